Source: an optimization exercise on an open RTL-to-GDS flow (aim: a short achievable clock period and few clock cycles per item). Production flows keep margins and buffers that such runs may drop.
RTL that was checked went through simulation tests only; none was proved equivalent to the original.
The runs stand in the order in which they began. Some may have run side by side, so a run need not build on the results above it, and the first need not be the original design.
The series may have gaps, and a smaller design here may also do less where the tests do not look.
No functional check of the RTL was part of run 2.
Power and IR drop assume default switching activity.

--- design.v ---
package cache_pkg;
    localparam int word_width     = 32;
    localparam int words_per_line = 4;
    localparam int num_lines      = 8;
    localparam int word_sel_width = 2;
    localparam int index_width    = 3;
    localparam int tag_width      = 25;
    typedef logic [word_width-1:0]                word_t;
    typedef logic [tag_width-1:0]                 tag_t;
    typedef logic [index_width-1:0]               index_t;
    typedef logic [word_sel_width-1:0]            word_sel_t;
    typedef logic [words_per_line*word_width-1:0] line_t;
    typedef struct packed {
        tag_t      tag;
        index_t    index;
        word_sel_t word_sel;
    } cache_addr_t;
    typedef struct packed {
        logic        read;
        logic        write;
        cache_addr_t addr;
        word_t       wdata;
    } proc_req_t;
    typedef enum logic [1:0] {
        st_compare,
        st_write_back,
        st_allocate
    } ctrl_state_t;
    typedef enum logic [1:0] {
        upd_none,
        upd_word,
        upd_fill
    } update_op_t;
    typedef struct packed {
        update_op_t op;
        index_t     index;
        word_sel_t  word_sel;
        tag_t       tag;
        word_t      word;
        line_t      line;
    } line_update_t;
endpackage
package mem_bus_pkg;
    localparam int mem_addr_width = 28;
    localparam int mem_data_width = 128;
    typedef logic [mem_addr_width-1:0] mem_addr_t;
    typedef struct packed {
        logic                      read;
        logic                      write;
        mem_addr_t                 addr;
        logic [mem_data_width-1:0] wdata;
    } mem_req_t;
    typedef struct packed {
        logic                      ready;
        logic [mem_data_width-1:0] rdata;
    } mem_resp_t;
endpackage
`timescale 1ns/1ps
module cache_line_store (
    input  logic         clk,
    input  logic         proc_reset,
    input  cache_pkg::index_t       lookup_index,
    input  cache_pkg::line_update_t update,
    output cache_pkg::line_t        rd_line,
    output cache_pkg::tag_t         rd_tag,
    output logic         rd_valid,
    output logic         rd_dirty
);
    cache_pkg::line_t                data_mem [cache_pkg::num_lines];
    cache_pkg::tag_t                 tag_mem  [cache_pkg::num_lines];
    logic [cache_pkg::num_lines-1:0] valid_bits;
    logic [cache_pkg::num_lines-1:0] dirty_bits;
    assign rd_line  = data_mem[lookup_index];
    assign rd_tag   = tag_mem[lookup_index];
    assign rd_valid = valid_bits[lookup_index];
    assign rd_dirty = dirty_bits[lookup_index];
    always_ff @(posedge clk) begin
        case (update.op)
            cache_pkg::upd_word: begin
                data_mem[update.index][update.word_sel * cache_pkg::word_width +: cache_pkg::word_width]
                    <= update.word;
            end
            cache_pkg::upd_fill: begin
                data_mem[update.index] <= update.line;
                tag_mem[update.index]  <= update.tag;
            end
            default: begin
            end
        endcase
    end
    always_ff @(posedge clk or posedge proc_reset) begin
        if (proc_reset) begin
            valid_bits <= '0;
            dirty_bits <= '0;
        end else begin
            case (update.op)
                cache_pkg::upd_word: begin
                    dirty_bits[update.index] <= 1'b1;
                end
                cache_pkg::upd_fill: begin
                    valid_bits[update.index] <= 1'b1;
                    dirty_bits[update.index] <= 1'b0;
                end
                default: begin
                end
            endcase
        end
    end
endmodule
`timescale 1ns/1ps
module cache_controller (
    input  logic         clk,
    input  logic         proc_reset,
    input  cache_pkg::proc_req_t    proc_req,
    input  cache_pkg::line_t        rd_line,
    input  cache_pkg::tag_t         rd_tag,
    input  logic         rd_valid,
    input  logic         rd_dirty,
    input  mem_bus_pkg::mem_resp_t    mem_resp,
    output logic         proc_stall,
    output cache_pkg::word_t        proc_rdata,
    output cache_pkg::line_update_t update,
    output mem_bus_pkg::mem_req_t     mem_req
);
    cache_pkg::ctrl_state_t state;
    cache_pkg::ctrl_state_t state_next;
    mem_bus_pkg::mem_req_t    mem_req_next;
    logic        access;
    logic        hit;
    mem_bus_pkg::mem_addr_t   req_line_addr;
    mem_bus_pkg::mem_addr_t   victim_line_addr;
    assign access = proc_req.read || proc_req.write;
    assign hit = rd_valid && (rd_tag == proc_req.addr.tag);
    assign proc_stall = (state != cache_pkg::st_compare) || (access && !hit);
    assign proc_rdata = rd_line[proc_req.addr.word_sel * cache_pkg::word_width +: cache_pkg::word_width];
    assign req_line_addr    = {proc_req.addr.tag, proc_req.addr.index};
    assign victim_line_addr = {rd_tag, proc_req.addr.index};
    always_comb begin
        state_next   = state;
        mem_req_next = mem_req;
        update.op       = cache_pkg::upd_none;
        update.index    = proc_req.addr.index;
        update.word_sel = proc_req.addr.word_sel;
        update.tag      = proc_req.addr.tag;
        update.word     = proc_req.wdata;
        update.line     = mem_resp.rdata;
        case (state)
            cache_pkg::st_compare: begin
                if (access && hit) begin
                    if (proc_req.write) begin
                        update.op = cache_pkg::upd_word;
                    end
                end else if (access && rd_valid && rd_dirty) begin
                    state_next         = cache_pkg::st_write_back;
                    mem_req_next.write = 1'b1;
                    mem_req_next.addr  = victim_line_addr;
                    mem_req_next.wdata = rd_line;
                end else if (access) begin
                    state_next        = cache_pkg::st_allocate;
                    mem_req_next.read = 1'b1;
                    mem_req_next.addr = req_line_addr;
                end
            end
            cache_pkg::st_write_back: begin
                if (mem_resp.ready) begin
                    state_next         = cache_pkg::st_allocate;
                    mem_req_next.write = 1'b0;
                    mem_req_next.read  = 1'b1;
                    mem_req_next.addr  = req_line_addr;
                end
            end
            cache_pkg::st_allocate: begin
                if (mem_resp.ready) begin
                    state_next        = cache_pkg::st_compare;
                    mem_req_next.read = 1'b0;
                    update.op         = cache_pkg::upd_fill;
                end
            end
            default: begin
                state_next   = cache_pkg::st_compare;
                mem_req_next = '0;
            end
        endcase
    end
    always_ff @(posedge clk or posedge proc_reset) begin
        if (proc_reset) begin
            state   <= cache_pkg::st_compare;
            mem_req <= '0;
        end else begin
            state   <= state_next;
            mem_req <= mem_req_next;
        end
    end
endmodule
`timescale 1ns/1ps
module cache (
    input  logic                         clk,
    input  logic                         proc_reset,
    input  logic                         proc_read,
    input  logic                         proc_write,
    input  logic [29:0]                  proc_addr,
    input  cache_pkg::word_t                        proc_wdata,
    output logic                         proc_stall,
    output cache_pkg::word_t                        proc_rdata,
    output logic                         mem_read,
    output logic                         mem_write,
    output mem_bus_pkg::mem_addr_t                    mem_addr,
    output cache_pkg::line_t                        mem_wdata,
    input  logic                         mem_ready,
    input  cache_pkg::line_t                        mem_rdata
);
    cache_pkg::proc_req_t    proc_req;
    mem_bus_pkg::mem_req_t     mem_req;
    mem_bus_pkg::mem_resp_t    mem_resp;
    cache_pkg::line_update_t update;
    cache_pkg::line_t        rd_line;
    cache_pkg::tag_t         rd_tag;
    logic         rd_valid;
    logic         rd_dirty;
    assign proc_req = {proc_read, proc_write, proc_addr, proc_wdata};
    assign mem_resp = {mem_ready, mem_rdata};
    assign mem_read  = mem_req.read;
    assign mem_write = mem_req.write;
    assign mem_addr  = mem_req.addr;
    assign mem_wdata = mem_req.wdata;
    cache_controller i_controller (
        .clk        (clk),
        .proc_reset (proc_reset),
        .proc_req   (proc_req),
        .rd_line    (rd_line),
        .rd_tag     (rd_tag),
        .rd_valid   (rd_valid),
        .rd_dirty   (rd_dirty),
        .mem_resp   (mem_resp),
        .proc_stall (proc_stall),
        .proc_rdata (proc_rdata),
        .update     (update),
        .mem_req    (mem_req)
    );
    cache_line_store i_line_store (
        .clk          (clk),
        .proc_reset   (proc_reset),
        .lookup_index (proc_req.addr.index),
        .update       (update),
        .rd_line      (rd_line),
        .rd_tag       (rd_tag),
        .rd_valid     (rd_valid),
        .rd_dirty     (rd_dirty)
    );
endmodule
--- run.sh ---
#!/bin/bash
# synth_recipe.tcl (not shown) runs the flow's synth.tcl, then flattens the netlist and writes it again
# the make line also repeats each setting of config.mk as NAME=value (left out here)
make -C /OpenROAD-flow-scripts/flow DESIGN_CONFIG=/design/flow/config.mk WORK_HOME=/design/flow/orfs CLKGATE_MAP_FILE= SYNTH_SCRIPT=/design/flow/synth_recipe.tcl finish
--- config.mk ---
export PLATFORM = sky130hd
export DESIGN_NAME = cache
export DESIGN_NICKNAME = cache
export VERILOG_FILES = /design/flow/design.v
export SDC_FILE = /design/flow/constraint.sdc
export NUM_CORES = 4
export LEC_CHECK = 0
export CAP_MARGIN = 20
export CORE_MARGIN = 2
export CORE_UTILIZATION = 40
export SETUP_SLACK_MARGIN = 0.2
export SLEW_MARGIN = 20
--- constraint.sdc ---
create_clock -name core_clock -period 5.0 [get_ports {clk}]
set_input_delay 1.0000 -clock core_clock [delete_from_list [all_inputs] [get_ports {clk}]]
set_output_delay 1.0000 -clock core_clock [all_outputs]
set_load 0.01 [all_outputs]
==> results.ini, run 1 <==
[timing]
hold_viol = 0
rsz0062_at_grt = yes
setup_viol = 0
clock_skew_ps = 59.46
tightest_slew_ps = 908.2
setup_ws_ps = 86.77
fin_tns_setup_ps = 0
max_freq_mhz = 203.5
timing.final.max_slew_violations = 0
period_share_pct = 98.26
period_minus_slack_ps = 4913
slew_headroom_pct = 39.27
hold_slack_ps = 467.9

[synth]
synth_comb_area_leader = compound AO/OA/AOI/OAI gates
ys_warn_count = 2
yosysSeqAreaShare_pct = 74.29
synth_edf_count = 1224
synth_area_leader_cell = edfxtp_1
synthMuxAreaShare_pct = 8.597
synth-xor-area-share_pct = 0.1265
yosys-top-cells-count = edfxtp_1 (1224), a22oi_1 (280), mux2i_1 (198), nand2_1 (198), dfrtp_1 (176)
synth-seq-cells = 1400
synthesis.area_um2 = 55410
ys.flop_type = edfxtp_1
avgSynthCellArea_um2 = 16.54
syn_inst = 3350
synth_most_common_cell = edfxtp_1
yosysTopAreaCellShare_pct = 66.34
synthAdderAreaFrac_pct = 0.1807
synth.distinct_cells = 60
yosys-top-cells-area = edfxtp_1 (66%), dfrtp_1 (7.9%), a22oi_1 (3.8%)
synthSimpleGateAreaFrac_pct = 3.665
async_reset_ff_share_pct = 12.57
syn_nets = 3553
synth_compound_area_share_pct = 10.14

[clocking]
clock-sinks = 1400
cts_tree = done
cts.htree.levels = 4
cts_hold_buffers = 0
numCtsBuffers = 146
clock_latency_ps = 810
ctsRootBufferMaster = clkbuf_16
clk_path_buf_depth = 3
clkTransAtPathRegs_ps = 60

[drt]
wl_per_cell_um = 31.95
detail-route-antenna-nets = 0
wl_mm = 194.1
post-route-drc-count = 0
first_iter_violations = 5519
dr_total_vias = 36310
first_pass_iters = 7
via_per_inst = 5.977

[power_and_ir_drop]
pwr_density_cell_nw_per_um2 = 466.9
p_leak_nw = 25.78
peakVddDrop_mv = 0.3695

[min_path]
hold_class = reg2reg
hold_depth = 1

[global_routing]
grt_overflow = 0
antenna_found_initial = 15
grt_max_degree = 77
grt_pass1_wl_mm = 268.9
grt_pass1_vias = 34220
gr-usage-all-layers_pct = 27.07

[cells_and_area]
final_nets = 4353
fin_util_pct = 52.12
area_delta_synth_final_pct = 29.33
layout-drive-gt1-share_pct = 22.92
final_cell_area_um2 = 71660

[outcome]
status = complete, no violations

[critical_path]
endpoint_kind = output port
crit_arrival_ps = 3910
path_class = in2out
start_kind = primary input
worstPathRequired_ps = 4000
cp_max_fo = 21
worstRegToRegCells = 13

[placement]
place_area_um2 = 66300
hpwlAfterDp_mm = 133.3
gp_congestion = 0.9029
place_ws_ps = -131.8
port_buffers = 385

[run]
max_cap_viol_count = 0

[die]
num_rows = 136
core_um2 = 137500
io_pins = 386
dieArea_um2 = 141500
die_width_um = 376.2
die_y_um = 376.2
start_util_pct = 40.30

==> cell families (layout without fill, tap and decap cells) <==
logic type / Yosys count / count (layout)
adder cells (fa/ha/maj): 8 / 8
AND/OR/NAND/NOR: 449 / 449
flip-flops: 1400 / 1400
multiplexers: 388 / 388
AO/OA/AOI/OAI: 739 / 739
buffers and inverters: 358 / 1284
XOR/XNOR: 8 / 8
other: 0 / 5
==> state kept, by name, indices dropped and copies added (netlist names), named ones only <==
| signal | count |
|---|---|
| i_line_store.data_mem | 1024 |
| i_line_store.tag_mem | 200 |
| i_controller.mem_req | 158 |
| i_line_store.valid_bits | 8 |
| i_controller.state | 2 |
==> area by class of cell <==
cell class,count,area [um2]
diodes,5,12.51
clock buffers,182,3820
clock inverters,92,1030
fillers,11140,65840
inverters,146,558.0
multi-input cells,1592,13170
flip-flops and latches,1400,41160
well taps,1794,2245
repair buffers,864,9664
==> cells in the final DEF, fill, tap and decap left out, types with 7 or more instances in the layout <==
cell type	netlist	final
buf_4	5	308
a221o_1	18	13
clkbuf_1	136	34
bufinv_16	0	15
clkinv_2	0	22
dfrtp_1	176	176
nand2_1	198	198
a221oi_1	78	70
edfxtp_1	1224	1224
clkbuf_16	0	148
o21ai_0	47	46
mux2i_1	198	197
a31o_2	7	7
a22oi_1	280	279
a22o_1	163	163
or3_1	13	12
mux2_2	116	116
a221oi_2	0	8
buf_12	11	158
dlygate4sd2_1	0	9
mux2_4	18	18
nand4_1	54	54
inv_1	144	141
nand3_1	42	30
o22ai_1	42	41
clkdlybuf4s50_1	0	368
nor2_4	0	40
nand3_2	0	12
o31ai_1	18	18
a21oi_1	55	55
and2_1	8	8
o221ai_1	8	7
nor3_1	12	8
nor2_1	97	56
mux4_2	50	50
clkinv_1	0	35
==> stage by stage <==
| stage | instances | power, W |
|---|---|---|
| 2_1_floorplan | 3350 | 0.01858 |
| 3_3_place_gp | 5784 | 0.02245 |
| 3_5_place_dp | 5785 | 0.02254 |
| 4_1_cts | 6067 | 0.03345 |
| 5_1_grt | 6070 | 0.03447 |
| 6_report | 6075 | 0.03345 |
==> worst max-delay path, cell delays in order <==
cell and delay, ps:
buf_4 150, or2_2 190, buf_12 180, nor2_4 50
buf_12 160, buf_12 220, a22oi_1 240, nand4_1 420
buf_4 320, mux4_2 540, dlygate4sd2_1 330
==> final timing paths <==
check                                            start                           end  slack, ps
max                                       proc_addr[4]                 proc_rdata[5]         90
min                         i_line_store.valid_bits[3]    i_line_store.valid_bits[3]        470
max reg2reg                i_line_store.tag_mem[1][15]  i_line_store.data_mem[6][19]       1220
min reg2reg                 i_line_store.valid_bits[3]    i_line_store.valid_bits[3]        470
max in group asynchronous                   proc_reset     i_controller.mem_req[139]       3350
min in group asynchronous                   proc_reset     i_controller.mem_req[125]        600
==> power by group <==
part | switching (W) | internal, W
combinational | 0.00440 | 0.00344
clock | 0.00472 | 0.00629
sequential | 0.000450 | 0.0142
total | 0.00957 | 0.0239
==> metal layers <==
layer,part of all wire (%),track usage [%],vias up
met5,0.050,0,-
met4,2.6,7.034,14
met3,12,7.512,265
met2,43,39.26,2356
met1,42,40.05,18720
li1,-,-,14960
==> repair_timing <==
action,in CTS,in global routing
pin swaps,10,6
gates cloned,4,1
setup endpoints to repair,30,26
endpoints found under the hold margin,0,0
gates resized for setup,36,39
setup buffers,4,2
Testbench counts, summed over its fixed seeds: cycles 59,862, accesses 16,000.
==> run 2: changes to the inputs <==
==> design.v (replaced) <==
package cache_pkg;
    localparam int word_width     = 32;
    localparam int words_per_line = 4;
    localparam int num_lines      = 8;
    localparam int word_sel_width = 2;
    localparam int index_width    = 3;
    localparam int tag_width      = 25;
    typedef logic [word_width-1:0]                word_t;
    typedef logic [tag_width-1:0]                 tag_t;
    typedef logic [index_width-1:0]               index_t;
    typedef logic [word_sel_width-1:0]            word_sel_t;
    typedef logic [words_per_line*word_width-1:0] line_t;
    typedef struct packed {
        tag_t      tag;
        index_t    index;
        word_sel_t word_sel;
    } cache_addr_t;
    typedef struct packed {
        logic        read;
        logic        write;
        cache_addr_t addr;
        word_t       wdata;
    } proc_req_t;
    typedef enum logic [1:0] {
        st_compare,
        st_write_back,
        st_allocate
    } ctrl_state_t;
    typedef enum logic [1:0] {
        upd_none,
        upd_word,
        upd_fill
    } update_op_t;
    typedef struct packed {
        update_op_t op;
        index_t     index;
        word_sel_t  word_sel;
        tag_t       tag;
        word_t      word;
        line_t      line;
    } line_update_t;
endpackage
package mem_bus_pkg;
    localparam int mem_addr_width = 28;
    localparam int mem_data_width = 128;
    typedef logic [mem_addr_width-1:0] mem_addr_t;
    typedef struct packed {
        logic                      read;
        logic                      write;
        mem_addr_t                 addr;
        logic [mem_data_width-1:0] wdata;
    } mem_req_t;
    typedef struct packed {
        logic                      ready;
        logic [mem_data_width-1:0] rdata;
    } mem_resp_t;
endpackage
`timescale 1ns/1ps
module cache_line_store (
    input  logic                  clk,
    input  logic                  proc_reset,
    input  cache_pkg::index_t     lookup_index,
    input  cache_pkg::tag_t       lookup_tag,
    input  logic                  word_we,
    input  logic                  fill_we,
    input  logic                  fill_dirty,
    input  cache_pkg::index_t     wr_index,
    input  cache_pkg::word_sel_t  wr_word_sel,
    input  cache_pkg::tag_t       wr_tag,
    input  cache_pkg::word_t      wr_word,
    input  cache_pkg::line_t      wr_line,
    output cache_pkg::line_t      rd_line,
    output cache_pkg::tag_t       rd_tag,
    output logic                  rd_hit,
    output logic                  rd_dirty_valid
);
    cache_pkg::line_t                data_mem [cache_pkg::num_lines];
    cache_pkg::tag_t                 tag_mem  [cache_pkg::num_lines];
    logic [cache_pkg::num_lines-1:0] valid_bits;
    logic [cache_pkg::num_lines-1:0] dirty_bits;
    logic [cache_pkg::num_lines-1:0] line_hit;
    always_comb begin
        for (int i = 0; i < cache_pkg::num_lines; i++)
            line_hit[i] = valid_bits[i] && (tag_mem[i] == lookup_tag);
    end
    assign rd_line        = data_mem[lookup_index];
    assign rd_tag         = tag_mem[lookup_index];
    assign rd_hit         = line_hit[lookup_index];
    assign rd_dirty_valid = valid_bits[lookup_index] && dirty_bits[lookup_index];
    always_ff @(posedge clk) begin
        if (fill_we) begin
            data_mem[wr_index] <= wr_line;
            tag_mem[wr_index]  <= wr_tag;
        end else if (word_we) begin
            data_mem[wr_index][wr_word_sel * cache_pkg::word_width +: cache_pkg::word_width]
                <= wr_word;
        end
    end
    always_ff @(posedge clk or posedge proc_reset) begin
        if (proc_reset) begin
            valid_bits <= '0;
            dirty_bits <= '0;
        end else if (fill_we) begin
            valid_bits[wr_index] <= 1'b1;
            dirty_bits[wr_index] <= fill_dirty;
        end else if (word_we) begin
            dirty_bits[wr_index] <= 1'b1;
        end
    end
endmodule
`timescale 1ns/1ps
module cache_controller (
    input  logic                   clk,
    input  logic                   proc_reset,
    input  cache_pkg::proc_req_t   proc_req,
    input  cache_pkg::line_t       rd_line,
    input  cache_pkg::tag_t        rd_tag,
    input  logic                   rd_hit,
    input  logic                   rd_dirty_valid,
    input  mem_bus_pkg::mem_resp_t mem_resp,
    output logic                   proc_stall,
    output cache_pkg::word_t       proc_rdata,
    output logic                   word_we,
    output logic                   fill_we,
    output logic                   fill_dirty,
    output cache_pkg::line_t       fill_line,
    output mem_bus_pkg::mem_req_t  mem_req
);
    cache_pkg::ctrl_state_t state;
    cache_pkg::ctrl_state_t state_next;
    logic access;
    logic miss;
    logic in_compare;
    logic in_allocate;
    assign access      = proc_req.read || proc_req.write;
    assign miss        = access && !rd_hit;
    assign in_compare  = (state == cache_pkg::st_compare);
    assign in_allocate = (state == cache_pkg::st_allocate);
    assign mem_req.write = in_compare ? (miss && rd_dirty_valid)
                                      : (state == cache_pkg::st_write_back);
    assign mem_req.read  = in_compare ? (miss && !rd_dirty_valid) : in_allocate;
    assign mem_req.addr  = (!in_allocate && rd_dirty_valid) ? {rd_tag, proc_req.addr.index}
                                                            : {proc_req.addr.tag, proc_req.addr.index};
    assign mem_req.wdata = rd_line;
    assign proc_stall = in_compare ? miss : !(in_allocate && mem_resp.ready);
    always_comb begin
        fill_line = mem_resp.rdata;
        fill_line[proc_req.addr.word_sel * cache_pkg::word_width +: cache_pkg::word_width] = proc_req.wdata;
        if (!proc_req.write) fill_line = mem_resp.rdata;
    end
    assign proc_rdata = in_allocate
        ? mem_resp.rdata[proc_req.addr.word_sel * cache_pkg::word_width +: cache_pkg::word_width]
        : rd_line[proc_req.addr.word_sel * cache_pkg::word_width +: cache_pkg::word_width];
    assign word_we    = in_compare && proc_req.write && rd_hit;
    assign fill_we    = in_allocate && mem_resp.ready;
    assign fill_dirty = proc_req.write;
    always_comb begin
        state_next = state;
        case (state)
            cache_pkg::st_compare:
                if (miss) state_next = rd_dirty_valid ? cache_pkg::st_write_back
                                                      : cache_pkg::st_allocate;
            cache_pkg::st_write_back:
                if (mem_resp.ready) state_next = cache_pkg::st_allocate;
            cache_pkg::st_allocate:
                if (mem_resp.ready) state_next = cache_pkg::st_compare;
            default:
                state_next = cache_pkg::st_compare;
        endcase
    end
    always_ff @(posedge clk or posedge proc_reset) begin
        if (proc_reset) state <= cache_pkg::st_compare;
        else            state <= state_next;
    end
endmodule
`timescale 1ns/1ps
module cache (
    input  logic                         clk,
    input  logic                         proc_reset,
    input  logic                         proc_read,
    input  logic                         proc_write,
    input  logic [29:0]                  proc_addr,
    input  cache_pkg::word_t                        proc_wdata,
    output logic                         proc_stall,
    output cache_pkg::word_t                        proc_rdata,
    output logic                         mem_read,
    output logic                         mem_write,
    output mem_bus_pkg::mem_addr_t                    mem_addr,
    output cache_pkg::line_t                        mem_wdata,
    input  logic                         mem_ready,
    input  cache_pkg::line_t                        mem_rdata
);
    cache_pkg::proc_req_t    proc_req;
    mem_bus_pkg::mem_req_t   mem_req;
    mem_bus_pkg::mem_resp_t  mem_resp;
    cache_pkg::line_t        rd_line;
    cache_pkg::tag_t         rd_tag;
    cache_pkg::line_t        fill_line;
    logic                    rd_hit;
    logic                    rd_dirty_valid;
    logic                    word_we;
    logic                    fill_we;
    logic                    fill_dirty;
    assign proc_req = {proc_read, proc_write, proc_addr, proc_wdata};
    assign mem_resp = {mem_ready, mem_rdata};
    assign mem_read  = mem_req.read;
    assign mem_write = mem_req.write;
    assign mem_addr  = mem_req.addr;
    assign mem_wdata = mem_req.wdata;
    cache_controller i_controller (
        .clk            (clk),
        .proc_reset     (proc_reset),
        .proc_req       (proc_req),
        .rd_line        (rd_line),
        .rd_tag         (rd_tag),
        .rd_hit         (rd_hit),
        .rd_dirty_valid (rd_dirty_valid),
        .mem_resp       (mem_resp),
        .proc_stall     (proc_stall),
        .proc_rdata     (proc_rdata),
        .word_we        (word_we),
        .fill_we        (fill_we),
        .fill_dirty     (fill_dirty),
        .fill_line      (fill_line),
        .mem_req        (mem_req)
    );
    cache_line_store i_line_store (
        .clk            (clk),
        .proc_reset     (proc_reset),
        .lookup_index   (proc_req.addr.index),
        .lookup_tag     (proc_req.addr.tag),
        .word_we        (word_we),
        .fill_we        (fill_we),
        .fill_dirty     (fill_dirty),
        .wr_index       (proc_req.addr.index),
        .wr_word_sel    (proc_req.addr.word_sel),
        .wr_tag         (proc_req.addr.tag),
        .wr_word        (proc_req.wdata),
        .wr_line        (fill_line),
        .rd_line        (rd_line),
        .rd_tag         (rd_tag),
        .rd_hit         (rd_hit),
        .rd_dirty_valid (rd_dirty_valid)
    );
endmodule
==> run 2 against run 1 <==
  * Setup slack better by 110 ps
  * Maximum frequency is 2.2% higher
  * Largest power group unchanged
  * Critical path depth is 2 lower
  * Synthesized area is 4.9% lower
  * Count of clock-buffer cells in the layout is 16 lower
  * Routed wire length is 5.9% higher
  * Cell area is 5.6% lower
  * Flip-flop and latch count is 158 lower
  * Combinational power is about 40% lower
  * Still clean
==> results.ini, run 2 <==
[clocking]
clock_latency_ps = 780
ctsRootBufferMaster = clkbuf_16
clk_path_buf_depth = 3
clkTransAtPathRegs_ps = 60
clock-sinks = 1242
cts_tree = done
numCtsBuffers = 135
cts.htree.levels = 4
cts_hold_buffers = 0

[synth]
syn_nets = 3637
avgSynthCellArea_um2 = 15.36
syn_inst = 3432
synth-seq-cells = 1242
yosys-top-cells-count = edfxtp_1 (1224), nor2_1 (256), a22oi_1 (249)
yosysTopAreaCellShare_pct = 69.74
async_reset_ff_share_pct = 1.449
yosys-top-cells-area = edfxtp_1 (70%), a22oi_1 (3.5%), mux4_2 (3.2%)
ys.flop_type = edfxtp_1
synth_most_common_cell = edfxtp_1
synth_edf_count = 1224
synth_area_leader_cell = edfxtp_1
synthesis.area_um2 = 52710
yosysSeqAreaShare_pct = 70.59
ys_warn_count = 2
synth.distinct_cells = 56

[timing]
hold_slack_ps = 481.2
max_freq_mhz = 208.1
period_share_pct = 96.12
rsz0062_at_grt = yes
tightest_slew_ps = 888.7
setup_viol = 0
timing.final.max_slew_violations = 0
clock_skew_ps = 24.42
slew_headroom_pct = 40.75
hold_viol = 0
setup_ws_ps = 194.0
period_minus_slack_ps = 4806

[die]
io_pins = 386
die_width_um = 367.0
core_um2 = 131100
die_y_um = 367.0
num_rows = 133
dieArea_um2 = 134700
start_util_pct = 40.19

[global_routing]
antenna_found_initial = 14
grt_pass1_wl_mm = 283.3
gr-usage-all-layers_pct = 29.84
grt_max_degree = 60
grt_overflow = 0
grt_pass1_vias = 35990

[min_path]
hold_class = reg2reg
min_from = i_line_store.dirty_bits[4]
hold_depth = 2

[cells_and_area]
final-seq-area_um2 = 37210
final_nets = 4380
reg.largest.list = i_line_store.data_mem: 1024 flops, i_line_store.tag_mem: 200 flops
final_cell_mix = edfxtp_1 (1224), buf_4 (372), clkdlybuf4s50_1 (359)
fin_util_pct = 51.60
largest_reg_flops = 1024
layout-drive-gt1-share_pct = 22.24
largest-register = i_line_store.data_mem
fin_cells = 6037
layout_commonest_cell = edfxtp_1
fillers = 10920
multi_input_area_um2 = 15010
area_delta_synth_final_pct = 28.37

[placement]
dp.cells = 5756
place_ws_ps = -333.8
port_buffers = 385
gp_congestion = 0.9264
hpwlAfterDp_mm = 136.5

[drt]
first_pass_iters = 6
dr_total_vias = 38300
wl_mm = 205.6
wl_per_cell_um = 34.05
via_per_inst = 6.344
first_iter_violations = 5024
detail-route-antenna-nets = 0
post-route-drc-count = 0

[critical_path]
worstRegToRegCells = 12
r2r_start = i_line_store.tag_mem[1][0]
endpoint_kind = output port
path_class = in2out
worstPathCellList = clkbuf_8 -> buf_12 -> buf_16 -> mux4_2 -> a221o_2 -> mux4_2 -> nor2_1 -> nor2_1 -> clkdlybuf4s50_1
start_kind = primary input
cpPeakStageDelay_ps = 530
cp_max_fo = 30
worstPathRequired_ps = 4000
crit_arrival_ps = 3810
regToRegSetupSlack_ps = 1170
crit_slowest_cell = mux4_2
startpoint = proc_addr[2]

[power_and_ir_drop]
design_power_total_w = 0.02655
peakVddDrop_mv = 0.3275
p_leak_nw = 22.58
pwr_density_cell_nw_per_um2 = 392.4

[outcome]
status = complete, no violations

[run]
max_cap_viol_count = 0

[run 2: layout make-up]
class | instances | share of cell area [%]
sequential | 1242 | 54.99
multi-input combinational | 1886 | 22.18
timing repair buffer | 870 | 13.07
clock buffer | 166 | 5.165
tap | 1755 | 3.245
clock inverter | 77 | 1.130
inverter | 40 | 0.2219
antenna | 1 | 0.003698
[run 2: final timing paths]
check / endpoint
setup reg to reg: i_line_store.data_mem[0][61]
min in group asynchronous: i_line_store.valid_bits[4]
max in group asynchronous: i_line_store.dirty_bits[7]
setup / recovery: proc_rdata[13]
hold / removal: i_line_store.dirty_bits[4]
hold reg to reg: i_line_store.dirty_bits[4]
[run 2: cells by family (layout without fill, tap and decap cells)]
logic type | count (synthesis) | in the layout | synth area share [%]
AO/OA/AOI/OAI | 818 | 818 | 11.68
XOR/XNOR | 202 | 202 | 3.357
adder cells (fa/ha/maj) | 10 | 10 | 0.2374
buffers and inverters | 304 | 1153 | 2.514
flip-flops | 1242 | 1242 | 70.59
multiplexers | 214 | 214 | 5.970
other | 0 | 1 | 0
AND/OR/NAND/NOR | 642 | 642 | 5.647
[run 2: critical path, delay by kind of cell]
kind	cells	cell delay, ps
AND/OR/NAND/NOR	2	230
multiplexers	2	1010
AO/OA/AOI/OAI	1	470
buffers and inverters	4	1040
[run 2: timing repair]
action / in CTS / in global routing
gates cloned: 1 / 0
pin swaps: 10 / 36
endpoints found under the setup margin: 42 / 37
resized for setup: 43 / 82
setup buffers: 11 / 25
[run 2: layer usage]
metal	wire, um	part of all wire (%)	global-route usage [%]	up-vias
li1	-	-	-	15440
met1	80130	39	42.09	19600
met2	91520	45	44.92	2815
met3	26180	13	7.511	439
met4	7646	3.7	10.35	14
met5	103	0.050	0	-
[run 2: report_power, final]
part / switching, W / internal, W / leakage, nW
logic: 0.00278 / 0.00189 / 9.23
clock network: 0.00419 / 0.00554 / 2.07
registers: 0.000165 / 0.0120 / 11.3
[run 2: metrics by stage]
step | TNS [ps] | area (um2)
after global routing | 0 | 67660
after detailed placement | -937.1 | 62570
after CTS | 0 | 67110
after global placement | -996.3 | 62570
after floorplan | -14840 | 52710
final | 0 | 67660
==> run 3: changes to the inputs <==
--- a/design.v
+++ b/design.v
@@ -126,51 +126,89 @@
     output cache_pkg::line_t       fill_line,
     output mem_bus_pkg::mem_req_t  mem_req
 );
-    cache_pkg::ctrl_state_t state;
-    cache_pkg::ctrl_state_t state_next;
-    logic access;
-    logic miss;
-    logic in_compare;
-    logic in_allocate;
+    typedef enum logic [1:0] {
+        st_compare,
+        st_write_back,
+        st_allocate,
+        st_done
+    } state_t;
+    state_t           state;
+    logic             stall_q;
+    logic             word_we_q;
+    cache_pkg::word_t rdata_q;
+    mem_bus_pkg::mem_req_t mem_req_q;
+    logic             access;
+    logic             miss;
+    logic             ready_alloc;
     assign access      = proc_req.read || proc_req.write;
     assign miss        = access && !rd_hit;
-    assign in_compare  = (state == cache_pkg::st_compare);
-    assign in_allocate = (state == cache_pkg::st_allocate);
-    assign mem_req.write = in_compare ? (miss && rd_dirty_valid)
-                                      : (state == cache_pkg::st_write_back);
-    assign mem_req.read  = in_compare ? (miss && !rd_dirty_valid) : in_allocate;
-    assign mem_req.addr  = (!in_allocate && rd_dirty_valid) ? {rd_tag, proc_req.addr.index}
-                                                            : {proc_req.addr.tag, proc_req.addr.index};
-    assign mem_req.wdata = rd_line;
-    assign proc_stall = in_compare ? miss : !(in_allocate && mem_resp.ready);
+    assign ready_alloc = (state == st_allocate) && mem_resp.ready;
+    assign proc_stall = stall_q;
+    assign proc_rdata = rdata_q;
+    assign mem_req    = mem_req_q;
+    assign word_we    = word_we_q;
+    assign fill_we    = ready_alloc;
+    assign fill_dirty = proc_req.write;
     always_comb begin
         fill_line = mem_resp.rdata;
         fill_line[proc_req.addr.word_sel * cache_pkg::word_width +: cache_pkg::word_width] = proc_req.wdata;
         if (!proc_req.write) fill_line = mem_resp.rdata;
     end
-    assign proc_rdata = in_allocate
-        ? mem_resp.rdata[proc_req.addr.word_sel * cache_pkg::word_width +: cache_pkg::word_width]
-        : rd_line[proc_req.addr.word_sel * cache_pkg::word_width +: cache_pkg::word_width];
-    assign word_we    = in_compare && proc_req.write && rd_hit;
-    assign fill_we    = in_allocate && mem_resp.ready;
-    assign fill_dirty = proc_req.write;
-    always_comb begin
-        state_next = state;
-        case (state)
-            cache_pkg::st_compare:
-                if (miss) state_next = rd_dirty_valid ? cache_pkg::st_write_back
-                                                      : cache_pkg::st_allocate;
-            cache_pkg::st_write_back:
-                if (mem_resp.ready) state_next = cache_pkg::st_allocate;
-            cache_pkg::st_allocate:
-                if (mem_resp.ready) state_next = cache_pkg::st_compare;
-            default:
-                state_next = cache_pkg::st_compare;
-        endcase
-    end
     always_ff @(posedge clk or posedge proc_reset) begin
-        if (proc_reset) state <= cache_pkg::st_compare;
-        else            state <= state_next;
+        if (proc_reset) begin
+            state           <= st_compare;
+            stall_q         <= 1'b1;
+            word_we_q       <= 1'b0;
+            mem_req_q.read  <= 1'b0;
+            mem_req_q.write <= 1'b0;
+        end else begin
+            word_we_q <= 1'b0;
+            case (state)
+                st_compare: begin
+                    if (access && !miss) begin
+                        state     <= st_done;
+                        stall_q   <= 1'b0;
+                        word_we_q <= proc_req.write;
+                    end else if (miss && rd_dirty_valid) begin
+                        state           <= st_write_back;
+                        mem_req_q.write <= 1'b1;
+                    end else if (miss) begin
+                        state          <= st_allocate;
+                        mem_req_q.read <= 1'b1;
+                    end
+                end
+                st_write_back: begin
+                    if (mem_resp.ready) begin
+                        state           <= st_allocate;
+                        mem_req_q.write <= 1'b0;
+                        mem_req_q.read  <= 1'b1;
+                    end
+                end
+                st_allocate: begin
+                    if (mem_resp.ready) begin
+                        state          <= st_done;
+                        stall_q        <= 1'b0;
+                        mem_req_q.read <= 1'b0;
+                    end
+                end
+                default: begin
+                    state   <= st_compare;
+                    stall_q <= 1'b1;
+                end
+            endcase
+        end
+    end
+    always_ff @(posedge clk) begin
+        if (state == st_compare) begin
+            rdata_q         <= rd_line[proc_req.addr.word_sel * cache_pkg::word_width +: cache_pkg::word_width];
+            mem_req_q.wdata <= rd_line;
+            mem_req_q.addr  <= rd_dirty_valid ? {rd_tag, proc_req.addr.index}
+                                              : {proc_req.addr.tag, proc_req.addr.index};
+        end else if (state == st_write_back && mem_resp.ready) begin
+            mem_req_q.addr  <= {proc_req.addr.tag, proc_req.addr.index};
+        end else if (ready_alloc) begin
+            rdata_q <= mem_resp.rdata[proc_req.addr.word_sel * cache_pkg::word_width +: cache_pkg::word_width];
+        end
     end
 endmodule
 `timescale 1ns/1ps
--- a/config.mk
+++ b/config.mk
@@ -5,8 +5,11 @@
 export SDC_FILE = /design/flow/constraint.sdc
 export NUM_CORES = 4
 export LEC_CHECK = 0
+export ABC_CLOCK_PERIOD_IN_PS = 1500
 export CAP_MARGIN = 20
 export CORE_MARGIN = 2
 export CORE_UTILIZATION = 40
-export SETUP_SLACK_MARGIN = 0.2
+export GPL_TIMING_DRIVEN = 1
+export SETUP_SLACK_MARGIN = 2.5
 export SLEW_MARGIN = 20
+export TNS_END_PERCENT = 100
==> run 3 against run 2 <==
  * Still clean
  * Register-to-register slack gained 1300 ps
  * Worst hold slack better by 7.0 ps
  * Routed wire length is 16% higher
  * Synthesized area rose by 9.5%
  * Critical path depth decreased by 8
  * First-iteration DRC count increased by 29%
  * Non-clock buffer count decreased by 38
  * Sequential power rose by 26%
  * Die area is 9.4% higher
  * Cell count increased by 3.6%
  * Flip-flop and latch count rose by 192
  * Count of clock-buffer cells in the layout up 22
  * Critical path type is now reg2out
  * Largest cell class unchanged
==> results.ini, run 3 <==
[outcome]
status = complete, no violations

[critical_path]
regToRegSetupSlack_ps = 2460
worst-path-stages = 1
path_delay_family = flip-flops
cpPeakStageDelay_ps = 650
start_kind = flop
cp_max_fo = 1
r2r_start = i_line_store.tag_mem[7][14]
crit_arrival_ps = 1700
crit_slowest_cell = edfxtp_1
startpoint = i_controller.rdata_q[28]
cp.buffers_inverters = 1
worstPathRequired_ps = 4000
rr_endpoint = i_controller.state[0]
path_class = reg2out
endpoint_kind = output port
worstRegToRegCells = 9
worstPathCellList = buf_2
critPathCapture = proc_rdata[28]

[synth]
syn_inst = 3461
async_reset_ff_share_pct = 1.534
synth_area_leader_cell = edfxtp_1
yosysSeqAreaShare_pct = 74.45
ys.flop_type = edfxtp_1
synth_edf_count = 1412
yosys-top-cells-count = edfxtp_1 (1412), a22oi_1 (363), nand2_1 (221)
syn_nets = 3672
avgSynthCellArea_um2 = 16.67
yosys-top-cells-area = edfxtp_1 (73%), a22oi_1 (4.7%), mux4_2 (3.1%)
synth-seq-cells = 1434
synthesis.area_um2 = 57700
ys_warn_count = 2
synth.distinct_cells = 57
yosysTopAreaCellShare_pct = 73.49
synth_most_common_cell = edfxtp_1

[placement]
place_area_um2 = 65620
gp_congestion = 0.9279
port_buffers = 385
hpwlAfterDp_mm = 142.0

[clocking]
cts.htree.levels = 4
numCtsBuffers = 154
cts_tree = done
clock_latency_ps = 820
clkTransAtPathRegs_ps = 60
cts_hold_buffers = 0
clk_path_buf_depth = 3
clock-sinks = 1434
ctsRootBufferMaster = clkbuf_16

[cells_and_area]
final_cell_mix = edfxtp_1 (1412), a22oi_1 (315), buf_4 (286)
layout-drive-gt1-share_pct = 30.29
final_nets = 4428
area_delta_synth_final_pct = 30.65
layout_commonest_cell = edfxtp_1
final_cell_area_um2 = 75380
largest-register = i_line_store.data_mem
reg.largest.list = i_line_store.data_mem: 1024 flops, i_line_store.tag_mem: 200 flops, i_controller.mem_req_q: 158 flops
largest_reg_flops = 1024

[global_routing]
grt_pass1_wl_mm = 311.4
grt_max_degree = 82
grt_overflow = 0
gr-usage-all-layers_pct = 30.82
grt_pass1_vias = 37170
antenna_found_initial = 21

[drt]
detail-route-antenna-nets = 0
wl_mm = 239.2
dr_total_vias = 40300
via_per_inst = 6.445
first_iter_violations = 6468
post-route-drc-count = 0
wl_per_cell_um = 38.26
first_pass_iters = 9

[die]
die_y_um = 383.8
io_pins = 386
core_um2 = 143300
start_util_pct = 40.26
dieArea_um2 = 147300
num_rows = 139
die_width_um = 383.8

[timing]
clock_skew_ps = 44.22
period_minus_slack_ps = 2697
timing.final.max_slew_violations = 0
period_share_pct = 53.94
slew_headroom_pct = 38.56
hold_slack_ps = 488.2
tightest_slew_ps = 920.7
max_freq_mhz = 370.8
fin_tns_setup_ps = 0
setup_viol = 0
hold_viol = 0
rsz0062_at_grt = yes

[power_and_ir_drop]
peakVddDrop_mv = 0.3513
pwr_density_cell_nw_per_um2 = 427.8
p_leak_nw = 25.41

[min_path]
hold_class = reg2reg

[run]
max_cap_viol_count = 0

==> run 3: worst reg2reg max path: stages (launching register included) <==
cell	delay, ps
edfxtp_1	420
xor2_1	210
nor4_4	420
nand4_1	260
nor4_2	360
nor3_2	110
nor4_4	150
buf_6	170
nor2_2	60
o41ai_2	280
==> run 3: kinds of logic after synthesis <==
| group | synth area share (%) |
|---|---|
| muxes | 4.829 |
| and+or+nand+nor | 4.307 |
| adders and majority gates | 0.3470 |
| AOI/OAI and AO/OA | 10.91 |
| DFF | 74.45 |
| xor gates and xnor gates | 3.036 |
| buffers and inverters | 2.127 |
==> run 3: worst min path at each step <==
stage	start	endpoint	cells past startpoint
3_5_place_dp	i_line_store.valid_bits[0]	i_line_store.valid_bits[0]	2
4_1_cts	i_line_store.valid_bits[0]	i_line_store.valid_bits[0]	2
3_3_place_gp	i_line_store.valid_bits[0]	i_line_store.valid_bits[0]	2
2_1_floorplan	i_line_store.valid_bits[4]	i_line_store.valid_bits[4]	1
5_1_grt	i_line_store.valid_bits[0]	i_line_store.valid_bits[0]	2
6_report	i_line_store.valid_bits[0]	i_line_store.valid_bits[0]	2
==> run 3: area by class of cell <==
class	instances	area [um2]
antenna	6	15.01
timing repair buffer	832	8852
multi-input combinational	1780	16140
clock inverter	95	972.2
fill	11570	67930
clock buffer	188	3991
inverter	15	78.83
sequential	1434	42950
tap	1903	2381
==> run 3: metal layers <==
layer	vias to the layer above	global-route usage [%]	share of wire, %
li1	15680	-	-
met1	20430	41.96	36
met2	3491	44.48	43
met3	679	10.98	16
met4	20	13.35	5.4
met5	-	0	0.074
==> run 3: where the power goes <==
| group | internal (W) | switching, W |
|---|---|---|
| Clock | 0.00638 | 0.00498 |
| Combinational | 0.00207 | 0.00366 |
| Sequential | 0.0146 | 0.000578 |
==> run 3: per-stage QoR <==
step	power [W]	utilization, %	std cells	worst slack (ps)
after floorplan	0.01748	-	3461	2119
after global placement	0.02061	45.79	5693	275.3
after detailed placement	0.02062	45.79	5693	355.6
after CTS	0.03187	51.05	6132	2132
after global routing	0.03295	52.59	6248	2338
final	0.03225	52.60	6253	2303
==> run 3: repair_timing <==
item | CTS | global route
endpoints found under the setup margin | 2322 | 1008
hold endpoints to repair | 0 | 0
gates cloned | 25 | 22
resized for setup | 824 | 290
pin swaps | 72 | 110
setup buffers | 131 | 93
Testbench counts for the RTL of run 3, summed over its fixed seeds: cycles 69,204, accesses 16,000.
==> run 4: changes to the inputs <==
--- a/design.v
+++ b/design.v
@@ -133,7 +133,7 @@
         st_done
     } state_t;
     state_t           state;
-    logic             stall_q;
+    logic             done_q;
     logic             word_we_q;
     cache_pkg::word_t rdata_q;
     mem_bus_pkg::mem_req_t mem_req_q;
@@ -143,7 +143,7 @@
     assign access      = proc_req.read || proc_req.write;
     assign miss        = access && !rd_hit;
     assign ready_alloc = (state == st_allocate) && mem_resp.ready;
-    assign proc_stall = stall_q;
+    assign proc_stall = !done_q;
     assign proc_rdata = rdata_q;
     assign mem_req    = mem_req_q;
     assign word_we    = word_we_q;
@@ -157,7 +157,7 @@
     always_ff @(posedge clk or posedge proc_reset) begin
         if (proc_reset) begin
             state           <= st_compare;
-            stall_q         <= 1'b1;
+            done_q          <= 1'b0;
             word_we_q       <= 1'b0;
             mem_req_q.read  <= 1'b0;
             mem_req_q.write <= 1'b0;
@@ -167,7 +167,7 @@
                 st_compare: begin
                     if (access && !miss) begin
                         state     <= st_done;
-                        stall_q   <= 1'b0;
+                        done_q    <= 1'b1;
                         word_we_q <= proc_req.write;
                     end else if (miss && rd_dirty_valid) begin
                         state           <= st_write_back;
@@ -187,28 +187,27 @@
                 st_allocate: begin
                     if (mem_resp.ready) begin
                         state          <= st_done;
-                        stall_q        <= 1'b0;
+                        done_q         <= 1'b1;
                         mem_req_q.read <= 1'b0;
                     end
                 end
                 default: begin
                     state   <= st_compare;
-                    stall_q <= 1'b1;
+                    done_q  <= 1'b0;
                 end
             endcase
         end
     end
+    logic use_victim;
+    assign use_victim = (state == st_compare) ? rd_dirty_valid
+                                              : ((state == st_write_back) && !mem_resp.ready);
     always_ff @(posedge clk) begin
-        if (state == st_compare) begin
-            rdata_q         <= rd_line[proc_req.addr.word_sel * cache_pkg::word_width +: cache_pkg::word_width];
-            mem_req_q.wdata <= rd_line;
-            mem_req_q.addr  <= rd_dirty_valid ? {rd_tag, proc_req.addr.index}
-                                              : {proc_req.addr.tag, proc_req.addr.index};
-        end else if (state == st_write_back && mem_resp.ready) begin
-            mem_req_q.addr  <= {proc_req.addr.tag, proc_req.addr.index};
-        end else if (ready_alloc) begin
-            rdata_q <= mem_resp.rdata[proc_req.addr.word_sel * cache_pkg::word_width +: cache_pkg::word_width];
-        end
+        rdata_q <= (state == st_allocate)
+            ? mem_resp.rdata[proc_req.addr.word_sel * cache_pkg::word_width +: cache_pkg::word_width]
+            : rd_line[proc_req.addr.word_sel * cache_pkg::word_width +: cache_pkg::word_width];
+        mem_req_q.wdata <= rd_line;
+        mem_req_q.addr  <= use_victim ? {rd_tag, proc_req.addr.index}
+                                      : {proc_req.addr.tag, proc_req.addr.index};
     end
 endmodule
 `timescale 1ns/1ps
==> config.mk (replaced) <==
export PLATFORM = sky130hd
export DESIGN_NAME = cache
export DESIGN_NICKNAME = cache
export VERILOG_FILES = /design/flow/design.v
export SDC_FILE = /design/flow/constraint.sdc
export NUM_CORES = 4
export LEC_CHECK = 0
export CAP_MARGIN = 20
export CORE_MARGIN = 2
export CORE_UTILIZATION = 50
export CTS_CLUSTER_DIAMETER = 60
export CTS_CLUSTER_SIZE = 30
export GPL_TIMING_DRIVEN = 1
export SETUP_SLACK_MARGIN = 2.8
export SLEW_MARGIN = 20
export TNS_END_PERCENT = 100
==> run 4 against run 3 <==
  * Setup slack better by 140 ps
  * Synthesized area is 3.1% lower
  * Cell area grew 1.7%
  * Sequential power fell by 6%
  * Die area fell by 22%
  * Routed wire length is 0.34% higher
  * Clock power down 11%
  * Highest routed layer unchanged
==> results.ini, run 4 <==
[global_routing]
gr-usage-all-layers_pct = 40.49
grt_max_degree = 74
grt_pass1_wl_mm = 320.1
grt_pass1_vias = 38760
antenna_found_initial = 15
grt_overflow = 0

[clocking]
clock-sinks = 1434
numCtsBuffers = 114
ctsRootBufferMaster = clkbuf_16
cts_tree = done
clkTransAtPathRegs_ps = 100
clk_path_buf_depth = 3
cts.htree.levels = 3
cts_hold_buffers = 0
clock_latency_ps = 760

[synth]
ys.flop_type = edfxtp_1
async_reset_ff_share_pct = 1.534
yosys-top-cells-count = edfxtp_1 (1224), a22oi_1 (281), dfxtp_1 (188)
syn_nets = 3635
synth_most_common_cell = edfxtp_1
avgSynthCellArea_um2 = 16.32
synth-seq-cells = 1434
synth_area_leader_cell = edfxtp_1
synthesis.area_um2 = 55890
yosysSeqAreaShare_pct = 73.48
syn_inst = 3425
yosysTopAreaCellShare_pct = 65.77
synth_edf_count = 1224
ys_warn_count = 2
yosys-top-cells-area = edfxtp_1 (66%), dfxtp_1 (6.7%), a22oi_1 (3.8%)
synth.distinct_cells = 63

[critical_path]
cpPeakStageDelay_ps = 520
start_kind = primary input
path_class = in2reg
crit_arrival_ps = 3210
worst-path-stages = 9
regToRegSetupSlack_ps = 2630
worstPathCellList = buf_16 -> buf_12 -> and2_4 -> buf_12 -> buf_16 -> a222oi_1 -> nand2_1 -> mux4_2 -> mux2_4
worstRegToRegCells = 8
path_delay_family = multiplexers
rr_endpoint = i_controller.mem_req_q[156]
r2r_start = i_line_store.tag_mem[6][3]
crit_slowest_cell = mux4_2
cp_max_fo = 8
worstPathRequired_ps = 5650
cp.buffers_inverters = 4
endpoint_kind = flop

[min_path]
hold_depth = 1
hold_end = i_line_store.valid_bits[4]
hold_class = reg2reg
min_from = i_line_store.valid_bits[4]

[cells_and_area]
final_nets = 4478
fin_cells = 5864
largest-register = i_line_store.data_mem
layout_commonest_cell = edfxtp_1
reg.largest.list = i_line_store.data_mem: 1024 flops, i_line_store.tag_mem: 200 flops, i_controller.mem_req_q: 158 flops
final_cell_area_um2 = 76640
largest_reg_flops = 1024
area_delta_synth_final_pct = 37.13
layout-drive-gt1-share_pct = 42.24
final_cell_mix = edfxtp_1 (1224), buf_4 (318), a22oi_1 (227)

[drt]
wl_per_cell_um = 40.93
dr_total_vias = 40520
first_iter_violations = 6440
wl_mm = 240.0
via_per_inst = 6.911
post-route-drc-count = 0
detail-route-antenna-nets = 0
first_pass_iters = 6

[die]
dieArea_um2 = 114500
num_rows = 122
core_um2 = 110800
start_util_pct = 50.43
die_width_um = 338.3
io_pins = 386
die_y_um = 338.3

[run]
max_cap_viol_count = 0

[timing]
rsz0062_at_grt = yes
fin_tns_setup_ps = 0
clock_skew_ps = 34.40
slew_headroom_pct = 36.31
hold_viol = 0
period_share_pct = 51.07
setup_viol = 0
tightest_slew_ps = 954.3
timing.final.max_slew_violations = 0
max_freq_mhz = 391.6
setup_ws_ps = 2447
period_minus_slack_ps = 2553

[power_and_ir_drop]
peakVddDrop_mv = 0.3631
design_power_total_w = 0.03019
pwr_density_cell_nw_per_um2 = 393.9
p_leak_nw = 26.46

[placement]
port_buffers = 385
place_area_um2 = 63940
place_ws_ps = 777.4
gp_congestion = 0.9327
dp.cells = 5206
hpwlAfterDp_mm = 131.1

[outcome]
status = complete, no violations

[run 4: cell types whose count changed after synthesis, sizes merged, moves of 24 or more]
cell / change
nand3: +39
nand2: -139
a22oi: -82
a21oi: +41
a32o: +34
buf: -48
clkbuf: +57
mux2: +32
dfxtp: +188
edfxtp: -188
nor2: +57
o22ai: -30
o21ai: -24
[run 4: layout make-up]
type / count / area [um2]
clock buffer: 117 / 2895
tap: 1488 / 1862
timing repair buffer: 962 / 11380
timing repair inverter: 4 / 42.54
fill: 7330 / 34180
multi-input combinational: 1738 / 17650
inverter: 14 / 133.9
antenna: 6 / 15.01
sequential: 1434 / 41330
clock inverter: 101 / 1326
[run 4: worst register-to-register path, delay by kind of cell, from the launching register on]
kind | cells | cell delay, ps
simple gates | 4 | 1050
flops | 1 | 480
compound gates | 2 | 390
xor+xnor | 1 | 200
buf+inv | 1 | 130
[run 4: routing by layer]
layer | part of all wire (%) | wire length [um] | vias to the layer above | track usage (%)
met3 | 14 | 32510 | 792 | 11.21
met5 | 0.046 | 111 | - | 0
li1 | - | - | 15660 | -
met1 | 35 | 82990 | 20560 | 52.86
met2 | 45 | 106900 | 3495 | 60.97
met4 | 7.3 | 17490 | 16 | 23.76
[run 4: logic make-up after synthesis]
kind of cell,count (synthesis),share of synthesized area [%]
AO/OA/AOI/OAI,817,11.02
XOR/XNOR,200,3.134
adder cells (fa/ha/maj),15,0.3358
buffers and inverters,260,1.948
flip-flops,1434,73.48
multiplexers,219,5.971
AND/OR/NAND/NOR,480,4.108
[run 4: per-stage QoR]
step	util, %	hold slack [ps]
detailed placement	57.70	460.5
global route	69.14	467.6
CTS	67.30	484.3
floorplan	-	434.8
finish	69.16	473.8
global placement	57.70	459.1
[run 4: what timing repair did]
action	in CTS	in global routing
gates cloned	58	15
pin swaps	161	103
endpoints found under the setup margin	2638	1254
setup buffers	296	65
resized for setup	1678	217
[run 4: report_power, final]
group | internal, W | switching, W | total, W
combinational | 0.00254 | 0.00325 | 0.00578
sequential | 0.0139 | 0.000431 | 0.0143
clock | 0.00492 | 0.00520 | 0.0101
[run 4: worst max-delay path by stage]
| stage | from | endpoint | slack (ps) |
|---|---|---|---|
| after floorplan | proc_addr[4] | i_line_store.data_mem[1][100] | 1750 |
| after global placement | proc_addr[4] | i_controller.rdata_q[25] | 850 |
| after detailed placement | proc_addr[20] | i_controller.state[0] | 780 |
| after CTS | proc_addr[4] | i_controller.rdata_q[12] | 2490 |
| after global routing | proc_addr[4] | i_controller.rdata_q[12] | 2460 |
| final | proc_addr[4] | i_controller.rdata_q[12] | 2450 |
Testbench counts for the RTL of run 4, summed over its fixed seeds: cycles 69,204, accesses 16,000.
==> run 5: changes to the inputs <==
--- a/design.v
+++ b/design.v
@@ -61,6 +61,7 @@
     input  logic                  proc_reset,
     input  cache_pkg::index_t     lookup_index,
     input  cache_pkg::tag_t       lookup_tag,
+    input  cache_pkg::word_sel_t  lookup_word_sel,
     input  logic                  word_we,
     input  logic                  fill_we,
     input  logic                  fill_dirty,
@@ -71,6 +72,7 @@
     input  cache_pkg::line_t      wr_line,
     output cache_pkg::line_t      rd_line,
     output cache_pkg::tag_t       rd_tag,
+    output cache_pkg::word_t      rd_word,
     output logic                  rd_hit,
     output logic                  rd_dirty_valid
 );
@@ -82,6 +84,13 @@
     always_comb begin
         for (int i = 0; i < cache_pkg::num_lines; i++)
             line_hit[i] = valid_bits[i] && (tag_mem[i] == lookup_tag);
+    end
+    always_comb begin
+        rd_word = '0;
+        for (int l = 0; l < cache_pkg::num_lines; l++)
+            for (int w = 0; w < cache_pkg::words_per_line; w++)
+                if (lookup_index == l[2:0] && lookup_word_sel == w[1:0])
+                    rd_word = rd_word | data_mem[l][w*cache_pkg::word_width +: cache_pkg::word_width];
     end
     assign rd_line        = data_mem[lookup_index];
     assign rd_tag         = tag_mem[lookup_index];
@@ -115,6 +124,7 @@
     input  cache_pkg::proc_req_t   proc_req,
     input  cache_pkg::line_t       rd_line,
     input  cache_pkg::tag_t        rd_tag,
+    input  cache_pkg::word_t       rd_word,
     input  logic                   rd_hit,
     input  logic                   rd_dirty_valid,
     input  mem_bus_pkg::mem_resp_t mem_resp,
@@ -204,7 +214,7 @@
     always_ff @(posedge clk) begin
         rdata_q <= (state == st_allocate)
             ? mem_resp.rdata[proc_req.addr.word_sel * cache_pkg::word_width +: cache_pkg::word_width]
-            : rd_line[proc_req.addr.word_sel * cache_pkg::word_width +: cache_pkg::word_width];
+            : rd_word;
         mem_req_q.wdata <= rd_line;
         mem_req_q.addr  <= use_victim ? {rd_tag, proc_req.addr.index}
                                       : {proc_req.addr.tag, proc_req.addr.index};
@@ -232,6 +242,7 @@
     mem_bus_pkg::mem_resp_t  mem_resp;
     cache_pkg::line_t        rd_line;
     cache_pkg::tag_t         rd_tag;
+    cache_pkg::word_t        rd_word;
     cache_pkg::line_t        fill_line;
     logic                    rd_hit;
     logic                    rd_dirty_valid;
@@ -250,6 +261,7 @@
         .proc_req       (proc_req),
         .rd_line        (rd_line),
         .rd_tag         (rd_tag),
+        .rd_word        (rd_word),
         .rd_hit         (rd_hit),
         .rd_dirty_valid (rd_dirty_valid),
         .mem_resp       (mem_resp),
@@ -266,6 +278,7 @@
         .proc_reset     (proc_reset),
         .lookup_index   (proc_req.addr.index),
         .lookup_tag     (proc_req.addr.tag),
+        .lookup_word_sel(proc_req.addr.word_sel),
         .word_we        (word_we),
         .fill_we        (fill_we),
         .fill_dirty     (fill_dirty),
@@ -276,6 +289,7 @@
         .wr_line        (fill_line),
         .rd_line        (rd_line),
         .rd_tag         (rd_tag),
+        .rd_word        (rd_word),
         .rd_hit         (rd_hit),
         .rd_dirty_valid (rd_dirty_valid)
     );
==> run 5 against run 4 <==
  * First-iteration DRC count grew 81%
  * Global-route usage up 7.2 points
  * Setup slack got worse by 350 ps
  * Critical path depth is 1 lower
  * Via count rose by 29%
  * Sequential power about the same
  * Die area up 6.5%
  * Clock power hardly changed
  * Largest cell class unchanged
  * Still clean
  * Synthesized area rose by 6.6%
  * Count of clock-buffer cells in the layout is 2 higher
  * Clock skew up 25 ps
==> results.ini, run 5 <==
[die]
dieArea_um2 = 122000
io_pins = 386
start_util_pct = 50.47
die_width_um = 349.2
core_um2 = 118100
num_rows = 126
die_y_um = 349.2

[critical_path]
path_delay_family = simple AND/OR/NAND/NOR gates
path_common_cell = buf_16
worstPathRequired_ps = 5260
cpPeakStageDelay_ps = 890
crit_slowest_cell = nand4_1
regToRegSetupSlack_ps = 2530
cp.buffers_inverters = 5
worstRegToRegCells = 9
start_kind = primary input
endpoint_kind = flop
worstPathCellList = buf_16 -> buf_16 -> buf_6 -> nor3_4 -> buf_4 -> buf_16 -> a22oi_2 -> nand4_1
cp_max_fo = 36
crit_arrival_ps = 3160
rr_endpoint = i_controller.mem_req_q[157]
path_class = in2reg
startpoint = proc_addr[3]
r2r_start = i_line_store.tag_mem[1][15]

[clocking]
clkTransAtPathRegs_ps = 80
clk_path_buf_depth = 3
clock-sinks = 1434
cts_tree = done
clock_latency_ps = 790
cts.htree.levels = 3
numCtsBuffers = 111
ctsRootBufferMaster = clkbuf_16

[drt]
via_per_inst = 8.061
detail-route-antenna-nets = 0
first_pass_iters = 13
wl_per_cell_um = 48.11
dr_total_vias = 52470
wl_mm = 313.2
post-route-drc-count = 0
first_iter_violations = 11660

[synth]
synth_most_common_cell = edfxtp_1
yosys-top-cells-count = edfxtp_1 (1224), a22oi_1 (846), clkbuf_1 (269)
synth_area_leader_cell = edfxtp_1
synth_edf_count = 1224
synthesis.area_um2 = 59590
yosys-top-cells-area = edfxtp_1 (62%), a22oi_1 (11%), dfxtp_1 (6.3%)
synth.distinct_cells = 62
synth-seq-cells = 1434
syn_nets = 4294
ys_warn_count = 2
syn_inst = 4080
yosysTopAreaCellShare_pct = 61.68
yosysSeqAreaShare_pct = 68.92
async_reset_ff_share_pct = 1.534
ys.flop_type = edfxtp_1
avgSynthCellArea_um2 = 14.61

[cells_and_area]
final_cell_area_um2 = 79660
final_nets = 5075
largest-register = i_line_store.data_mem
final_cell_mix = edfxtp_1 (1224), a22oi_1 (804), buf_4 (354)
fillers = 8024
layout_commonest_cell = edfxtp_1
reg.largest.list = i_line_store.data_mem: 1024 flops, i_line_store.tag_mem: 200 flops, i_controller.mem_req_q: 158 flops
layout-drive-gt1-share_pct = 35.02
area_delta_synth_final_pct = 33.67
largest_reg_flops = 1024

[global_routing]
grt_max_degree = 73
grt_overflow = 0
grt_pass1_vias = 47610
grt_pass1_wl_mm = 396.9
antenna_found_initial = 19
gr-usage-all-layers_pct = 47.67

[timing]
slew_headroom_pct = 24.11
period_share_pct = 58.08
clock_skew_ps = 59.88
period_minus_slack_ps = 2904
tightest_slew_ps = 1135
hold_viol = 0
max_freq_mhz = 344.4
fin_tns_setup_ps = 0
timing.final.max_slew_violations = 0
rsz0062_at_grt = yes
setup_viol = 0

[placement]
port_buffers = 385
hpwlAfterDp_mm = 157.5
gp_congestion = 0.9704
place_area_um2 = 67360

[power_and_ir_drop]
pwr_density_cell_nw_per_um2 = 377.7
peakVddDrop_mv = 0.3081
p_leak_nw = 26.82

[min_path]
hold_end = i_line_store.valid_bits[6]
hold_depth = 1
hold_class = reg2reg
min_from = i_line_store.valid_bits[6]

[outcome]
status = complete, no violations

[run]
max_cap_viol_count = 0

## run 5: changes by cell type after synthesis, sizes merged, moves of 26 or more
cell / before / now
a22oi: 281 / 846
nand4: 66 / 250
clkbuf: 170 / 269
nor2: 167 / 90
mux2i: 60 / 6
nand3: 81 / 34
mux4: 84 / 38
a222oi: 10 / 52
a21oi: 100 / 64
mux2: 75 / 39
a32o: 34 / 0
inv: 13 / 44
nand2: 83 / 111
nor4: 34 / 60
## run 5: how the worst max path moves through the flow
stage | to | depth (start not counted) | slack, ps
2_1_floorplan | i_controller.rdata_q[20] | 14 | 1930
3_3_place_gp | i_controller.rdata_q[24] | 10 | 600
3_5_place_dp | i_controller.state[1] | 9 | 570
4_1_cts | i_controller.state[0] | 9 | 2520
5_1_grt | i_controller.mem_req_q[28] | 10 | 2280
6_report | i_controller.mem_req_q[28] | 8 | 2100
## run 5: where the power goes
part	switching (W)	internal [W]
Clock	0.00525	0.00465
Combinational	0.00353	0.00232
Sequential	0.000468	0.0139
## run 5: layout make-up
class / count / area (um2) / area share (%)
Multi-Input combinational cell: 2266 / 20800 / 26.11
Sequential cell: 1434 / 41230 / 51.76
Timing Repair Buffer: 1004 / 11440 / 14.36
Inverter: 44 / 230.2 / 0.2890
Clock inverter: 93 / 1192 / 1.497
Clock buffer: 119 / 2818 / 3.537
Antenna cell: 13 / 32.53 / 0.04084
Tap cell: 1536 / 1922 / 2.413
## run 5: cell families (layout without fill, tap and decap cells)
group	after synthesis	count (layout)	share of synthesized area (%)
fa+ha+maj	19	19	0.3989
simple gates	617	629	5.637
buf+inv	392	1260	2.656
flops	1434	1434	68.92
xor+xnor	200	200	2.939
other cells	0	13	0
mux	83	83	2.274
compound gates	1335	1335	17.18
## run 5: per-layer routing
layer | vias up | wire [um] | track usage (%)
li1 | 18650 | - | -
met2 | 6424 | 122000 | 65.12
met5 | - | 812 | 1.761
met3 | 1872 | 60070 | 21.93
met1 | 25490 | 99530 | 60.65
met4 | 40 | 30730 | 30.88
## run 5: through the flow
stage                     hold WS, ps  setup slack [ps]  util [%]  power, W  std cells
after floorplan                 420.2              1935         -   0.01656       4080
after global placement          449.7             601.2     57.05   0.01890       5825
after detailed placement        438.3             572.4     57.05   0.01890       5825
after CTS                       468.9              2519     64.78   0.02914       6356
after global routing            508.8              2277     67.44   0.03053       6499
final                           478.4              2096     67.46   0.03009       6509
## run 5: worst reg2reg max path: cells and delay by family (launching register included)
family                 cells  cell delay [ps]
XOR/XNOR                   1              190
AND/OR/NAND/NOR            6             1280
flip-flops                 1              480
buffers and inverters      1              190
AO/OA/AOI/OAI              1              230
## run 5: timing repair
item	CTS	global route
gates resized for setup	1504	320
pin swaps	159	154
endpoints found under the setup margin	2629	1144
gates cloned	38	25
hold buffers	0	0
setup buffers	281	115
Testbench counts for the RTL of run 5, summed over its fixed seeds: cycles 69,204, accesses 16,000.
==> run 6: changes to the inputs <==
--- a/design.v
+++ b/design.v
@@ -144,6 +144,7 @@
     } state_t;
     state_t           state;
     logic             done_q;
+    logic             wr_alloc_q;
     logic             word_we_q;
     cache_pkg::word_t rdata_q;
     mem_bus_pkg::mem_req_t mem_req_q;
@@ -153,7 +154,7 @@
     assign access      = proc_req.read || proc_req.write;
     assign miss        = access && !rd_hit;
     assign ready_alloc = (state == st_allocate) && mem_resp.ready;
-    assign proc_stall = !done_q;
+    assign proc_stall = !(done_q || (wr_alloc_q && mem_resp.ready));
     assign proc_rdata = rdata_q;
     assign mem_req    = mem_req_q;
     assign word_we    = word_we_q;
@@ -168,6 +169,7 @@
         if (proc_reset) begin
             state           <= st_compare;
             done_q          <= 1'b0;
+            wr_alloc_q      <= 1'b0;
             word_we_q       <= 1'b0;
             mem_req_q.read  <= 1'b0;
             mem_req_q.write <= 1'b0;
@@ -185,6 +187,7 @@
                     end else if (miss) begin
                         state          <= st_allocate;
                         mem_req_q.read <= 1'b1;
+                        wr_alloc_q     <= proc_req.write;
                     end
                 end
                 st_write_back: begin
@@ -192,12 +195,14 @@
                         state           <= st_allocate;
                         mem_req_q.write <= 1'b0;
                         mem_req_q.read  <= 1'b1;
+                        wr_alloc_q      <= proc_req.write;
                     end
                 end
                 st_allocate: begin
                     if (mem_resp.ready) begin
-                        state          <= st_done;
-                        done_q         <= 1'b1;
+                        state          <= wr_alloc_q ? st_compare : st_done;
+                        done_q         <= !wr_alloc_q;
+                        wr_alloc_q     <= 1'b0;
                         mem_req_q.read <= 1'b0;
                     end
                 end
==> run 6 against run 5 <==
  * Worst hold slack better by 20 ps
  * Synthesized cell count is 1.6% lower
  * Count of clock-buffer cells in the layout up 6
  * Critical endpoint is now proc_stall
  * Largest power group unchanged
==> results.ini, run 6 <==
[outcome]
status = complete, no violations

[power_and_ir_drop]
pwr-share-comb_pct = 19.7
design_power_total_w = 0.03009
p_leak_nw = 27.54
seqPwrFrac_pct = 47.8
p_sw_w = 0.009019
pwr_density_cell_nw_per_um2 = 373.8
internal-power_w = 0.02107
p_sw_share_pct = 29.97
power_frac_clock_pct = 32.5
peakVddDrop_mv = 0.3469

[drt]
post-route-drc-count = 0
via_per_inst = 7.794
wl_per_cell_um = 45.98
dr_total_vias = 50930
detail-route-antenna-nets = 0
first_pass_iters = 12
first_iter_violations = 10820
wl_mm = 300.4

[clocking]
cts_tree = done
ctsRootBufferMaster = clkbuf_16
clkTransAtPathRegs_ps = 70
cts.htree.levels = 3
numCtsBuffers = 110
cts_hold_buffers = 0
clock_latency_ps = 750
clock-sinks = 1435
clk_path_buf_depth = 3

[cells_and_area]
largest-register = i_line_store.data_mem
layout_commonest_cell = edfxtp_1
area_delta_synth_final_pct = 34.18
final_cell_mix = edfxtp_1 (1224), a22oi_1 (473), buf_4 (327)
layout-drive-gt1-share_pct = 36.58
reg.largest.list = i_line_store.data_mem: 1024 flops, i_line_store.tag_mem: 200 flops, i_controller.mem_req_q: 158 flops
final_nets = 5018
fin_util_pct = 67.38
largest_reg_flops = 1024

[global_routing]
grt_pass1_vias = 46820
grt_overflow = 0
antenna_found_initial = 13
grt_max_degree = 78
gr-usage-all-layers_pct = 46.95
grt_pass1_wl_mm = 390.7

[critical_path]
worstPathRequired_ps = 4000
regToRegSetupSlack_ps = 2470
worstRegToRegCells = 9
start_kind = flop
r2r_start = i_line_store.tag_mem[7][16]
path_class = reg2out
cp_max_fo = 5
rr_endpoint = i_controller.wr_alloc_q
endpoint_kind = output port
crit_arrival_ps = 1540

[timing]
period_share_pct = 50.71
setup_viol = 0
rsz0062_at_grt = yes
slew_headroom_pct = 25.71
hold_viol = 0
timing.final.max_slew_violations = 0
tightest_slew_ps = 1114
period_minus_slack_ps = 2535
max_freq_mhz = 394.4
clock_skew_ps = 25.95
fin_tns_setup_ps = 0

[die]
dieArea_um2 = 122800
num_rows = 127
io_pins = 386
core_um2 = 119500
die_y_um = 350.4
start_util_pct = 50.21
die_width_um = 350.4

[placement]
gp_congestion = 0.9550
hpwlAfterDp_mm = 164.7
port_buffers = 385

[synth]
syn_inst = 4016
syn_nets = 4226
synth_most_common_cell = edfxtp_1
avgSynthCellArea_um2 = 14.94
synthesis.area_um2 = 60000
async_reset_ff_share_pct = 1.603
synth-seq-cells = 1435
synth_edf_count = 1224
yosysTopAreaCellShare_pct = 61.26
yosys-top-cells-area = edfxtp_1 (61%), dfxtp_1 (6.3%), a22oi_1 (6.2%)
ys.flop_type = edfxtp_1
ys_warn_count = 2
yosys-top-cells-count = edfxtp_1 (1224), a22oi_1 (492), a22o_1 (303)
synth.distinct_cells = 63
synth_area_leader_cell = edfxtp_1
yosysSeqAreaShare_pct = 68.49

[min_path]
min_from = i_line_store.dirty_bits[0]
hold_depth = 1
hold_end = i_line_store.dirty_bits[0]
hold_class = reg2reg

[run]
max_cap_viol_count = 0

## run 6: cell count changes in the layout (fill, tap and decap cells not counted), moves of 27 or more
| cell | change |
|---|---|
| a22oi_1 | -331 |
| a22o_1 | +118 |
| a221oi_1 | +86 |
| nand4_1 | -86 |
| a22o_4 | +73 |
| mux2i_1 | +66 |
| a221oi_2 | +56 |
| nand2_1 | -51 |
| nor2_1 | +42 |
| inv_1 | -32 |
| a32oi_1 | -28 |
| buf_2 | +27 |
| buf_4 | -27 |
## run 6: layout make-up
class / count / area [um2]
timing repair buffer: 1025 / 11610
tap: 1612 / 2017
sequential: 1435 / 41220
multi-input combinational: 2225 / 21500
fill: 8174 / 38980
clock buffer: 125 / 2978
antenna: 20 / 50.05
clock inverter: 81 / 1011
inverter: 11 / 121.4
## run 6: cells by family (layout without fill, tap and decap cells)
group,count (synthesis),in the layout,share of synthesized area [%]
simple gates,536,544,4.611
flops,1435,1435,68.49
mux,154,154,3.491
fa+ha+maj,15,15,0.3128
buf+inv,365,1242,2.640
other cells,0,20,0
xor+xnor,200,200,2.957
compound gates,1311,1312,17.50
## run 6: worst max-delay path by stage
stage	start	endpoint	slack, ps	cells after the start
floorplan	proc_addr[3]	i_controller.rdata_q[22]	1920	13
global placement	mem_ready	i_line_store.data_mem[3][111]	410	8
detailed placement	mem_ready	i_line_store.data_mem[3][111]	330	8
CTS	mem_ready	proc_stall	2430	4
global route	proc_addr[3]	i_controller.rdata_q[0]	2390	10
finish	i_controller.wr_alloc_q	proc_stall	2460	2
## run 6: through the flow
stage          area (um2)  std cells  worst slack (ps)  hold WS [ps]
2_1_floorplan       63040       4016              1917         443.3
3_3_place_gp        68660       5885             414.3         474.7
3_5_place_dp        68690       5886             325.6         481.8
4_1_cts             77900       6409              2428         497.9
5_1_grt             80460       6515              2394         505.4
6_report            80510       6534              2465         498.3
## run 6: routing by layer
layer | GRT usage [%] | part of all wire (%)
met5 | 1.256 | 0.11
met3 | 21.06 | 19
met1 | 59.15 | 32
met4 | 29.42 | 8.5
met2 | 65.79 | 40
## run 6: power by group through the flow
stage | clock network, W | registers, W | logic [W]
floorplan | 0 | 0.0146 | 0.00217
global placement | 0 | 0.0146 | 0.00465
detailed placement | 0 | 0.0146 | 0.00465
CTS | 0.00973 | 0.0144 | 0.00529
global route | 0.0102 | 0.0145 | 0.00596
finish | 0.00977 | 0.0144 | 0.00593
## run 6: repair_timing
| item | in CTS | in global routing |
|---|---|---|
| setup buffers | 284 | 95 |
| setup endpoints to repair | 2638 | 1548 |
| pin swaps | 182 | 162 |
| gates resized for setup | 1515 | 325 |
| gates cloned | 33 | 10 |
## run 6: worst max-delay path, stage by stage (launching register included)
cell and delay, ps:
dfrtp_2 460, a21oi_4 220, buf_6 130
Testbench counts for the RTL of run 6, summed over its fixed seeds: cycles 66,695, accesses 16,000.
==> run 7: changes to the inputs <==
==> flow/run.sh (new file) <==
#!/bin/bash
# Standard layout, with one extra step after placement: the port buffers that
# buffer_ports inserts get a fixed, strong drive (buf_8 on inputs, buf_4 on
# outputs) before clock tree synthesis. Every port keeps its own buffer.
set -e
bash standard.sh place > std_place.log 2>&1
openroad -no_init -exit flow/port_buffers.tcl > port_buffers.log 2>&1
bash standard.sh finish > std_finish.log 2>&1
==> flow/port_buffers.tcl (new file) <==
# Resize the port buffers of the placed design and legalize the placement.
set results orfs/results/$::env(FLOW_PLATFORM)/cache/base
set platform_dir $::env(FLOW_HOME)/platforms/$::env(FLOW_PLATFORM)
read_liberty $platform_dir/lib/sky130_fd_sc_hd__tt_025C_1v80.lib
read_db $results/3_place.odb
set block [ord::get_db_block]
set n_in 0
set n_out 0
foreach inst [$block getInsts] {
  set name [$inst getName]
  set master [[$inst getMaster] getName]
  if {[regexp {^input[0-9]+$} $name]} {
    set target sky130_fd_sc_hd__buf_8
  } elseif {[regexp {^output[0-9]+$} $name]} {
    set target sky130_fd_sc_hd__buf_4
  } else {
    continue
  }
  if {$master ne $target} {
    replace_cell [get_cells $name] $target
    if {[string match input* $name]} { incr n_in } else { incr n_out }
  }
}
puts "resized $n_in input and $n_out output buffers"
detailed_placement
check_placement -verbose
write_db $results/3_place.odb
==> standard.sh (new file) <==
#!/bin/bash
# synth_recipe.tcl (not shown) runs the flow's synth.tcl, then flattens the netlist and writes it again
# the make line also repeats each setting of config.mk as NAME=value (left out here)
make -C /OpenROAD-flow-scripts/flow DESIGN_CONFIG=/design/flow/config.mk WORK_HOME=/design/flow/orfs CLKGATE_MAP_FILE= SYNTH_SCRIPT=/design/flow/synth_recipe.tcl "${@:-finish}"
removed: run.sh
==> run 7 against run 6 <==
  * Sequential power is essentially flat
  * Critical endpoint unchanged
  * Maximum frequency shrank 0.72%
  * Worst hold slack lost 50 ps
  * Register-to-register slack gained 80 ps
  * Still clean on timing, DRC and antenna
  * Largest cell class unchanged
==> results.ini, run 7 <==
[critical_path]
start_kind = primary input
cp_max_fo = 2
cp.buffers_inverters = 3
path_class = in2out
crit_arrival_ps = 1550
cpPeakStageDelay_ps = 200
path_delay_family = buffers and inverters
worstPathRequired_ps = 4000
r2r_start = i_line_store.tag_mem[6][6]
endpoint_kind = output port
crit_slowest_cell = a21oi_4
startpoint = mem_ready
worstPathCellList = buf_12 -> buf_8 -> a21oi_4 -> buf_6

[global_routing]
grt_pass1_wl_mm = 387.8
antenna_found_initial = 8
grt_overflow = 0
gr-usage-all-layers_pct = 46.55
grtUsageMet1_pct = 58.78
grt_max_degree = 78
use_met2_pct = 65.43
grt_pass1_vias = 46380
use_met3_pct = 21.31
grt_most_used_layer = met2

[synth]
syn_inst = 4016
synthMuxAreaShare_pct = 3.491
synthesis.area_um2 = 60000
synthSimpleGateAreaFrac_pct = 4.611
synth_compound_area_share_pct = 17.50
synth-xor-area-share_pct = 2.957
synth.distinct_cells = 63
synth_area_leader_cell = edfxtp_1
syn_nets = 4226
async_reset_ff_share_pct = 1.603
avgSynthCellArea_um2 = 14.94
yosysTopAreaCellShare_pct = 61.26
synth-seq-cells = 1435
yosys-top-cells-count = edfxtp_1 (1224), a22oi_1 (492), a22o_1 (303)
synth_comb_area_leader = compound AO/OA/AOI/OAI gates
ys.flop_type = edfxtp_1
synthAdderAreaFrac_pct = 0.3128
synth_most_common_cell = edfxtp_1
yosys-top-cells-area = edfxtp_1 (61%), dfxtp_1 (6.3%), a22oi_1 (6.2%)
yosysSeqAreaShare_pct = 68.49
ys_warn_count = 2
synth_edf_count = 1224

[min_path]
hold_class = in2async

[timing]
period_minus_slack_ps = 2554
period_share_pct = 51.08
rsz0062_at_grt = yes
slew_headroom_pct = 27.56
fin_tns_setup_ps = 0
clock_skew_ps = 28.34
max_freq_mhz = 391.6
timing.final.max_slew_violations = 0
tightest_slew_ps = 1087
setup_ws_ps = 2446
hold_viol = 0
setup_viol = 0

[cells_and_area]
layout_commonest_cell = edfxtp_1
layout-drive-gt1-share_pct = 38.95
reg.largest.list = i_line_store.data_mem: 1024 flops, i_line_store.tag_mem: 200 flops, i_controller.mem_req_q: 158 flops
fin_util_pct = 67.62
fillers = 8117
largest-register = i_line_store.data_mem
multi_input_area_um2 = 21280
area_delta_synth_final_pct = 34.66
largest_reg_flops = 1024
final_nets = 4938
final_cell_mix = edfxtp_1 (1224), a22oi_1 (472), buf_4 (353)
final-seq-area_um2 = 41240

[clocking]
cts.htree.levels = 3
clk_path_buf_depth = 3
clock_latency_ps = 750
numCtsBuffers = 112
cts_tree = done
clock-sinks = 1435
clkTransAtPathRegs_ps = 90
ctsRootBufferMaster = clkbuf_16

[run]
max_cap_viol_count = 0

[drt]
first_pass_iters = 11
detail-route-antenna-nets = 0
wl_mm = 294.3
via_per_inst = 7.788
wl_per_cell_um = 45.63
dr_total_vias = 50220
first_iter_violations = 10290
post-route-drc-count = 0

[placement]
place_ws_ps = 325.6
gp_congestion = 0.9550
hpwlAfterDp_mm = 164.7
port_buffers = 385

[die]
die_width_um = 350.4
dieArea_um2 = 122800
io_pins = 386
start_util_pct = 50.21
die_y_um = 350.4
core_um2 = 119500
num_rows = 127

[power_and_ir_drop]
pwr_density_cell_nw_per_um2 = 376.3
p_leak_nw = 27.76
peakVddDrop_mv = 0.3340

[outcome]
status = complete, no violations

[run 7: layout make-up]
class / instances / area share, %
clock buffers: 122 / 3.682
clock inverters: 91 / 1.501
flip-flops and latches: 1435 / 51.05
repair buffers: 943 / 14.77
well taps: 1612 / 2.496
multi-input cells: 2225 / 26.34
diodes: 10 / 0.03097
inverters: 11 / 0.1347
[run 7: path summary, 6_finish.rpt]
kind / slack, ps / depth (start not counted) / end
worst max register to register: 2550 / 9 / i_controller.wr_alloc_q
worst min-delay path: 450 / 2 / i_controller.mem_req_q[156]
min in group core_clock: 460 / 1 / i_line_store.tag_mem[2][20]
max in group asynchronous: 3870 / 2 / i_controller.word_we_q
worst min register to register: 500 / 1 / i_line_store.dirty_bits[0]
worst max-delay path: 2450 / 4 / proc_stall
[run 7: logic make-up after synthesis]
kind of cell    Yosys count
simple gates            536
mux                     154
flops                  1435
xor+xnor                200
compound gates         1311
buf+inv                 365
fa+ha+maj                15
[run 7: metrics by stage]
step	cells	hold WS, ps	total power, W	instance area, um2
CTS	6390	438.4	0.02975	78920
detailed placement	5886	481.8	0.01924	68690
global placement	5885	474.7	0.01924	68660
finish	6449	448.8	0.03041	80800
floorplan	4016	443.3	0.01676	63040
global route	6439	456.6	0.03093	80770
[run 7: where the power goes]
group	total, W	switching [W]	internal [W]	leakage (nW)
combinational	0.00596	0.00350	0.00246	12.8
clock	0.0100	0.00507	0.00496	2.03
sequential	0.0144	0.000477	0.0139	12.9
[run 7: what timing repair did]
action                                   CTS  global route
setup buffers                            264            44
pin swaps                                141           134
endpoints found under the setup margin  2538          1399
hold buffers                               0             0
gates cloned                              27             5
gates resized for setup                  565           292
[run 7: metal layers]
layer,vias to the layer above,wire length [um]
li1,18320,-
met1,24410,94900
met2,5865,120100
met3,1610,53890
met4,18,24950
met5,-,490
==> run 8: changes to the inputs <==
--- a/design.v
+++ b/design.v
@@ -134,6 +134,9 @@
     output logic                   fill_we,
     output logic                   fill_dirty,
     output cache_pkg::line_t       fill_line,
+    output cache_pkg::index_t      st_index,
+    output cache_pkg::word_sel_t   st_word_sel,
+    output cache_pkg::tag_t        st_tag,
     output mem_bus_pkg::mem_req_t  mem_req
 );
     typedef enum logic [1:0] {
@@ -144,6 +147,9 @@
     } state_t;
     state_t           state;
     logic             done_q;
+    cache_pkg::word_sel_t word_sel_q;
+    cache_pkg::index_t    index_q;
+    cache_pkg::tag_t      tag_q;
     logic             wr_alloc_q;
     logic             word_we_q;
     cache_pkg::word_t rdata_q;
@@ -160,9 +166,12 @@
     assign word_we    = word_we_q;
     assign fill_we    = ready_alloc;
     assign fill_dirty = proc_req.write;
+    assign st_index    = index_q;
+    assign st_tag      = tag_q;
+    assign st_word_sel = word_sel_q;
     always_comb begin
         fill_line = mem_resp.rdata;
-        fill_line[proc_req.addr.word_sel * cache_pkg::word_width +: cache_pkg::word_width] = proc_req.wdata;
+        fill_line[word_sel_q * cache_pkg::word_width +: cache_pkg::word_width] = proc_req.wdata;
         if (!proc_req.write) fill_line = mem_resp.rdata;
     end
     always_ff @(posedge clk or posedge proc_reset) begin
@@ -221,6 +230,11 @@
             ? mem_resp.rdata[proc_req.addr.word_sel * cache_pkg::word_width +: cache_pkg::word_width]
             : rd_word;
         mem_req_q.wdata <= rd_line;
+        if (state == st_compare) begin
+            word_sel_q <= proc_req.addr.word_sel;
+            index_q    <= proc_req.addr.index;
+            tag_q      <= proc_req.addr.tag;
+        end
         mem_req_q.addr  <= use_victim ? {rd_tag, proc_req.addr.index}
                                       : {proc_req.addr.tag, proc_req.addr.index};
     end
@@ -254,6 +268,9 @@
     logic                    word_we;
     logic                    fill_we;
     logic                    fill_dirty;
+    cache_pkg::index_t       st_index;
+    cache_pkg::word_sel_t    st_word_sel;
+    cache_pkg::tag_t         st_tag;
     assign proc_req = {proc_read, proc_write, proc_addr, proc_wdata};
     assign mem_resp = {mem_ready, mem_rdata};
     assign mem_read  = mem_req.read;
@@ -276,6 +293,9 @@
         .fill_we        (fill_we),
         .fill_dirty     (fill_dirty),
         .fill_line      (fill_line),
+        .st_index       (st_index),
+        .st_word_sel    (st_word_sel),
+        .st_tag         (st_tag),
         .mem_req        (mem_req)
     );
     cache_line_store i_line_store (
@@ -287,9 +307,9 @@
         .word_we        (word_we),
         .fill_we        (fill_we),
         .fill_dirty     (fill_dirty),
-        .wr_index       (proc_req.addr.index),
-        .wr_word_sel    (proc_req.addr.word_sel),
-        .wr_tag         (proc_req.addr.tag),
+        .wr_index       (st_index),
+        .wr_word_sel    (st_word_sel),
+        .wr_tag         (st_tag),
         .wr_word        (proc_req.wdata),
         .wr_line        (fill_line),
         .rd_line        (rd_line),
==> run.sh (new file) <==
#!/bin/bash
# synth_recipe.tcl (not shown) runs the flow's synth.tcl, then flattens the netlist and writes it again
# the make line also repeats each setting of config.mk as NAME=value (left out here)
make -C /OpenROAD-flow-scripts/flow DESIGN_CONFIG=/design/flow/config.mk WORK_HOME=/design/flow/orfs CLKGATE_MAP_FILE= SYNTH_SCRIPT=/design/flow/synth_recipe.tcl finish
removed: flow/run.sh
removed: flow/port_buffers.tcl
removed: standard.sh
==> run 8 against run 7 <==
  * Critical path depth up 5
  * Power up 13%
  * Highest routed layer unchanged
  * Largest cell class unchanged
  * Worst hold slack better by 66 ps
  * Routed wire length down 4.7%
  * Setup slack gained 39 ps
==> results.ini, run 8 <==
[outcome]
status = complete, no violations

[clocking]
cts.htree.levels = 4
numCtsBuffers = 130
clock_latency_ps = 800
clock-sinks = 1465
cts_hold_buffers = 0
cts_tree = done
ctsRootBufferMaster = clkbuf_16
clk_path_buf_depth = 3
clkTransAtPathRegs_ps = 90

[timing]
period_share_pct = 50.29
tightest_slew_ps = 1053
slew_headroom_pct = 29.80
fin_tns_setup_ps = 0
timing.final.max_slew_violations = 0
hold_viol = 0
setup_viol = 0
max_freq_mhz = 397.7
period_minus_slack_ps = 2515
rsz0062_at_grt = yes
clock_skew_ps = 44.05
setup_ws_ps = 2485

[critical_path]
endpoint_kind = flop
start_kind = flop
crit_arrival_ps = 3230
r2r_start = i_line_store.tag_mem[2][2]
startpoint = i_line_store.tag_mem[2][2]
worstPathRequired_ps = 5720
cp_max_fo = 5
worstRegToRegCells = 9
path_class = reg2reg

[drt]
dr_total_vias = 46400
wl_mm = 280.5
post-route-drc-count = 0
detail-route-antenna-nets = 0
first_pass_iters = 9
wl_per_cell_um = 45.00
via_per_inst = 7.444
first_iter_violations = 8272

[global_routing]
grtUsageMet1_pct = 55.21
grt_most_used_layer = met2
grt_max_degree = 106
use_met2_pct = 62.39
grt_pass1_vias = 45370
grt_pass1_wl_mm = 374.6
grt_overflow = 0
gr-usage-all-layers_pct = 42.42
use_met3_pct = 14.73
antenna_found_initial = 8

[die]
io_pins = 386
dieArea_um2 = 128800
num_rows = 130
die_width_um = 358.9
start_util_pct = 50.27
core_um2 = 125200
die_y_um = 358.9

[synth]
synth_most_common_cell = edfxtp_1
ys_warn_count = 2
ys.flop_type = edfxtp_1
syn_nets = 3962
synth.distinct_cells = 57
synth_edf_count = 1254
synthesis.area_um2 = 62960
yosys-top-cells-count = edfxtp_1 (1254), mux4_2 (339), a22oi_1 (224)
avgSynthCellArea_um2 = 16.76
syn_inst = 3756
yosysTopAreaCellShare_pct = 59.81
synth-seq-cells = 1465
yosys-top-cells-area = edfxtp_1 (60%), mux4_2 (12%), dfxtp_1 (6.0%)
yosysSeqAreaShare_pct = 66.70
async_reset_ff_share_pct = 1.570
synth_area_leader_cell = edfxtp_1

[power_and_ir_drop]
peakVddDrop_mv = 0.4196
pwr_density_cell_nw_per_um2 = 418.9
design_power_total_w = 0.03431
p_leak_nw = 27.57

[placement]
gp_congestion = 0.9542
port_buffers = 385
place_ws_ps = 507.3
hpwlAfterDp_mm = 164.5

[cells_and_area]
layout-drive-gt1-share_pct = 43.28
fillers = 8593
layout_commonest_cell = edfxtp_1
reg.largest.list = i_line_store.data_mem: 1024 flops, i_line_store.tag_mem: 200 flops, i_controller.mem_req_q: 158 flops
area_delta_synth_final_pct = 30.09
largest-register = i_line_store.data_mem
final_nets = 4682
final_cell_mix = edfxtp_1 (1254), mux4_2 (339), buf_4 (256)
largest_reg_flops = 1024

[min_path]
hold_depth = 1
hold_class = reg2reg
min_from = i_line_store.dirty_bits[0]

[run]
max_cap_viol_count = 0

run 8: cell types whose count changed in the layout (fill, tap and decap cells not counted), moves of 59 or more:
cell / delta
nand4_1: -105
a22oi_1: -258
buf_8: -205
mux4_2: +299
nand2_1: +91
clkdlybuf4s50_1: +162
a221oi_1: -117
a22o_1: -84
a22o_4: -59
buf_4: -97
buf_2: +82
mux2_2: +88
run 8: critical path, stage by stage, from the launching register on:
cell      delay (ps)
edfxtp_1         510
xnor2_2          260
nand4_1          170
nor4_2           380
nand4_1          160
nor4bb_4         210
nor4_4           230
buf_6            180
o31a_4           150
mux2i_1          190
run 8: path summary, 6_finish.rpt:
kind / endpoint / slack [ps]
max in group asynchronous: i_controller.word_we_q / 3590
min in group asynchronous: i_controller.wr_alloc_q / 740
min reg2reg: i_line_store.dirty_bits[0] / 510
max: i_controller.wr_alloc_q / 2490
min: i_line_store.dirty_bits[0] / 510
max reg2reg: i_controller.wr_alloc_q / 2490
run 8: final cells by class:
cell class | count | area, um2 | area share (%)
diodes | 3 | 7.507 | 0.009166
clock buffers | 150 | 3498 | 4.271
clock inverters | 86 | 908.4 | 1.109
inverters | 14 | 72.57 | 0.08861
multi-input cells | 1999 | 23230 | 28.36
flip-flops and latches | 1465 | 42210 | 51.54
well taps | 1650 | 2064 | 2.521
repair buffers | 866 | 9906 | 12.09
run 8: logic make-up after synthesis:
family | share of synthesized area [%]
muxes | 14.87
and+or+nand+nor | 3.822
DFF | 66.70
adders and majority gates | 0.2186
AOI/OAI and AO/OA | 9.472
buffers and inverters | 2.152
xor gates and xnor gates | 2.768
run 8: power by group:
part / switching, W / total, W / internal, W
clock: 0.00512 / 0.0105 / 0.00543
sequential: 0.000829 / 0.0159 / 0.0150
combinational: 0.00480 / 0.00791 / 0.00311
total: 0.0107 / 0.0343 / 0.0236
run 8: per-layer routing:
metal / up-vias / part of all wire [%]
met4: 16 / 7.0
met5: - / 0.077
li1: 17120 / -
met3: 1057 / 15
met2: 4613 / 43
met1: 23590 / 34
run 8: repair_timing:
| action | in CTS | in global routing |
|---|---|---|
| pin swaps | 115 | 86 |
| setup buffers | 204 | 56 |
| resized for setup | 1285 | 244 |
| endpoints found under the hold margin | 0 | 0 |
| gates cloned | 17 | 9 |
| setup endpoints to repair | 2631 | 1423 |
run 8: metrics by stage:
stage          utilization (%)  hold WS (ps)  instances  area (um2)
2_1_floorplan                -         448.6       3756       66470
3_3_place_gp             57.64         481.5       5708       72190
3_5_place_dp             57.64         501.1       5708       72190
4_1_cts                  63.88         515.0       6165       80010
5_1_grt                  65.39         522.6       6231       81900
6_report                 65.39         514.7       6233       81900
Testbench counts for the RTL of run 8, summed over its fixed seeds: cycles 66,695, accesses 16,000.
==> run 9: changes to the inputs <==
==> design.v: back to that of run 6 <==
--- a/config.mk
+++ b/config.mk
@@ -7,10 +7,11 @@
 export LEC_CHECK = 0
 export CAP_MARGIN = 20
 export CORE_MARGIN = 2
-export CORE_UTILIZATION = 50
+export CORE_UTILIZATION = 45
 export CTS_CLUSTER_DIAMETER = 60
 export CTS_CLUSTER_SIZE = 30
 export GPL_TIMING_DRIVEN = 1
+export PLACE_DENSITY = 0.65
 export SETUP_SLACK_MARGIN = 2.8
 export SLEW_MARGIN = 20
 export TNS_END_PERCENT = 100
==> run 9 against run 8 <==
  * Die area increased by 5.8%
  * Highest routed layer unchanged
  * Critical endpoint is now i_controller.rdata_q[16]
  * Cell area shrank 1.7%
  * Largest power group unchanged
  * Synthesized area fell by 4.7%
==> results.ini, run 9 <==
[clocking]
cts.htree.levels = 3
clock_latency_ps = 800
ctsRootBufferMaster = clkbuf_16
numCtsBuffers = 115
cts_tree = done
clkTransAtPathRegs_ps = 80
clk_path_buf_depth = 3
clock-sinks = 1435

[synth]
synth.distinct_cells = 63
synthesis.area_um2 = 60000
yosys-top-cells-count = edfxtp_1 (1224), a22oi_1 (492), a22o_1 (303)
synth_edf_count = 1224
yosysSeqAreaShare_pct = 68.49
syn_nets = 4226
syn_inst = 4016
ys_warn_count = 2
avgSynthCellArea_um2 = 14.94
yosysTopAreaCellShare_pct = 61.26
synth_most_common_cell = edfxtp_1
synth-seq-cells = 1435
ys.flop_type = edfxtp_1
synth_area_leader_cell = edfxtp_1
async_reset_ff_share_pct = 1.603
yosys-top-cells-area = edfxtp_1 (61%), dfxtp_1 (6.3%), a22oi_1 (6.2%)

[die]
start_util_pct = 45.47
core_um2 = 132000
dieArea_um2 = 136300
die_y_um = 369.2
die_width_um = 369.2
num_rows = 133
io_pins = 386

[power_and_ir_drop]
power_frac_clock_pct = 33.0
pwr_density_cell_nw_per_um2 = 378.2
design_power_total_w = 0.03045
peakVddDrop_mv = 0.3397
p_leak_nw = 27.42
p_sw_w = 0.009291
seqPwrFrac_pct = 47.5
pwr-share-comb_pct = 19.5
p_sw_share_pct = 30.52
internal-power_w = 0.02115

[global_routing]
grt_pass1_vias = 48180
grt_pass1_wl_mm = 402.5
antenna_found_initial = 36
gr-usage-all-layers_pct = 43.23
grt_overflow = 0
grt_max_degree = 72

[timing]
rsz0062_at_grt = yes
slew_headroom_pct = 19.63
timing.final.max_slew_violations = 0
setup_viol = 0
period_minus_slack_ps = 2575
fin_tns_setup_ps = 0
period_share_pct = 51.50
hold_viol = 0
setup_ws_ps = 2425
max_freq_mhz = 388.4
clock_skew_ps = 50.81
tightest_slew_ps = 1206

[placement]
place_ws_ps = 694.4
gp_congestion = 0.9673
hpwlAfterDp_mm = 163.1
dp.cells = 5993
port_buffers = 385

[cells_and_area]
reg.largest.list = i_line_store.data_mem: 1024 flops, i_line_store.tag_mem: 200 flops, i_controller.mem_req_q: 158 flops
final_nets = 4994
area_delta_synth_final_pct = 34.16
fillers = 9431
multi_input_area_um2 = 21090
layout-drive-gt1-share_pct = 36.28
final_cell_mix = edfxtp_1 (1224), a22oi_1 (474), buf_4 (304)
largest_reg_flops = 1024
layout_commonest_cell = edfxtp_1
largest-register = i_line_store.data_mem
final-seq-area_um2 = 41290
fin_cells = 6662

[critical_path]
path_class = in2reg
worstPathRequired_ps = 5620
rr_endpoint = i_controller.wr_alloc_q
r2r_start = i_line_store.tag_mem[5][20]
cp_max_fo = 7
endpoint_kind = flop
crit_arrival_ps = 3200
regToRegSetupSlack_ps = 2460
start_kind = primary input
worstRegToRegCells = 9

[drt]
detail-route-antenna-nets = 0
via_per_inst = 7.975
first_pass_iters = 22
wl_per_cell_um = 47.80
wl_mm = 318.4
post-route-drc-count = 0
first_iter_violations = 12740
dr_total_vias = 53130

[min_path]
hold_depth = 1
hold_end = i_line_store.tag_mem[5][7]
min_from = proc_addr[12]
hold_class = in2reg

[outcome]
status = complete, no violations

[run]
max_cap_viol_count = 0

==> run 9: per-layer routing <==
layer / vias to the layer above / wire length, um / global-route usage (%)
met5: - / 1168 / 4.772
met4: 59 / 35190 / 32.08
met3: 2356 / 65310 / 24.12
met2: 7084 / 121800 / 58.24
met1: 25170 / 94920 / 50.80
li1: 18460 / - / -
==> run 9: cells by family (layout without fill, tap and decap cells) <==
logic type	after synthesis	count (layout)	share of synthesized area (%)
flops	1435	1435	68.49
compound gates	1311	1314	17.50
simple gates	536	550	4.611
buf+inv	365	1219	2.640
xor+xnor	200	200	2.957
mux	154	154	3.491
fa+ha+maj	15	15	0.3128
other cells	0	20	0
==> run 9: worst max path at each step <==
stage,start,endpoint
after floorplan,proc_addr[3],i_controller.rdata_q[22]
after detailed placement,mem_ready,i_line_store.data_mem[7][94]
after global placement,mem_ready,i_line_store.data_mem[0][94]
after CTS,i_controller.wr_alloc_q,proc_stall
after global routing,proc_addr[2],i_controller.rdata_q[16]
final,proc_addr[2],i_controller.rdata_q[16]
==> run 9: power groups by stage <==
| stage | logic (W) | registers (W) | clock network [W] |
|---|---|---|---|
| global placement | 0.00464 | 0.0146 | 0 |
| global route | 0.00587 | 0.0145 | 0.0104 |
| detailed placement | 0.00464 | 0.0146 | 0 |
| floorplan | 0.00217 | 0.0146 | 0 |
| finish | 0.00593 | 0.0145 | 0.0100 |
| CTS | 0.00498 | 0.0144 | 0.00995 |
==> run 9: cell type report <==
class                           count  share of cell area [%]
Multi-Input combinational cell   2233                   26.21
Clock buffer                      134                   3.895
Timing Repair inverter              1                 0.01088
Sequential cell                  1435                   51.29
Antenna cell                       20                 0.06217
Inverter                           11                  0.1306
Timing Repair Buffer              987                   14.42
Tap cell                         1755                   2.728
Clock inverter                     86                   1.254
==> run 9: metrics by stage <==
| step | cell area (um2) | utilization [%] | hold WS, ps |
|---|---|---|---|
| 6_report | 80500 | 61.00 | 467.0 |
| 5_1_grt | 80460 | 60.97 | 477.4 |
| 4_1_cts | 77460 | 58.70 | 443.6 |
| 3_5_place_dp | 68690 | 52.05 | 478.7 |
| 3_3_place_gp | 68690 | 52.05 | 477.7 |
| 2_1_floorplan | 63040 | - | 443.3 |
==> run 9: worst max-delay path: stages <==
cell,delay (ps)
clkbuf_16,160
clkinv_8,80
ha_4,180
ha_4,180
and2_4,190
buf_12,150
buf_12,120
a22o_1,220
a221oi_2,240
nand4_1,190
o32a_1,460
==> run 9: timing repair <==
| item | CTS | global route |
|---|---|---|
| endpoints found under the setup margin | 2636 | 1598 |
| pin swaps | 157 | 151 |
| gates cloned | 40 | 30 |
| hold buffers | 0 | 0 |
| setup buffers | 263 | 96 |
| gates resized for setup | 1471 | 336 |
Testbench counts for the RTL of run 9, summed over its fixed seeds: cycles 66,695, accesses 16,000.
==> run 10: changes to the inputs <==
--- a/design.v
+++ b/design.v
@@ -134,95 +134,69 @@
     output logic                   fill_we,
     output logic                   fill_dirty,
     output cache_pkg::line_t       fill_line,
+    output cache_pkg::index_t      st_index,
+    output cache_pkg::word_sel_t   st_word_sel,
+    output cache_pkg::tag_t        st_tag,
     output mem_bus_pkg::mem_req_t  mem_req
 );
-    typedef enum logic [1:0] {
-        st_compare,
-        st_write_back,
-        st_allocate,
-        st_done
-    } state_t;
-    state_t           state;
-    logic             done_q;
-    logic             wr_alloc_q;
-    logic             word_we_q;
-    cache_pkg::word_t rdata_q;
-    mem_bus_pkg::mem_req_t mem_req_q;
-    logic             access;
-    logic             miss;
-    logic             ready_alloc;
+    logic                 done_q;
+    logic                 wb_q;
+    logic                 rd_q;
+    cache_pkg::word_sel_t word_sel_q;
+    cache_pkg::index_t    index_q;
+    cache_pkg::tag_t      tag_q;
+    cache_pkg::word_t     rdata_q;
+    mem_bus_pkg::mem_addr_t addr_q;
+    cache_pkg::line_t     wdata_q;
+    logic                 lookup;
+    logic                 access;
+    logic                 ready_alloc;
+    logic                 use_victim;
+    assign lookup      = !(done_q || wb_q || rd_q);
     assign access      = proc_req.read || proc_req.write;
-    assign miss        = access && !rd_hit;
-    assign ready_alloc = (state == st_allocate) && mem_resp.ready;
-    assign proc_stall = !(done_q || (wr_alloc_q && mem_resp.ready));
+    assign ready_alloc = rd_q && mem_resp.ready;
+    assign proc_stall = !(done_q || (ready_alloc && proc_req.write));
     assign proc_rdata = rdata_q;
-    assign mem_req    = mem_req_q;
-    assign word_we    = word_we_q;
-    assign fill_we    = ready_alloc;
-    assign fill_dirty = proc_req.write;
+    assign mem_req.read  = rd_q;
+    assign mem_req.write = wb_q;
+    assign mem_req.addr  = addr_q;
+    assign mem_req.wdata = wdata_q;
+    assign word_we     = done_q && proc_req.write;
+    assign fill_we     = ready_alloc;
+    assign fill_dirty  = proc_req.write;
+    assign st_index    = index_q;
+    assign st_tag      = tag_q;
+    assign st_word_sel = word_sel_q;
     always_comb begin
         fill_line = mem_resp.rdata;
-        fill_line[proc_req.addr.word_sel * cache_pkg::word_width +: cache_pkg::word_width] = proc_req.wdata;
+        fill_line[word_sel_q * cache_pkg::word_width +: cache_pkg::word_width] = proc_req.wdata;
         if (!proc_req.write) fill_line = mem_resp.rdata;
     end
     always_ff @(posedge clk or posedge proc_reset) begin
         if (proc_reset) begin
-            state           <= st_compare;
-            done_q          <= 1'b0;
-            wr_alloc_q      <= 1'b0;
-            word_we_q       <= 1'b0;
-            mem_req_q.read  <= 1'b0;
-            mem_req_q.write <= 1'b0;
+            done_q <= 1'b0;
+            wb_q   <= 1'b0;
+            rd_q   <= 1'b0;
         end else begin
-            word_we_q <= 1'b0;
-            case (state)
-                st_compare: begin
-                    if (access && !miss) begin
-                        state     <= st_done;
-                        done_q    <= 1'b1;
-                        word_we_q <= proc_req.write;
-                    end else if (miss && rd_dirty_valid) begin
-                        state           <= st_write_back;
-                        mem_req_q.write <= 1'b1;
-                    end else if (miss) begin
-                        state          <= st_allocate;
-                        mem_req_q.read <= 1'b1;
-                        wr_alloc_q     <= proc_req.write;
-                    end
-                end
-                st_write_back: begin
-                    if (mem_resp.ready) begin
-                        state           <= st_allocate;
-                        mem_req_q.write <= 1'b0;
-                        mem_req_q.read  <= 1'b1;
-                        wr_alloc_q      <= proc_req.write;
-                    end
-                end
-                st_allocate: begin
-                    if (mem_resp.ready) begin
-                        state          <= wr_alloc_q ? st_compare : st_done;
-                        done_q         <= !wr_alloc_q;
-                        wr_alloc_q     <= 1'b0;
-                        mem_req_q.read <= 1'b0;
-                    end
-                end
-                default: begin
-                    state   <= st_compare;
-                    done_q  <= 1'b0;
-                end
-            endcase
-        end
-    end
-    logic use_victim;
-    assign use_victim = (state == st_compare) ? rd_dirty_valid
-                                              : ((state == st_write_back) && !mem_resp.ready);
+            done_q <= (lookup && access && rd_hit) || (ready_alloc && !proc_req.write);
+            wb_q   <= (lookup && access && !rd_hit && rd_dirty_valid) || (wb_q && !mem_resp.ready);
+            rd_q   <= (lookup && access && !rd_hit && !rd_dirty_valid) || (wb_q && mem_resp.ready)
+                   || (rd_q && !mem_resp.ready);
+        end
+    end
+    assign use_victim = lookup ? rd_dirty_valid : (wb_q && !mem_resp.ready);
     always_ff @(posedge clk) begin
-        rdata_q <= (state == st_allocate)
+        rdata_q <= rd_q
             ? mem_resp.rdata[proc_req.addr.word_sel * cache_pkg::word_width +: cache_pkg::word_width]
             : rd_word;
-        mem_req_q.wdata <= rd_line;
-        mem_req_q.addr  <= use_victim ? {rd_tag, proc_req.addr.index}
-                                      : {proc_req.addr.tag, proc_req.addr.index};
+        wdata_q <= rd_line;
+        addr_q  <= use_victim ? {rd_tag, proc_req.addr.index}
+                              : {proc_req.addr.tag, proc_req.addr.index};
+        if (lookup) begin
+            word_sel_q <= proc_req.addr.word_sel;
+            index_q    <= proc_req.addr.index;
+            tag_q      <= proc_req.addr.tag;
+        end
     end
 endmodule
 `timescale 1ns/1ps
@@ -254,6 +228,9 @@
     logic                    word_we;
     logic                    fill_we;
     logic                    fill_dirty;
+    cache_pkg::index_t       st_index;
+    cache_pkg::word_sel_t    st_word_sel;
+    cache_pkg::tag_t         st_tag;
     assign proc_req = {proc_read, proc_write, proc_addr, proc_wdata};
     assign mem_resp = {mem_ready, mem_rdata};
     assign mem_read  = mem_req.read;
@@ -276,6 +253,9 @@
         .fill_we        (fill_we),
         .fill_dirty     (fill_dirty),
         .fill_line      (fill_line),
+        .st_index       (st_index),
+        .st_word_sel    (st_word_sel),
+        .st_tag         (st_tag),
         .mem_req        (mem_req)
     );
     cache_line_store i_line_store (
@@ -287,9 +267,9 @@
         .word_we        (word_we),
         .fill_we        (fill_we),
         .fill_dirty     (fill_dirty),
-        .wr_index       (proc_req.addr.index),
-        .wr_word_sel    (proc_req.addr.word_sel),
-        .wr_tag         (proc_req.addr.tag),
+        .wr_index       (st_index),
+        .wr_word_sel    (st_word_sel),
+        .wr_tag         (st_tag),
         .wr_word        (proc_req.wdata),
         .wr_line        (fill_line),
         .rd_line        (rd_line),
--- a/config.mk
+++ b/config.mk
@@ -7,11 +7,10 @@
 export LEC_CHECK = 0
 export CAP_MARGIN = 20
 export CORE_MARGIN = 2
-export CORE_UTILIZATION = 45
+export CORE_UTILIZATION = 50
 export CTS_CLUSTER_DIAMETER = 60
 export CTS_CLUSTER_SIZE = 30
 export GPL_TIMING_DRIVEN = 1
-export PLACE_DENSITY = 0.65
 export SETUP_SLACK_MARGIN = 2.8
 export SLEW_MARGIN = 20
 export TNS_END_PERCENT = 100
==> run 10 against run 9 <==
  * Still clean
  * Setup slack lost 160 ps
  * Die area down 5.2%
  * Maximum frequency is 5.8% lower
  * Routed wire length decreased by 9.4%
  * Count of clock-buffer cells in the layout decreased by 14
  * Critical endpoint is now proc_stall
  * Largest cell class unchanged
  * Highest routed layer unchanged
==> results.ini, run 10 <==
[outcome]
status = complete, no violations

[critical_path]
rr_endpoint = i_line_store.data_mem[7][12]
cp_max_fo = 2
cpPeakStageDelay_ps = 490
endpoint_kind = output port
path_class = reg2out
cp.buffers_inverters = 1
regToRegSetupSlack_ps = 2480
crit_arrival_ps = 1730
start_kind = flop
worstRegToRegCells = 10
worstPathRequired_ps = 4000
r2r_start = i_controller.word_sel_q[1]
path_delay_family = flip-flops
worstPathCellList = and2_4 -> a21oi_4 -> buf_6
crit_slowest_cell = dfrtp_4

[die]
num_rows = 130
io_pins = 386
die_width_um = 359.3
dieArea_um2 = 129100
start_util_pct = 50.34
die_y_um = 359.3
core_um2 = 125400

[cells_and_area]
final_nets = 4712
largest_reg_flops = 1024
layout-drive-gt1-share_pct = 45.13
reg.largest.list = i_line_store.data_mem: 1024 flops, i_line_store.tag_mem: 200 flops, i_controller.wdata_q: 128 flops
largest-register = i_line_store.data_mem
final_cell_mix = edfxtp_1 (1254), mux4_2 (339), a22oi_1 (239)
area_delta_synth_final_pct = 33.51
fillers = 8050
layout_commonest_cell = edfxtp_1

[min_path]
hold_class = reg2reg
min_from = i_line_store.dirty_bits[7]
hold_end = i_line_store.dirty_bits[7]
hold_depth = 2

[timing]
timing.final.max_slew_violations = 0
setup_viol = 0
clock_skew_ps = 41.58
hold_viol = 0
period_share_pct = 54.69
slew_headroom_pct = 48.47
fin_tns_setup_ps = 0
rsz0062_at_grt = yes
hold_slack_ps = 497.2
tightest_slew_ps = 772.0
max_freq_mhz = 365.7
period_minus_slack_ps = 2735

[clocking]
cts.htree.levels = 3
cts_tree = done
clkTransAtPathRegs_ps = 80
ctsRootBufferMaster = clkbuf_16
cts_hold_buffers = 0
clock_latency_ps = 800
numCtsBuffers = 111
clk_path_buf_depth = 3
clock-sinks = 1461

[synth]
synthesis.area_um2 = 63130
ys.flop_type = edfxtp_1
syn_nets = 3925
syn_inst = 3720
yosys-top-cells-count = edfxtp_1 (1254), mux4_2 (339), a22oi_1 (246)
yosysSeqAreaShare_pct = 66.36
avgSynthCellArea_um2 = 16.97
synth_edf_count = 1254
synth-seq-cells = 1461
synth.distinct_cells = 51
async_reset_ff_share_pct = 1.300
ys_warn_count = 2
synth_most_common_cell = edfxtp_1
yosysTopAreaCellShare_pct = 59.65
synth_area_leader_cell = edfxtp_1
yosys-top-cells-area = edfxtp_1 (60%), mux4_2 (12%), dfxtp_1 (6.0%)

[power_and_ir_drop]
pwr-share-comb_pct = 27.5
p_leak_nw = 28.26
internal-power_w = 0.02415
pwr_density_cell_nw_per_um2 = 427.8
p_sw_w = 0.01191
seqPwrFrac_pct = 45.1
peakVddDrop_mv = 0.3710
p_sw_share_pct = 33.02
power_frac_clock_pct = 27.5

[drt]
first_iter_violations = 8847
via_per_inst = 7.501
dr_total_vias = 46980
post-route-drc-count = 0
wl_mm = 288.6
wl_per_cell_um = 46.07
first_pass_iters = 9
detail-route-antenna-nets = 0

[global_routing]
antenna_found_initial = 12
use_met2_pct = 61.64
grt_pass1_vias = 45240
grt_overflow = 0
gr-usage-all-layers_pct = 42.63
grt_max_degree = 74
use_met3_pct = 17.40
grt_pass1_wl_mm = 375.6
grt_most_used_layer = met2
grtUsageMet1_pct = 53.66

[placement]
hpwlAfterDp_mm = 159.5
gp_congestion = 0.9740
port_buffers = 385

[run]
max_cap_viol_count = 0

[run 10: power by group through the flow]
stage | logic [W] | clock network, W | registers [W]
3_5_place_dp | 0.00661 | 0 | 0.0164
6_report | 0.00990 | 0.00991 | 0.0162
4_1_cts | 0.00856 | 0.00986 | 0.0161
3_3_place_gp | 0.00652 | 0 | 0.0163
2_1_floorplan | 0.00354 | 0 | 0.0162
5_1_grt | 0.00997 | 0.0104 | 0.0163
[run 10: kinds of logic (layout without fill, tap and decap cells)]
group	after synthesis	in the layout	share of synthesized area [%]
flip-flops	1461	1461	66.36
buffers and inverters	283	1164	2.131
AND/OR/NAND/NOR	507	510	4.000
other	0	10	0
multiplexers	494	494	14.80
AO/OA/AOI/OAI	763	763	9.702
XOR/XNOR	202	202	2.802
adder cells (fa/ha/maj)	10	10	0.1982
[run 10: area by class of cell]
class	instances	area (um2)	share of cell area, %
sequential	1461	42120	49.98
multi-input combinational	1979	24100	28.59
timing repair buffer	947	11920	14.14
clock buffer	120	2884	3.422
tap	1650	2064	2.449
clock inverter	90	1136	1.348
inverter	7	33.78	0.04008
antenna	10	25.02	0.02969
[run 10: how the worst max path moves through the flow]
| stage | start | end | depth (start not counted) |
|---|---|---|---|
| 2_1_floorplan | proc_addr[0] | i_controller.rdata_q[20] | 8 |
| 3_3_place_gp | proc_addr[18] | i_controller.done_q | 8 |
| 3_5_place_dp | proc_write | i_line_store.data_mem[3][72] | 8 |
| 4_1_cts | i_controller.rd_q | proc_stall | 3 |
| 5_1_grt | i_controller.rd_q | proc_stall | 3 |
| 6_report | i_controller.rd_q | proc_stall | 3 |
[run 10: repair_timing]
| action | in CTS | in global routing |
|---|---|---|
| endpoints found under the setup margin | 2596 | 1955 |
| gates cloned | 48 | 22 |
| pin swaps | 156 | 140 |
| setup buffers | 253 | 66 |
| gates resized for setup | 1525 | 393 |
[run 10: worst register-to-register path: cells and delay by family, from the launching register on]
family | cells | cell delay (ps)
buf+inv | 6 | 970
flops | 1 | 550
simple gates | 2 | 260
compound gates | 1 | 260
fa+ha+maj | 1 | 230
[run 10: layer usage]
layer / part of all wire [%] / up-vias
met1: 33 / 23730
li1: - / 17140
met3: 17 / 1260
met5: 0.18 / -
met4: 7.9 / 20
met2: 43 / 4836
[run 10: stage by stage]
| step | total power [W] | instance area [um2] | cells | utilization [%] | worst slack, ps |
|---|---|---|---|---|---|
| after floorplan | 0.01969 | 65710 | 3720 | - | 2569 |
| after detailed placement | 0.02300 | 71480 | 5655 | 57.00 | 1104 |
| after CTS | 0.03457 | 81370 | 6166 | 64.88 | 2259 |
| after global placement | 0.02285 | 71330 | 5649 | 56.88 | 1076 |
| after global routing | 0.03666 | 84260 | 6255 | 67.19 | 2236 |
| final | 0.03605 | 84280 | 6264 | 67.21 | 2265 |
Testbench counts for the RTL of run 10, summed over its fixed seeds: cycles 66,695, accesses 16,000.
==> run 11: changes to the inputs <==
--- a/design.v
+++ b/design.v
@@ -142,6 +142,7 @@
     logic                 done_q;
     logic                 wb_q;
     logic                 rd_q;
+    logic                 wr_alloc_q;
     cache_pkg::word_sel_t word_sel_q;
     cache_pkg::index_t    index_q;
     cache_pkg::tag_t      tag_q;
@@ -155,7 +156,7 @@
     assign lookup      = !(done_q || wb_q || rd_q);
     assign access      = proc_req.read || proc_req.write;
     assign ready_alloc = rd_q && mem_resp.ready;
-    assign proc_stall = !(done_q || (ready_alloc && proc_req.write));
+    assign proc_stall = !(done_q || (wr_alloc_q && mem_resp.ready));
     assign proc_rdata = rdata_q;
     assign mem_req.read  = rd_q;
     assign mem_req.write = wb_q;
@@ -177,11 +178,14 @@
             done_q <= 1'b0;
             wb_q   <= 1'b0;
             rd_q   <= 1'b0;
+            wr_alloc_q <= 1'b0;
         end else begin
             done_q <= (lookup && access && rd_hit) || (ready_alloc && !proc_req.write);
             wb_q   <= (lookup && access && !rd_hit && rd_dirty_valid) || (wb_q && !mem_resp.ready);
             rd_q   <= (lookup && access && !rd_hit && !rd_dirty_valid) || (wb_q && mem_resp.ready)
                    || (rd_q && !mem_resp.ready);
+            wr_alloc_q <= ((lookup && access && !rd_hit && !rd_dirty_valid) || (wb_q && mem_resp.ready)
+                          || (rd_q && !mem_resp.ready)) && proc_req.write;
         end
     end
     assign use_victim = lookup ? rd_dirty_valid : (wb_q && !mem_resp.ready);
==> run 11 against run 10 <==
  * Count of clock-buffer cells in the layout is 38 higher
  * Synthesized cell count up 0.35%
  * Largest cell class unchanged
  * Via count about the same
  * Critical endpoint is now i_line_store.data_mem[1][37]
  * Still clean on timing, DRC and antenna
==> results.ini, run 11 <==
[power_and_ir_drop]
peakVddDrop_mv = 0.4055
pwr_density_cell_nw_per_um2 = 429.8
p_leak_nw = 28.37

[timing]
slew_headroom_pct = 17.01
max_freq_mhz = 368.6
tightest_slew_ps = 1245
rsz0062_at_grt = yes
fin_tns_setup_ps = 0
period_minus_slack_ps = 2713
hold_viol = 0
hold_slack_ps = 524.8
timing.final.max_slew_violations = 0
clock_skew_ps = 28.83
setup_ws_ps = 2287
period_share_pct = 54.26
setup_viol = 0

[clocking]
numCtsBuffers = 135
clock-sinks = 1462
cts_tree = done
clock_latency_ps = 800
ctsRootBufferMaster = clkbuf_16
cts.htree.levels = 4
clkTransAtPathRegs_ps = 70
clk_path_buf_depth = 3

[critical_path]
path_class = reg2reg
cp_max_fo = 13
endpoint_kind = flop
start_kind = flop
worstPathRequired_ps = 5480
crit_arrival_ps = 3200

[global_routing]
grt_overflow = 0
grt_pass1_vias = 44490
grt_max_degree = 146
antenna_found_initial = 9
grt_pass1_wl_mm = 370.7
gr-usage-all-layers_pct = 42.04

[synth]
synth-seq-cells = 1462
syn_inst = 3733
yosysSeqAreaShare_pct = 66.35
ys.flop_type = edfxtp_1
avgSynthCellArea_um2 = 16.92
ys_warn_count = 2
synthesis.area_um2 = 63180
yosys-top-cells-area = edfxtp_1 (60%), mux4_2 (12%), dfxtp_1 (6.0%)
synth_most_common_cell = edfxtp_1
syn_nets = 3938
synth_area_leader_cell = edfxtp_1
yosysTopAreaCellShare_pct = 59.60
synth_edf_count = 1254
async_reset_ff_share_pct = 1.368
synth.distinct_cells = 55
yosys-top-cells-count = edfxtp_1 (1254), mux4_2 (339), a22oi_1 (251)

[placement]
place_ws_ps = 991.5
gp_congestion = 0.9901
port_buffers = 385
dp.cells = 5640
place_area_um2 = 71230
hpwlAfterDp_mm = 157.5

[cells_and_area]
layout_commonest_cell = edfxtp_1
final_nets = 4717
largest_reg_flops = 1024
largest-register = i_line_store.data_mem
reg.largest.list = i_line_store.data_mem: 1024 flops, i_line_store.tag_mem: 200 flops, i_controller.wdata_q: 128 flops
area_delta_synth_final_pct = 33.41
final_cell_area_um2 = 84290
fin_cells = 6272
layout-drive-gt1-share_pct = 43.86
final_cell_mix = edfxtp_1 (1254), mux4_2 (339), a22oi_1 (245)

[min_path]
hold_class = reg2reg

[outcome]
status = complete, no violations

[die]
io_pins = 386
dieArea_um2 = 129200
num_rows = 130
core_um2 = 125600
start_util_pct = 50.31
die_width_um = 359.5
die_y_um = 359.5

[drt]
first_iter_violations = 9392
via_per_inst = 7.486
wl_per_cell_um = 47.36
post-route-drc-count = 0
wl_mm = 297.1
dr_total_vias = 46960
first_pass_iters = 10
detail-route-antenna-nets = 0

[run]
max_cap_viol_count = 0

## run 11: changes by cell type after synthesis, moves of 7 or more
cell,before,now
a21oi_1,65,80
buf_1,8,21
buf_2,136,113
nand4_1,34,27
xnor2_1,88,71
xor2_1,114,131
## run 11: power breakdown
part	leakage, nW	internal, W	switching (W)	total [W]
Sequential	13.2	0.0152	0.000870	0.0160
Clock	2.28	0.00584	0.00520	0.0110
Combinational	12.9	0.00379	0.00535	0.00914
## run 11: what timing repair did
action | CTS | global route
setup endpoints to repair | 2548 | 2250
gates resized for setup | 1396 | 446
setup buffers | 206 | 90
pin swaps | 113 | 104
hold buffers | 0 | 0
cloned | 24 | 65
## run 11: layout make-up
cell class	count	area (um2)
Fill cell	8279	41280
Multi-Input combinational cell	1992	23410
Clock buffer	158	3760
Timing Repair Buffer	914	11930
Sequential cell	1462	42150
Antenna cell	1	2.502
Clock inverter	88	940.9
Tap cell	1650	2064
Inverter	7	33.78
## run 11: kinds of logic (layout without fill, tap and decap cells)
kind of cell / count (synthesis) / after routing / share of synthesized area (%)
flops: 1462 / 1462 / 66.35
simple gates: 501 / 504 / 3.959
fa+ha+maj: 10 / 10 / 0.1980
compound gates: 781 / 782 / 9.791
xor+xnor: 202 / 202 / 2.800
other cells: 0 / 1 / 0
buf+inv: 283 / 1167 / 2.107
mux: 494 / 494 / 14.79
## run 11: through the flow
stage | util (%) | total power (W)
after floorplan | - | 0.01924
after global placement | 56.65 | 0.02229
after detailed placement | 56.73 | 0.02243
after CTS | 63.83 | 0.03454
after global routing | 67.12 | 0.03683
final | 67.13 | 0.03623
## run 11: per-layer routing
layer	GRT usage, %	routed length, um	vias up
met4	22.94	22810	22
met2	62.92	128400	4758
met5	0.4440	485	-
li1	-	-	17180
met1	54.66	97450	23850
met3	13.63	47950	1143
## run 11: worst paths after layout
kind,startpoint,to,slack [ps],cells after the start
min in group asynchronous,proc_reset,i_line_store.dirty_bits[2],780,2
min,i_line_store.valid_bits[7],i_line_store.valid_bits[7],520,1
max in group asynchronous,proc_reset,i_controller.rd_q,3580,2
min reg2reg,i_line_store.valid_bits[7],i_line_store.valid_bits[7],520,1
max reg2reg,i_controller.done_q,i_line_store.data_mem[1][37],2290,15
max,i_controller.done_q,i_line_store.data_mem[1][37],2290,15
## run 11: worst max-delay path: stages (launching register included)
cell and delay, ps:
dfrtp_2 370, buf_6 100, buf_6 90, buf_6 90, buf_8 80, and2_4 140
buf_4 100, buf_6 100, buf_6 90, buf_6 110, a21oi_4 60, buf_12 130
buf_12 120, buf_8 130, nor2_4 320, clkbuf_16 350
Testbench counts for the RTL of run 11, summed over its fixed seeds: cycles 66,695, accesses 16,000.

## re-timing with driven ports
No port has a modelled driver above. Below, the same layouts with a new extraction and two added sets of constraints. Step 1 sets driving cells, clkbuf_16 on the clock port and buf_2 on the other inputs (assumed; they add their load-dependent delay and slew). Step 2, shift: input delay + t, output delay - t, t = (earliest + latest rising clock arrival at the registers) / 2. This alone moves slack from input paths to output paths. a / b / c = no drivers / after step 1 / after step 2; a / b = the first two.
run	shift t [ns]	setup slack, ns	hold slack, ns	slew at the worst register clock pin (ns)	cell pins on the clock port's net
run 1	0.861	0.087 / 0.033 / 0.033	0.468 / 0.468 / 0.468	0.06 / 0.06	1
run 2	0.845	0.194 / 0.152 / 0.111	0.481 / 0.481 / 0.481	0.06 / 0.06	1
run 3	0.881	2.303 / 2.216 / 1.368	0.488 / 0.460 / 0.488	0.07 / 0.07	1
run 4	0.821	2.447 / 2.226 / 1.405	0.474 / 0.474 / 0.474	0.11 / 0.11	1
run 5	0.837	2.096 / 2.060 / 1.223	0.478 / 0.462 / 0.478	0.11 / 0.11	1
run 6	0.816	2.465 / 2.382 / 1.653	0.498 / 0.487 / 0.498	0.10 / 0.10	1
run 7	0.819	2.446 / 2.383 / 1.658	0.449 / 0.440 / 0.498	0.09 / 0.09	1
run 8	0.860	2.485 / 2.418 / 1.628	0.515 / 0.510 / 0.515	0.10 / 0.10	1
run 9	0.862	2.425 / 2.283 / 1.421	0.467 / 0.434 / 0.503	0.09 / 0.09	1
run 10	0.855	2.265 / 2.189 / 1.483	0.497 / 0.497 / 0.497	0.10 / 0.10	1
run 11	0.868	2.287 / 2.248 / 1.643	0.525 / 0.509 / 0.525	0.09 / 0.09	1
After both steps every run listed still meets setup and hold. For run 4, which loses most, drivers alone change the setup slack by -0.221 ns; drivers and shift together by -1.042 ns.
